This design comes from an exercise in tuning for small area and a short achievable clock period on the open sky130 flow, not from production work.
RTL that was checked went through simulation tests only; none was proved equivalent to the original.
Runs are listed by start time; runs that overlapped did not see each other's results, and the first one shown may already differ from the original design.
The series may have gaps, and a smaller design here may also do less where the tests do not look.
For run 4, only the layout was checked, not whether the RTL still works.
No activity file was given, so power comes from the tool's default toggle rates.

$ cat constraint.sdc
create_clock -name core_clock -period 9.0 [get_ports {clk}]
set_input_delay 1.8000 -clock core_clock [delete_from_list [all_inputs] [get_ports {clk}]]
set_output_delay 1.8000 -clock core_clock [all_outputs]
set_load 0.01 [all_outputs]
$ cat run.sh
#!/bin/bash
# synth_recipe.tcl (not shown) runs the flow's synth.tcl, then flattens the netlist and writes it again
# the make line also repeats each setting of config.mk as NAME=value (left out here)
make -C /OpenROAD-flow-scripts/flow DESIGN_CONFIG=/design/flow/config.mk WORK_HOME=/design/flow/orfs CLKGATE_MAP_FILE= SYNTH_SCRIPT=/design/flow/synth_recipe.tcl finish
$ cat config.mk
export PLATFORM = sky130hd
export DESIGN_NAME = btb_predictor
export DESIGN_NICKNAME = btb_predictor
export VERILOG_FILES = /design/flow/design.v
export SDC_FILE = /design/flow/constraint.sdc
export NUM_CORES = 4
export LEC_CHECK = 0
export CAP_MARGIN = 20
export CORE_MARGIN = 2
export CORE_UTILIZATION = 40
export SLEW_MARGIN = 20
$ cat design.v
package btb_predictor_pkg;
  localparam int BTB_ENTRIES = 64;
  localparam int ADDR_BUS    = 32;
  typedef enum logic [1:0] {
    SNT = 2'b00,
    WNT = 2'b01,
    WT  = 2'b10,
    ST  = 2'b11
  } ctr_e;
  localparam ctr_e CTR_RESET = WNT;
  localparam ctr_e CTR_ALLOC = WT;
endpackage
import btb_predictor_pkg::*;
module btb_sat_ctr
(
  input  btb_predictor_pkg::ctr_e i_ctr,
  input  logic i_taken,
  output btb_predictor_pkg::ctr_e o_ctr
);
  always_comb begin
    o_ctr = i_ctr;
    if (i_taken) begin
      if (i_ctr != ST) o_ctr = btb_predictor_pkg::ctr_e'(i_ctr + 2'd1);
    end else begin
      if (i_ctr != SNT) o_ctr = btb_predictor_pkg::ctr_e'(i_ctr - 2'd1);
    end
  end
endmodule
import btb_predictor_pkg::*;
module btb_predictor
#(
  parameter int ENTRIES = BTB_ENTRIES
) (
  input  logic                clk,
  input  logic                rst,
  input  logic [ADDR_BUS-1:0] pc,
  output logic                btb_pre_taken,
  output logic [ADDR_BUS-1:0] btb_pre_addr,
  input  logic                update_en,
  input  logic [ADDR_BUS-1:0] update_pc,
  input  logic                update_taken,
  input  logic [ADDR_BUS-1:0] update_target,
  input  logic                invalidate
);
  localparam int IDX_W = $clog2(ENTRIES);
  localparam int TAG_W = 30 - IDX_W;
  logic [ENTRIES-1:0] r_valid;
  btb_predictor_pkg::ctr_e               r_ctr [ENTRIES];
  logic [TAG_W-1:0]   r_tag [ENTRIES];
  logic [29:0]        r_tgt [ENTRIES];
  logic [IDX_W-1:0] w_idx;
  logic [IDX_W-1:0] w_u_idx;
  logic [TAG_W-1:0] w_tag;
  logic [TAG_W-1:0] w_u_tag;
  logic             w_hit;
  logic             w_u_hit;
  btb_predictor_pkg::ctr_e             w_u_ctr_nxt;
  logic             w_unused;
  assign w_idx   = pc[IDX_W+1:2];
  assign w_tag   = pc[31:IDX_W+2];
  assign w_u_idx = update_pc[IDX_W+1:2];
  assign w_u_tag = update_pc[31:IDX_W+2];
  assign w_hit   = r_valid[w_idx] && (r_tag[w_idx] == w_tag);
  assign w_u_hit = r_valid[w_u_idx] && (r_tag[w_u_idx] == w_u_tag);
  assign w_unused = ^{pc[1:0], update_pc[1:0], update_target[1:0]};
  assign btb_pre_taken = w_hit && r_ctr[w_idx][1];
  assign btb_pre_addr  = btb_pre_taken ? {r_tgt[w_idx], 2'b00} : '0;
  btb_sat_ctr u_sat_ctr (
    .i_ctr   (r_ctr[w_u_idx]),
    .i_taken (update_taken),
    .o_ctr   (w_u_ctr_nxt)
  );
  always_ff @(posedge clk or posedge rst) begin
    if (rst) begin
      r_valid <= '0;
      for (int i = 0; i < ENTRIES; i++) r_ctr[i] <= CTR_RESET;
    end else if (invalidate) begin
      r_valid <= '0;
    end else if (update_en) begin
      if (w_u_hit) begin
        r_ctr[w_u_idx] <= w_u_ctr_nxt;
      end else if (update_taken) begin
        r_valid[w_u_idx] <= 1'b1;
        r_ctr[w_u_idx]   <= CTR_ALLOC;
      end
    end
  end
  always_ff @(posedge clk) begin
    if (!invalidate && update_en && update_taken) begin
      r_tag[w_u_idx] <= w_u_tag;
      r_tgt[w_u_idx] <= update_target[31:2];
    end
  end
endmodule
==> summary.txt, run 1 <==
Outcome
  • Outcome: timing/DRC/antenna clean

Pwr
  • Comb power frac: 0.069
  • VDD IR max: between 0.15 and 0.2 mV
  • Power Dens Cells: slightly above 200 mW/mm^2
  • Clk network pwr share: 0.421
  • P_leak: ~57 nW
  • Sequential Power Share: 0.510
  • Switch share: 0.2280
  • P_int: 28.28 mW
  • Switching power: 8.355 mW

Die
  • Core area: roughly 0.39 mm^2
  • Initial Util: 0.4014
  • Num ports: 134
  • Rows: 230
  • Total die area: about 0.4 mm^2
  • Die Span Y: approximately 630 um
  • Die Wd: ~630 um

Finish
  • Non-Filler Instances: roughly 14000
  • Nets@finish: 8499
  • Syn-to-layout area delta: 14.17%
  • Fraction of layout instances using a drive strength above 1: 0.2978

Worst setup path
  • Req. time, crit path: 7.20 ns
  • Critical path peak fanout: 13
  • Flop2flop setup slack: around 4.3 ns
  • Arrival time at the worst endpoint: between 7 and 8 ns
  • Critical path launch point type: input port
  • Slowest CP cell: or4b_4
  • Dominant cell type by count on the critical path: buf_4
  • Max incr delay on CP: 0.66 ns
  • Path depth of the worst reg2reg path: 12
  • R2r endpoint: r_ctr[19][1]
  • Crit path kind: in -> out
  • Worst r2r src: r_tag[30][21]
  • Worst-path cell chain: bufbuf_16 -> mux4_2 -> mux4_2 -> mux4_2 -> xnor2_2 -> buf_4 -> nand4_1 -> buf_4 -> or4_4 -> buf_4 -> or4b_4 -> buf_12 -> buf_4 -> nor2b_1 -> clkdlybuf4s50_1
  • Crit. End Element: output pin

Clock tree
  • TritonCTS clock tree: built
  • CTS Buffer Depth: 4
  • Skew-Pair Late Insertion Delay: 1.00 ns
  • H-tree levels: 5
  • Total CTS buffers: 376
  • Root buf cell: clkbuf_16
  • CTS sink count: 3648
  • Clk slew on worst S/H paths: 0.06 ns

Yosys
  • Synth Register Bits: 3648
  • Synth area leader: edfxtp_1
  • Syn Inst Count: between 8000 and 9000
  • Netlist Area Pre-Place: between 0.15 and 0.2 mm^2
  • Synth warnings: 4
  • Commonest cells in the netlist: 3456 x edfxtp_1, 1280 x mux4_2, 344 x clkbuf_1
  • Ys flop type: edfxtp_1
  • Top post-synthesis cells by area: edfxtp_1 66%, mux4_2 18%, dfrtp_1 2.0%
  • Seq/Total Area, Yosys: 0.6907
  • Yosys cell types: 82
  • Cell with the most instances after synthesis: edfxtp_1
  • EDFF count, synth: 3456
  • Mapped Avg Cell Area: slightly below 20 um^2
  • Synth top area share: 0.6597
  • Post-synth ARST share: 0.05263

Global route
  • Overflow after GRT: 0
  • Vias in the first global route: about 91000
  • Total global-route track usage: 0.2712
  • First-pass GRT wire length: around 750 mm
  • Largest net degree at the start of global routing: 140
  • Initial antenna violation count: between 40 and 50

Run
  • Max Cap Viol: 0

STA
  • RSZ-0062 raised after global routing: no
  • Fmax: 112.3 MHz
  • Worst rel slew slack: 0.1391
  • Slew Viols, Final: 0
  • Setup Viol. Count Final: 0
  • Fin. Hold Viols: 0
  • Final Critical Period: roughly 8.9 ns
  • Period utilisation layout: 0.9894
  • Final Skew: roughly 0.083 ns
  • Setup total negative slack: 0 ns
  • Slew @ Worst Pin: between 1 and 1.5 ns

Placement
  • Placer Congestion: 0.9252
  • DP Cell Count: ~13000
  • Final HPWL DP: slightly above 300 mm
  • Port Buf Inserts: about 130

Route
  • Via density: around 6.7
  • TritonRoute pass-1 iters: 6
  • Drc violations: 0
  • Wire per inst: 39.61 um
  • Via count: approximately 94000
  • DRT iter0 DRCs: roughly 15000
  • Antenna viol nets, final: 0
  • WL final: around 550 mm

Hold path
  • Hold depth: 2
  • Min-delay worst type: reg -> reg
  • Hold Crit Endpoint: r_valid[54]
  • Hold Crit Start: r_valid[54]
[placed cells by master (no fill, tap or decap), types with 66 or more instances in the layout]
cell type,n
a221oi_1,185
nor2_4,67
a21oi_1,152
buf_12,89
nand2_1,257
clkbuf_16,384
nand3_1,68
edfxtp_1,3456
mux2_2,66
clkbuf_1,68
mux2i_1,254
buf_4,356
dfrtp_1,128
o21ai_0,102
a22oi_1,135
clkinv_1,113
o32ai_1,77
inv_1,115
o22ai_1,95
nor2_1,110
mux4_2,1280
[final cells by class]
type | instances | area (um^2)
Fill cell | 32949 | 212300
Sequential cell | 3648 | 108700
Multi-Input combinational cell | 3673 | 46200
Clock buffer | 451 | 9828
Tap cell | 5220 | 6531
Timing Repair Buffer | 571 | 5648
Clock inverter | 238 | 2172
Inverter | 123 | 506.7
Antenna cell | 27 | 67.56
[worst max path at each step]
stage / cells after the start / from / slack (ns) / end
finish: 15 / pc[2] / 0.1 / btb_pre_addr[3]
global route: 16 / pc[2] / 0.01 / btb_pre_addr[31]
CTS: 15 / pc[2] / 0.02 / btb_pre_addr[31]
detailed placement: 15 / pc[2] / -0.34 / btb_pre_addr[21]
global placement: 15 / pc[2] / -0.36 / btb_pre_addr[21]
floorplan: 13 / pc[3] / 1.51 / btb_pre_addr[10]
[repair_timing]
item,4_1_cts,5_1_grt
gates resized for setup,5,5
pin swaps,1,2
hold buffers,0,0
cloned,1,2
setup buffers,3,13
setup endpoints to repair,30,23
[registers in the layout, summed over array words and instances (netlist names)]
signal / count
r_ctr: 128
r_tag: 1536
r_tgt: 1920
r_valid: 64
[power by group through the flow]
stage	Clock (mW)	Combinational [mW]	Sequential [mW]
3_5_place_dp	0	2.46	19.0
5_1_grt	16.2	2.62	18.7
3_3_place_gp	0	2.43	19.0
2_1_floorplan	0	1.42	19.0
6_report	15.4	2.53	18.7
4_1_cts	15.6	2.48	18.7
[stage by stage]
stage	hold slack (ns)	setup slack, ns	utilization	power (mW)	cell area (um^2)
5_1_grt	0.5613	0.01114	0.4581	37.48	179600
2_1_floorplan	0.4890	1.512	-	20.42	157300
4_1_cts	0.5356	0.02074	0.4573	36.72	179300
3_3_place_gp	0.5061	-0.3607	0.4263	21.45	167100
6_report	0.5407	0.09531	0.4583	36.64	179600
3_5_place_dp	0.5210	-0.3428	0.4265	21.49	167200
[worst max-delay path: cells and delay by family]
family                 cells  cell delay, ns
XOR/XNOR                   1            0.15
buffers and inverters      7            1.89
AND/OR/NAND/NOR            4            1.64
multiplexers               3            1.60
[cells by family (layout without fill, tap and decap cells)]
kind of cell | Yosys count | after routing | share of synthesized area
buffers and inverters | 765 | 1383 | 0.01990
DFF | 3648 | 3648 | 0.6907
muxes | 1600 | 1600 | 0.2041
and+or+nand+nor | 847 | 847 | 0.02654
AOI/OAI and AO/OA | 1173 | 1173 | 0.05574
adders and majority gates | 6 | 6 | 0.0004613
xor gates and xnor gates | 45 | 45 | 0.002505
other | 1 | 29 | 0.00002384
[layer usage]
layer | GRT usage | vias up | wire, um
met2 | 0.4158 | 6778 | 252400
li1 | - | 35191 | -
met4 | 0.1407 | 44 | 32530
met3 | 0.06753 | 1615 | 61590
met1 | 0.3594 | 50234 | 205500
met5 | 0.002778 | - | 570
==> inputs of run 2 (changes only) <==
==> design.v (replaced) <==
package btb_predictor_pkg;
  localparam int BTB_ENTRIES = 64;
  localparam int ADDR_BUS    = 32;
  typedef enum logic [1:0] {
    SNT = 2'b00,
    WNT = 2'b01,
    WT  = 2'b10,
    ST  = 2'b11
  } ctr_e;
  localparam ctr_e CTR_RESET = WNT;
  localparam ctr_e CTR_ALLOC = WT;
endpackage
import btb_predictor_pkg::*;
module btb_sat_ctr
(
  input  btb_predictor_pkg::ctr_e i_ctr,
  input  logic i_taken,
  output btb_predictor_pkg::ctr_e o_ctr
);
  always_comb begin
    o_ctr = i_ctr;
    if (i_taken) begin
      if (i_ctr != ST) o_ctr = btb_predictor_pkg::ctr_e'(i_ctr + 2'd1);
    end else begin
      if (i_ctr != SNT) o_ctr = btb_predictor_pkg::ctr_e'(i_ctr - 2'd1);
    end
  end
endmodule
module btb_dec
#(
  parameter int IDX_W = 6
) (
  input  logic [IDX_W-1:0]    i_idx,
  output logic [2**IDX_W-1:0] o_sel
);
  always_comb begin
    for (int i = 0; i < 2**IDX_W; i++) o_sel[i] = (i_idx == i[IDX_W-1:0]);
  end
endmodule
module btb_aoi3
(
  input  logic [2:0] i_sel,
  input  logic [2:0] i_d,
  output logic       o_n
);
  assign o_n = ~|(i_sel & i_d);
endmodule
module btb_rd_bit
#(
  parameter int N = 64
) (
  input  logic [N-1:0] i_sel,
  input  logic [N-1:0] i_d,
  output logic         o_d
);
  localparam int N3 = N / 3;
  localparam int NR = N - 3 * N3;
  localparam int NL = N3 + NR;
  logic [NL-1:0] w_n;
  for (genvar g = 0; g < N3; g++) begin : g_leaf
    btb_aoi3 u_leaf (.i_sel(i_sel[3*g +: 3]), .i_d(i_d[3*g +: 3]), .o_n(w_n[g]));
  end
  for (genvar g = 0; g < NR; g++) begin : g_rest
    assign w_n[N3+g] = ~(i_sel[3*N3+g] & i_d[3*N3+g]);
  end
  assign o_d = ~&w_n;
endmodule
module btb_rd
#(
  parameter int N = 64,
  parameter int W = 24
) (
  input  logic [N-1:0]   i_sel,
  input  logic [N*W-1:0] i_data,
  output logic [W-1:0]   o_data
);
  for (genvar b = 0; b < W; b++) begin : g_bit
    logic [N-1:0] w_col;
    for (genvar i = 0; i < N; i++) begin : g_col
      assign w_col[i] = i_data[i*W + b];
    end
    btb_rd_bit #(.N(N)) u_bit (.i_sel(i_sel), .i_d(w_col), .o_d(o_data[b]));
  end
endmodule
import btb_predictor_pkg::*;
module btb_predictor
#(
  parameter int ENTRIES = BTB_ENTRIES
) (
  input  logic                clk,
  input  logic                rst,
  input  logic [ADDR_BUS-1:0] pc,
  output logic                btb_pre_taken,
  output logic [ADDR_BUS-1:0] btb_pre_addr,
  input  logic                update_en,
  input  logic [ADDR_BUS-1:0] update_pc,
  input  logic                update_taken,
  input  logic [ADDR_BUS-1:0] update_target,
  input  logic                invalidate
);
  localparam int IDX_W = $clog2(ENTRIES);
  localparam int TAG_W = 30 - IDX_W;
  localparam int LW    = TAG_W + 31;   
  localparam int UW    = TAG_W + 3;    
  logic [ENTRIES-1:0] r_valid;
  logic [1:0]         r_ctr [ENTRIES];
  logic [TAG_W-1:0]   r_tag [ENTRIES];
  logic [29:0]        r_tgt [ENTRIES];
  logic [TAG_W-1:0]   w_tag, w_u_tag;
  logic [ENTRIES-1:0] w_sel, w_u_sel;
  assign w_tag   = pc[31:IDX_W+2];
  assign w_u_tag = update_pc[31:IDX_W+2];
  btb_dec #(.IDX_W(IDX_W)) u_dec_l (.i_idx(pc[IDX_W+1:2]),        .o_sel(w_sel));
  btb_dec #(.IDX_W(IDX_W)) u_dec_u (.i_idx(update_pc[IDX_W+1:2]), .o_sel(w_u_sel));
  logic [ENTRIES*LW-1:0] w_l_data;
  logic [ENTRIES*UW-1:0] w_u_data;
  always_comb begin
    for (int i = 0; i < ENTRIES; i++) begin
      w_l_data[i*LW +: LW] = {r_valid[i] & r_ctr[i][1], r_tgt[i], r_tag[i]};
      w_u_data[i*UW +: UW] = {r_valid[i], r_ctr[i], r_tag[i]};
    end
  end
  logic [LW-1:0] w_l_rd;
  btb_rd #(.N(ENTRIES), .W(LW)) u_rd_l (.i_sel(w_sel), .i_data(w_l_data), .o_data(w_l_rd));
  assign btb_pre_taken = w_l_rd[LW-1] && (w_l_rd[TAG_W-1:0] == w_tag);
  assign btb_pre_addr  = {w_l_rd[TAG_W +: 30] & {30{btb_pre_taken}}, 2'b00};
  logic [UW-1:0] w_u_rd;
  btb_rd #(.N(ENTRIES), .W(UW)) u_rd_u (.i_sel(w_u_sel), .i_data(w_u_data), .o_data(w_u_rd));
  logic w_u_hit;
  assign w_u_hit = w_u_rd[UW-1] && (w_u_rd[TAG_W-1:0] == w_u_tag);
  btb_predictor_pkg::ctr_e w_u_ctr_inc;
  btb_sat_ctr u_sat_ctr (
    .i_ctr   (btb_predictor_pkg::ctr_e'(w_u_rd[TAG_W +: 2])),
    .i_taken (update_taken),
    .o_ctr   (w_u_ctr_inc)
  );
  logic       w_do, w_wr_tt, w_wr_ctr, w_wr_v;
  logic [1:0] w_ctr_nxt;
  assign w_do      = !invalidate && update_en;
  assign w_wr_tt   = w_do && update_taken;
  assign w_wr_ctr  = w_do && (w_u_hit || update_taken);
  assign w_wr_v    = w_do && !w_u_hit && update_taken;
  assign w_ctr_nxt = w_u_hit ? w_u_ctr_inc : CTR_ALLOC;
  always_ff @(posedge clk or posedge rst) begin
    if (rst) begin
      r_valid <= '0;
    end else if (invalidate) begin
      r_valid <= '0;
    end else begin
      for (int i = 0; i < ENTRIES; i++)
        if (w_wr_v && w_u_sel[i]) r_valid[i] <= 1'b1;
    end
  end
  always_ff @(posedge clk) begin
    for (int i = 0; i < ENTRIES; i++) begin
      if (w_wr_ctr && w_u_sel[i]) r_ctr[i] <= w_ctr_nxt;
      if (w_wr_tt && w_u_sel[i]) begin
        r_tag[i] <= w_u_tag;
        r_tgt[i] <= update_target[31:2];
      end
    end
  end
endmodule
--- a/config.mk
+++ b/config.mk
@@ -8,4 +8,6 @@
 export CAP_MARGIN = 20
 export CORE_MARGIN = 2
 export CORE_UTILIZATION = 40
+export SETUP_SLACK_MARGIN = 2.5
 export SLEW_MARGIN = 20
+export SYNTH_HIERARCHICAL = 1
==> run 2 against run 1 <==
  * Still clean on timing, DRC and antenna
  * Via count fell by 4.5%
  * Non-clock buffer count increased by 98
  * Worst hold slack improved by 0.19 ns
  * Die area decreased by 13%
  * First-iteration DRC count grew 61%
  * Power is 6.3% lower
  * Largest cell class unchanged
==> summary.txt, run 2 <==
Route
  • Wire per inst: 36.15 um (-8.7%)
  • Antenna viol nets, final: 0 (unchanged)
  • WL final: 462.0 mm (-16%)
  • TritonRoute pass-1 iters: 14 (+8)
  • DRT iter0 DRCs: 23742 (+61%)
  • Via count: 89644 (-4.5%)
  • Drc violations: 0 (unchanged)
  • Via density: 7.015 (+4.3%)

Worst setup path
  • Req. time, crit path: 7.20 ns (about the same)
  • Levels on crit path: 20 (+5)
  • Max incr delay on CP: 0.53 ns (-0.13 ns)
  • Arrival time at the worst endpoint: 5.79 ns (-1.31 ns)
  • Crit path kind: in -> out
  • Dominant cell type by count on the critical path: buf_12
  • Cell family with most CP delay: simple AND/OR/NAND/NOR gates
  • Crit. End Element: output pin
  • Flop2flop setup slack: 4.61 ns (+0.36 ns)
  • Path depth of the worst reg2reg path: 9 (-3)
  • Slowest CP cell: nand4_1
  • Worst-path cell chain: buf_12 -> buf_12 -> nand4b_1 -> buf_6 -> nor2_4 -> buf_12 -> buf_16 -> a222oi_1 -> nand4_1 -> nor4_4 -> buf_4 -> nand2_1 -> xor2_1 -> nor3_1 -> buf_4 -> nand3_4 -> buf_12 -> buf_16 -> nor4_4 -> buf_2
  • Worst r2r src: r_tag[3][0]
  • Worst Path Buf+Inv: 10 (+3)
  • Critical path launch point type: input port
  • Critical path peak fanout: 10 (-3)
  • R2r endpoint: r_ctr[45][1]

Clock tree
  • Cts hold-fix bufs: 0 (unchanged)
  • Skew-Pair Late Insertion Delay: 0.91 ns (-0.09 ns)
  • Root buf cell: clkbuf_16
  • CTS sink count: 3648 (unchanged)
  • H-tree levels: 5 (unchanged)
  • CTS Buffer Depth: 4 (unchanged)
  • Total CTS buffers: 358 (-4.8%)
  • Clk slew on worst S/H paths: 0.06 ns (about the same)
  • TritonCTS clock tree: built

STA
  • Slew @ Worst Pin: 1.198 ns (-0.08381 ns)
  • Fin. Hold Viols: 0 (unchanged)
  • Setup Viol. Count Final: 0 (unchanged)
  • Final Critical Period: 7.588 ns (-1.317 ns)
  • Worst rel slew slack: 0.1992 (+0.06012)
  • Setup total negative slack: 0 ns (unchanged)
  • Period utilisation layout: 0.8431 (-0.1463)
  • Fmax: 131.8 MHz (+17%)
  • Post-route worst setup slack: 1.412 ns (+1.317 ns)
  • Final Skew: 0.04525 ns (-0.03809 ns)
  • RSZ-0062 raised after global routing: yes
  • Slew Viols, Final: 0 (unchanged)

Die
  • Die Wd: 587.6 um (-6.9%)
  • Initial Util: 0.4013 (about the same)
  • Num ports: 134 (unchanged)
  • Die Span Y: 587.6 um (-6.9%)
  • Core area: 0.3395 mm^2 (-13%)
  • Rows: 214 (-7.0%)
  • Total die area: 0.3453 mm^2 (-13%)

Outcome
  • Outcome: timing/DRC/antenna clean

Placement
  • Final HPWL DP: 266.4 mm (-14%)
  • Pre-CTS worst setup slack: 0.1293 ns (+0.4721 ns)
  • Placer Congestion: 0.8962 (-3.1%)
  • DP Cell Count: 12032 (-8.9%)
  • Port Buf Inserts: 125 (unchanged)

Global route
  • Vias in the first global route: 85211 (-6.5%)
  • Total global-route track usage: 0.2551 (-0.01609)
  • Initial antenna violation count: 16 (-61%)
  • Overflow after GRT: 0 (unchanged)
  • Largest net degree at the start of global routing: 130 (-7.1%)
  • First-pass GRT wire length: 638.3 mm (-15%)

Yosys
  • Seq/Total Area, Yosys: 0.8017 (+0.1110)
  • Netlist Area Pre-Place: 0.1362 mm^2 (-13%)
  • Syn Inst Count: 7044 (-13%)
  • Mux contribution to synthesized area: 0 (-0.2041)
  • Synth top area share: 0.7900 (+0.1303)
  • Yosys cell types: 36 (-56%)
  • Simple-Gate Fraction of Synth Area: 0.05012 (+0.02358)
  • Synth area leader: edfxtp_1
  • Synth warnings: 12 (+8)
  • Synth Register Bits: 3648 (unchanged)
  • Cell with the most instances after synthesis: edfxtp_1
  • Commonest cells in the netlist: 3584 x edfxtp_1, 1722 x a222oi_1, 338 x nand4_1
  • Mapped Avg Cell Area: 19.34 um^2 (-0.61%)
  • Post-synth ARST share: 0.01754 (-0.03509)
  • Main combinational cell family by area after synthesis: compound AO/OA/AOI/OAI gates
  • Ys flop type: edfxtp_1
  • Top post-synthesis cells by area: edfxtp_1 79%, a222oi_1 13%, nand4_1 1.6%
  • XOR/XNOR Fraction of Synth Area: 0.003022 (+0.0005164)
  • EDFF count, synth: 3584 (+3.7%)
  • Area fraction in compound gates after synthesis: 0.1405 (+0.08474)
  • Adder-cell share of the synthesized area: 0.0001653 (-0.0002960)

Pwr
  • P_leak: 50.74 nW (-10%)
  • VDD IR max: 0.1636 mV (-14%)
  • Power Dens Cells: 213.3 mW/mm^2 (+4.6%)

Finish
  • Most flop-heavy register: r_tgt
  • Max reg flops: 1920 (unchanged)
  • Commonest cells after routing, fill and taps aside: 3584 x edfxtp_1, 1722 x a222oi_1, 423 x buf_4
  • Syn-to-layout area delta: 18.08%
  • Nets@finish: 8069 (-5.1%)
  • Commonest non-fill, non-tap cell in the layout: edfxtp_1
  • Fillers: 28252 (-14%)
  • Non-Filler Instances: 12779 (-8.4%)
  • Area of the multi-input gates: 0.02828 mm^2 (-39%)
  • Biggest regs: r_tgt (1920), r_tag (1536), r_ctr (128)
  • Fraction of layout instances using a drive strength above 1: 0.1707 (-0.1271)
  • Reg area: 0.1092 mm^2 (+0.52%)

Hold path
  • Hold Crit Start: r_valid[42]
  • Hold depth: 3 (+1)
  • Hold Crit Endpoint: r_valid[42]
  • Min-delay worst type: reg -> reg

Run
  • Max Cap Viol: 0 (unchanged)
## run 2: worst register-to-register path, cell delays in order (launching register included)
cell,delay (ns)
edfxtp_1,0.39
a222oi_1,0.39
nand4_1,0.62
nor4_4,0.54
nand2_1,0.14
xnor2_2,0.33
nand4_1,0.16
or4_1,0.66
or3_2,0.51
buf_4,0.26
## run 2: cell type report
cell class | instances | share of cell area
Antenna cell | 2 | 0.00003111
Clock buffer | 459 | 0.05929
Clock inverter | 174 | 0.008758
Inverter | 34 | 0.0007933
Multi-Input combinational cell | 3257 | 0.1758
Sequential cell | 3648 | 0.6790
Tap cell | 4536 | 0.03528
Timing Repair Buffer | 669 | 0.04108
## run 2: per-layer routing
layer,wire (um),track usage
met1,168300,0.3509
met2,203100,0.3787
met3,63700,0.05966
met4,26820,0.1324
met5,70,0
## run 2: report_power, final
part           leakage (nW)  switching (mW)  internal (mW)
clock network          5.32            6.25           8.00
registers              33.4          0.0129           18.7
logic                  12.0            1.02          0.357
## run 2: stage by stage
| stage | power [mW] | util | area, um^2 | hold slack (ns) |
|---|---|---|---|---|
| after floorplan | 19.52 | - | 137100 | 0.6830 |
| after global placement | 20.29 | 0.4357 | 147900 | 0.6993 |
| after detailed placement | 20.32 | 0.4357 | 147900 | 0.7122 |
| after CTS | 34.39 | 0.4726 | 160500 | 0.7241 |
| after global routing | 35.11 | 0.4738 | 160900 | 0.7565 |
| final | 34.31 | 0.4738 | 160900 | 0.7286 |
## run 2: kinds of logic after synthesis
logic type / after synthesis
DFF: 3648
AOI/OAI and AO/OA: 1997
and+or+nand+nor: 1205
buffers and inverters: 144
xor gates and xnor gates: 47
adders and majority gates: 2
other: 1
## run 2: per-module statistics from Yosys (local to each module, per instance), a selection
module / times used / cell area (um^2) / cells / flops+latches
btb_sat_ctr: 1 / 26.28 / 3 / 0
btb_aoi3: 1722 / 10.01 / 1 / 0
btb_predictor: 1 / 113800 / 4391 / 3648
## run 2: worst max path at each step
stage	startpoint	endpoint	slack [ns]
2_1_floorplan	pc[5]	btb_pre_addr[10]	2.28
3_3_place_gp	pc[6]	btb_pre_addr[10]	0.02
3_5_place_dp	pc[6]	btb_pre_addr[10]	0.13
4_1_cts	pc[6]	btb_pre_addr[16]	1.54
5_1_grt	pc[6]	btb_pre_addr[11]	1.40
6_report	pc[6]	btb_pre_addr[10]	1.41
## run 2: repair_timing
action	4_1_cts	5_1_grt
endpoints found under the setup margin	193	346
resized for setup	266	42
gates cloned	17	0
pin swaps	135	21
setup buffers	84	9
==> inputs of run 3 (changes only) <==
--- a/config.mk
+++ b/config.mk
@@ -8,6 +8,5 @@
 export CAP_MARGIN = 20
 export CORE_MARGIN = 2
 export CORE_UTILIZATION = 40
-export SETUP_SLACK_MARGIN = 2.5
 export SLEW_MARGIN = 20
 export SYNTH_HIERARCHICAL = 1
==> run 3 against run 2 <==
  * Still clean on timing, DRC and antenna
  * Critical path depth down 3
  * Utilization down 0.64 points
  * Worst hold slack better by 0.0024 ns
  * Largest power group unchanged
==> summary.txt, run 3 <==
Route
  • Antenna viol nets, final: 0 (unchanged)
  • Via density: 7.008 (-0.10%)
  • Wire per inst: 35.67 um (-1.3%)
  • Via count: 88843 (-0.89%)
  • TritonRoute pass-1 iters: 14 (unchanged)
  • WL final: 452.3 mm (-2.1%)
  • Drc violations: 0 (unchanged)
  • DRT iter0 DRCs: 22702 (-4.4%)

Yosys
  • Cell with the most instances after synthesis: edfxtp_1
  • Top post-synthesis cells by area: edfxtp_1 79%, a222oi_1 13%, nand4_1 1.6%
  • Ys flop type: edfxtp_1
  • Synth area leader: edfxtp_1
  • EDFF count, synth: 3584 (unchanged)
  • Synth Register Bits: 3648 (unchanged)
  • Synth top area share: 0.7900 (unchanged)
  • Yosys cell types: 36 (unchanged)
  • Netlist Area Pre-Place: 0.1362 mm^2 (unchanged)
  • Commonest cells in the netlist: 3584 x edfxtp_1, 1722 x a222oi_1, 338 x nand4_1
  • Syn Inst Count: 7044 (unchanged)
  • Seq/Total Area, Yosys: 0.8017 (unchanged)
  • Mapped Avg Cell Area: 19.34 um^2 (unchanged)
  • Post-synth ARST share: 0.01754 (unchanged)
  • Synth warnings: 12 (unchanged)

Placement
  • Final HPWL DP: 264.2 mm (-0.81%)
  • DP Cell Count: 12043 (+0.091%)
  • Placer Congestion: 0.8959 (about the same)
  • Port Buf Inserts: 125 (unchanged)

Worst setup path
  • Dominant cell type by count on the critical path: buf_4
  • Arrival time at the worst endpoint: 7.00 ns (+1.21 ns)
  • Crit. End Element: output pin
  • Cell family with most CP delay: simple AND/OR/NAND/NOR gates
  • Critical path peak fanout: 31 (+21)
  • Slowest CP cell: clkdlybuf4s50_1
  • Max incr delay on CP: 0.59 ns (+0.06 ns)
  • Critical path launch point type: input port
  • Crit path kind: in -> out
  • Worst-path cell chain: clkdlybuf4s50_1 -> buf_4 -> or4_4 -> nor2_4 -> buf_12 -> buf_4 -> a222oi_1 -> nand4_1 -> nor4_1 -> buf_4 -> nand2_1 -> xor2_1 -> nor4_1 -> nand3_2 -> buf_12 -> nor4_2 -> clkdlybuf4s50_1
  • Worst Path Buf+Inv: 7 (-3)
  • Req. time, crit path: 7.20 ns (about the same)

STA
  • RSZ-0062 raised after global routing: no
  • Period utilisation layout: 0.9783 (+0.1352)
  • Final Critical Period: 8.805 ns (+1.216 ns)
  • Fmax: 113.6 MHz (-14%)
  • Fin. Hold Viols: 0 (unchanged)
  • Slew @ Worst Pin: 1.225 ns (+0.02648 ns)
  • Setup Viol. Count Final: 0 (unchanged)
  • Setup total negative slack: 0 ns (unchanged)
  • Final Skew: 0.04572 ns (+0.0004652 ns)
  • Slew Viols, Final: 0 (unchanged)
  • Worst rel slew slack: 0.1826 (-0.01663)

Clock tree
  • Total CTS buffers: 357 (-0.28%)
  • CTS Buffer Depth: 4 (unchanged)
  • Cts hold-fix bufs: 0 (unchanged)
  • CTS sink count: 3648 (unchanged)
  • Clk slew on worst S/H paths: 0.06 ns (about the same)
  • H-tree levels: 5 (unchanged)
  • TritonCTS clock tree: built
  • Skew-Pair Late Insertion Delay: 0.90 ns (about the same)
  • Root buf cell: clkbuf_16

Finish
  • Area of the multi-input gates: 0.02747 mm^2 (-2.9%)
  • Biggest regs: r_tgt (1920), r_tag (1536), r_ctr (128)
  • Syn-to-layout area delta: 16.48%
  • Reg area: 0.1092 mm^2 (unchanged)
  • Fillers: 28484 (+0.82%)
  • Fraction of layout instances using a drive strength above 1: 0.1524 (-0.01831)
  • Max reg flops: 1920 (unchanged)
  • Non-Filler Instances: 12678 (-0.79%)
  • Commonest non-fill, non-tap cell in the layout: edfxtp_1
  • Commonest cells after routing, fill and taps aside: 3584 x edfxtp_1, 1722 x a222oi_1, 408 x buf_4
  • ANT cells: 0 (-2)
  • Nets@finish: 7974 (-1.2%)
  • Most flop-heavy register: r_tgt

Outcome
  • Outcome: timing/DRC/antenna clean

Global route
  • Total global-route track usage: 0.2494 (-0.005748)
  • First-pass GRT wire length: 626.2 mm (-1.9%)
  • Largest net degree at the start of global routing: 112 (-14%)
  • Initial antenna violation count: 14 (-2)
  • Vias in the first global route: 84451 (-0.89%)
  • Overflow after GRT: 0 (unchanged)

Pwr
  • P_int: 27.13 mW (+0.39%)
  • P_leak: 49.61 nW (-2.2%)
  • Switch share: 0.2100 (-0.002356)
  • Switching power: 7.211 mW (-1.0%)
  • VDD IR max: 0.1617 mV (-1.1%)
  • Clk network pwr share: 0.418 (+0.003)
  • Comb power frac: 0.038 (-0.002)
  • Sequential Power Share: 0.544 (about the same)
  • Power Dens Cells: 216.4 mW/mm^2 (+1.5%)

Die
  • Die Wd: 587.6 um (unchanged)
  • Initial Util: 0.4013 (unchanged)
  • Num ports: 134 (unchanged)
  • Core area: 0.3395 mm^2 (unchanged)
  • Rows: 214 (unchanged)
  • Die Span Y: 587.6 um (unchanged)
  • Total die area: 0.3453 mm^2 (unchanged)

Hold path
  • Min-delay worst type: reg -> reg

Run
  • Max Cap Viol: 0 (unchanged)
## run 3: changes by cell type in the layout (fill, tap and decap cells not counted), moves of 13 or more
cell             change
buf_12              -38
buf_16              -13
buf_2               -32
buf_4               -15
buf_6               -22
clkbuf_1            -22
clkdlybuf4s50_1     +39
clkinv_2            +23
nor2_4              -16
nor4_1              +18
nor4_2              +16
nor4_4              -34
## run 3: path summary, 6_finish.rpt
| path | from | endpoint | slack [ns] | cells past startpoint |
|---|---|---|---|---|
| setup / recovery | pc[5] | btb_pre_addr[16] | 0.20 | 17 |
| hold / removal | r_valid[55] | r_valid[55] | 0.73 | 3 |
| setup reg to reg | r_tag[3][22] | r_ctr[4][1] | 4.10 | 10 |
| hold reg to reg | r_valid[55] | r_valid[55] | 0.73 | 3 |
| max in group asynchronous | rst | r_valid[18] | 6.84 | 3 |
| min in group asynchronous | rst | r_valid[44] | 1.52 | 3 |
## run 3: stage by stage
step	instance area [um^2]	power (mW)	setup WS, ns	util	hold slack (ns)
6_report	158700	34.35	0.1954	0.4674	0.7311
5_1_grt	158700	35.13	0.1359	0.4674	0.7489
4_1_cts	158500	34.42	0.1505	0.4668	0.7293
3_5_place_dp	147500	20.31	0.1677	0.4344	0.7145
3_3_place_gp	147500	20.28	0.1302	0.4344	0.7026
2_1_floorplan	136200	19.48	1.010	-	0.6830
## run 3: repair_timing
item | CTS | global route
gates resized for setup | 0 | 4
endpoints found under the setup margin | 0 | 12
setup buffers | 0 | 2
## run 3: area by class of cell
type | count | area share
clock buffers | 437 | 0.05973
clock inverters | 191 | 0.009611
inverters | 34 | 0.0008042
multi-input cells | 3253 | 0.1731
flip-flops and latches | 3648 | 0.6883
well taps | 4536 | 0.03576
repair buffers | 579 | 0.03274
## run 3: worst min-delay path: cells and delay by family, from the launching register on
family | cells | cell delay, ns
AO/OA/AOI/OAI | 2 | 0.16
flip-flops | 1 | 0.39
AND/OR/NAND/NOR | 1 | 0.15
## run 3: kinds of logic (layout without fill, tap and decap cells)
family / Yosys count / after routing / share of synthesized area
flip-flops: 3648 / 3648 / 0.8017
AND/OR/NAND/NOR: 1205 / 1205 / 0.05012
other: 1 / 2 / 0.00002753
AO/OA/AOI/OAI: 1997 / 1997 / 0.1405
buffers and inverters: 144 / 1241 / 0.004436
XOR/XNOR: 47 / 47 / 0.003022
adder cells (fa/ha/maj): 2 / 2 / 0.0001653
## run 3: power groups by stage
stage | logic (mW) | clock network, mW | registers, mW
floorplan | 0.432 | 0 | 19.0
global placement | 1.23 | 0 | 19.0
detailed placement | 1.26 | 0 | 19.1
CTS | 1.26 | 14.5 | 18.7
global route | 1.33 | 15.1 | 18.7
finish | 1.29 | 14.4 | 18.7
## run 3: metal layers
layer | GRT usage | vias to the layer above | routed length (um)
li1 | - | 35297 | -
met1 | 0.3438 | 44956 | 164300
met2 | 0.3688 | 7550 | 198100
met3 | 0.06186 | 1030 | 64530
met4 | 0.1239 | 10 | 25300
met5 | 0.001779 | - | 126
## run 3: modules after synthesis, one instance, submodules excluded, excerpt
module	cells	cell area [um^2]	copies in the design	flops+latches
btb_aoi3	1	10.01	1722	0
btb_predictor	4391	113800	1	3648
btb_sat_ctr	3	26.28	1	0
==> inputs of run 4 (changes only) <==
--- a/design.v
+++ b/design.v
@@ -27,14 +27,23 @@
   end
 endmodule
 module btb_dec
-#(
-  parameter int IDX_W = 6
-) (
-  input  logic [IDX_W-1:0]    i_idx,
-  output logic [2**IDX_W-1:0] o_sel
-);
-  always_comb begin
-    for (int i = 0; i < 2**IDX_W; i++) o_sel[i] = (i_idx == i[IDX_W-1:0]);
+(
+  input  logic [5:0]  i_idx,
+  output logic [63:0] o_sel
+);
+  logic [5:0] w_idx_n;
+  logic [7:0] w_lo_n, w_hi_n;
+  assign w_idx_n = ~i_idx;
+  for (genvar j = 0; j < 8; j++) begin : g_pre
+    btb_nand3 u_lo (.i_a({j[2] ? i_idx[2] : w_idx_n[2],
+                          j[1] ? i_idx[1] : w_idx_n[1],
+                          j[0] ? i_idx[0] : w_idx_n[0]}), .o_y(w_lo_n[j]));
+    btb_nand3 u_hi (.i_a({j[2] ? i_idx[5] : w_idx_n[5],
+                          j[1] ? i_idx[4] : w_idx_n[4],
+                          j[0] ? i_idx[3] : w_idx_n[3]}), .o_y(w_hi_n[j]));
+  end
+  for (genvar i = 0; i < 64; i++) begin : g_sel
+    btb_nor2 u_sel (.i_a({w_hi_n[i/8], w_lo_n[i%8]}), .o_y(o_sel[i]));
   end
 endmodule
 module btb_aoi3
@@ -45,41 +54,62 @@
 );
   assign o_n = ~|(i_sel & i_d);
 endmodule
+module btb_nor2 (input logic [1:0] i_a, output logic o_y);
+  assign o_y = ~|i_a;
+endmodule
+module btb_nand2 (input logic [1:0] i_a, output logic o_y);
+  assign o_y = ~&i_a;
+endmodule
+module btb_nand3 (input logic [2:0] i_a, output logic o_y);
+  assign o_y = ~&i_a;
+endmodule
+module btb_nand4 (input logic [3:0] i_a, output logic o_y);
+  assign o_y = ~&i_a;
+endmodule
+module btb_nor3 (input logic [2:0] i_a, output logic o_y);
+  assign o_y = ~|i_a;
+endmodule
+module btb_xnor2 (input logic i_a, input logic i_b, output logic o_y);
+  assign o_y = ~(i_a ^ i_b);
+endmodule
+module btb_aoi21 (input logic [1:0] i_a, input logic i_b, output logic o_y);
+  assign o_y = ~(&i_a | i_b);
+endmodule
 module btb_rd_bit
-#(
-  parameter int N = 64
-) (
-  input  logic [N-1:0] i_sel,
-  input  logic [N-1:0] i_d,
-  output logic         o_d
-);
-  localparam int N3 = N / 3;
-  localparam int NR = N - 3 * N3;
-  localparam int NL = N3 + NR;
-  logic [NL-1:0] w_n;
-  for (genvar g = 0; g < N3; g++) begin : g_leaf
-    btb_aoi3 u_leaf (.i_sel(i_sel[3*g +: 3]), .i_d(i_d[3*g +: 3]), .o_n(w_n[g]));
-  end
-  for (genvar g = 0; g < NR; g++) begin : g_rest
-    assign w_n[N3+g] = ~(i_sel[3*N3+g] & i_d[3*N3+g]);
-  end
-  assign o_d = ~&w_n;
+(
+  input  logic [63:0] i_sel,
+  input  logic [63:0] i_d,
+  output logic [1:0]  o_n
+);
+  logic [21:0] w_l;
+  logic [5:0]  w_g;
+  for (genvar g = 0; g < 21; g++) begin : g_leaf
+    btb_aoi3 u_leaf (.i_sel(i_sel[3*g +: 3]), .i_d(i_d[3*g +: 3]), .o_n(w_l[g]));
+  end
+  btb_nand2 u_leaf_last (.i_a({i_sel[63], i_d[63]}), .o_y(w_l[21]));
+  btb_nand4 u_g0 (.i_a(w_l[3:0]),   .o_y(w_g[0]));
+  btb_nand4 u_g1 (.i_a(w_l[7:4]),   .o_y(w_g[1]));
+  btb_nand3 u_g2 (.i_a(w_l[10:8]),  .o_y(w_g[2]));
+  btb_nand4 u_g3 (.i_a(w_l[14:11]), .o_y(w_g[3]));
+  btb_nand4 u_g4 (.i_a(w_l[18:15]), .o_y(w_g[4]));
+  btb_nand3 u_g5 (.i_a(w_l[21:19]), .o_y(w_g[5]));
+  btb_nor3 u_h0 (.i_a(w_g[2:0]), .o_y(o_n[0]));
+  btb_nor3 u_h1 (.i_a(w_g[5:3]), .o_y(o_n[1]));
 endmodule
 module btb_rd
 #(
-  parameter int N = 64,
   parameter int W = 24
 ) (
-  input  logic [N-1:0]   i_sel,
-  input  logic [N*W-1:0] i_data,
-  output logic [W-1:0]   o_data
+  input  logic [63:0]     i_sel,
+  input  logic [64*W-1:0] i_data,
+  output logic [2*W-1:0]  o_n
 );
   for (genvar b = 0; b < W; b++) begin : g_bit
-    logic [N-1:0] w_col;
-    for (genvar i = 0; i < N; i++) begin : g_col
+    logic [63:0] w_col;
+    for (genvar i = 0; i < 64; i++) begin : g_col
       assign w_col[i] = i_data[i*W + b];
     end
-    btb_rd_bit #(.N(N)) u_bit (.i_sel(i_sel), .i_d(w_col), .o_d(o_data[b]));
+    btb_rd_bit u_bit (.i_sel(i_sel), .i_d(w_col), .o_n(o_n[2*b +: 2]));
   end
 endmodule
 import btb_predictor_pkg::*;
@@ -110,8 +140,8 @@
   logic [ENTRIES-1:0] w_sel, w_u_sel;
   assign w_tag   = pc[31:IDX_W+2];
   assign w_u_tag = update_pc[31:IDX_W+2];
-  btb_dec #(.IDX_W(IDX_W)) u_dec_l (.i_idx(pc[IDX_W+1:2]),        .o_sel(w_sel));
-  btb_dec #(.IDX_W(IDX_W)) u_dec_u (.i_idx(update_pc[IDX_W+1:2]), .o_sel(w_u_sel));
+  btb_dec u_dec_l (.i_idx(pc[IDX_W+1:2]),        .o_sel(w_sel));
+  btb_dec u_dec_u (.i_idx(update_pc[IDX_W+1:2]), .o_sel(w_u_sel));
   logic [ENTRIES*LW-1:0] w_l_data;
   logic [ENTRIES*UW-1:0] w_u_data;
   always_comb begin
@@ -120,12 +150,35 @@
       w_u_data[i*UW +: UW] = {r_valid[i], r_ctr[i], r_tag[i]};
     end
   end
-  logic [LW-1:0] w_l_rd;
-  btb_rd #(.N(ENTRIES), .W(LW)) u_rd_l (.i_sel(w_sel), .i_data(w_l_data), .o_data(w_l_rd));
-  assign btb_pre_taken = w_l_rd[LW-1] && (w_l_rd[TAG_W-1:0] == w_tag);
-  assign btb_pre_addr  = {w_l_rd[TAG_W +: 30] & {30{btb_pre_taken}}, 2'b00};
-  logic [UW-1:0] w_u_rd;
-  btb_rd #(.N(ENTRIES), .W(UW)) u_rd_u (.i_sel(w_u_sel), .i_data(w_u_data), .o_data(w_u_rd));
+  logic [2*LW-1:0] w_l_n;
+  btb_rd #(.W(LW)) u_rd_l (.i_sel(w_sel), .i_data(w_l_data), .o_n(w_l_n));
+  logic [TAG_W-1:0] w_l_tag, w_eq;
+  for (genvar b = 0; b < TAG_W; b++) begin : g_eq
+    btb_nand2 u_rd (.i_a(w_l_n[2*b +: 2]), .o_y(w_l_tag[b]));
+    btb_xnor2 u_eq (.i_a(w_l_tag[b]), .i_b(w_tag[b]), .o_y(w_eq[b]));
+  end
+  logic       w_l_vt;
+  logic [5:0] w_eq_n;
+  logic [1:0] w_eq_h;
+  logic       w_miss;
+  btb_nand2 u_vt (.i_a(w_l_n[2*(LW-1) +: 2]), .o_y(w_l_vt));
+  for (genvar g = 0; g < 6; g++) begin : g_eq4
+    btb_nand4 u_eq4 (.i_a(w_eq[4*g +: 4]), .o_y(w_eq_n[g]));
+  end
+  btb_nor3  u_eqh0 (.i_a(w_eq_n[2:0]), .o_y(w_eq_h[0]));
+  btb_nor3  u_eqh1 (.i_a(w_eq_n[5:3]), .o_y(w_eq_h[1]));
+  btb_nand3 u_miss (.i_a({w_l_vt, w_eq_h}), .o_y(w_miss));
+  assign btb_pre_taken = ~w_miss;
+  for (genvar b = 0; b < 30; b++) begin : g_addr
+    btb_aoi21 u_addr (.i_a(w_l_n[2*(TAG_W+b) +: 2]), .i_b(w_miss), .o_y(btb_pre_addr[b+2]));
+  end
+  assign btb_pre_addr[1:0] = 2'b00;
+  logic [2*UW-1:0] w_u_n;
+  logic [UW-1:0]   w_u_rd;
+  btb_rd #(.W(UW)) u_rd_u (.i_sel(w_u_sel), .i_data(w_u_data), .o_n(w_u_n));
+  always_comb begin
+    for (int b = 0; b < UW; b++) w_u_rd[b] = ~&w_u_n[2*b +: 2];
+  end
   logic w_u_hit;
   assign w_u_hit = w_u_rd[UW-1] && (w_u_rd[TAG_W-1:0] == w_u_tag);
   btb_predictor_pkg::ctr_e w_u_ctr_inc;
--- a/config.mk
+++ b/config.mk
@@ -8,5 +8,8 @@
 export CAP_MARGIN = 20
 export CORE_MARGIN = 2
 export CORE_UTILIZATION = 40
+export CTS_CLUSTER_DIAMETER = 80
+export CTS_CLUSTER_SIZE = 20
+export SETUP_SLACK_MARGIN = 3.0
 export SLEW_MARGIN = 20
 export SYNTH_HIERARCHICAL = 1
==> run 4 against run 3 <==
  * Critical path type unchanged
  * Power fell by 14%
  * Via count fell by 1.2%
  * Sequential power barely moved
  * Sequential share of layout area rose by 2.4 points
  * Setup slack improved by 0.95 ns
  * Global-route usage rose by 1.8 points
  * Non-clock buffer count fell by 9
  * Count of clock-buffer cells in the layout fell by 178
  * Critical endpoint is now btb_pre_addr[7]
==> summary.txt, run 4 <==
Yosys
  • Yosys cell types: 25 (-31%)
  • Netlist Area Pre-Place: 0.1352 mm^2 (-0.74%)
  • EDFF count, synth: 3584 (unchanged)
  • Synth top area share: 0.7959 (+0.005862)
  • Seq/Total Area, Yosys: 0.8077 (+0.005949)
  • Synth warnings: 11 (-1)
  • Post-synth ARST share: 0.01754 (unchanged)
  • Mapped Avg Cell Area: 19.51 um^2 (+0.90%)
  • Cell with the most instances after synthesis: edfxtp_1
  • Top post-synthesis cells by area: edfxtp_1 80%, a222oi_1 13%, nand4_1 1.6%
  • Synth Register Bits: 3648 (unchanged)
  • Syn Inst Count: 6930 (-1.6%)
  • Synth area leader: edfxtp_1
  • Commonest cells in the netlist: 3584 x edfxtp_1, 1722 x a222oi_1, 337 x nand4_1
  • Ys flop type: edfxtp_1

Finish
  • Most flop-heavy register: r_tgt
  • Nets@finish: 7777 (-2.5%)
  • Max reg flops: 1920 (unchanged)
  • Final Cell Area: 0.1533 mm^2 (-3.4%)
  • Commonest non-fill, non-tap cell in the layout: edfxtp_1
  • Syn-to-layout area delta: 13.36%
  • Fraction of layout instances using a drive strength above 1: 0.1557 (+0.003277)
  • Fillers: 28284 (-0.70%)
  • Commonest cells after routing, fill and taps aside: 3584 x edfxtp_1, 1722 x a222oi_1, 383 x buf_4
  • Biggest regs: r_tgt (1920), r_tag (1536), r_ctr (128)

Pwr
  • Power Dens Cells: 193.4 mW/mm^2 (-11%)
  • VDD IR max: 0.1679 mV (+3.8%)
  • P_leak: 46.64 nW (-6.0%)

Die
  • Core area: 0.3366 mm^2 (-0.86%)
  • Initial Util: 0.4018 (+0.0004986)
  • Die Wd: 585.4 um (-0.37%)
  • Rows: 213 (-0.47%)
  • Die Span Y: 585.4 um (-0.37%)
  • Total die area: 0.3427 mm^2 (-0.73%)
  • Num ports: 134 (unchanged)

STA
  • Fmax: 127.4 MHz (+12%)
  • Setup Viol. Count Final: 0 (unchanged)
  • Period utilisation layout: 0.8723 (-0.1060)
  • Fin. Hold Viols: 0 (unchanged)
  • Final Skew: 0.06643 ns (+0.02071 ns)
  • Setup total negative slack: 0 ns (unchanged)
  • Slew @ Worst Pin: 1.209 ns (-0.01557 ns)
  • Final Critical Period: 7.851 ns (-0.9538 ns)
  • RSZ-0062 raised after global routing: yes
  • Worst rel slew slack: 0.1894 (+0.006863)
  • Slew Viols, Final: 0 (unchanged)
  • Post-route worst setup slack: 1.149 ns (+0.9538 ns)

Global route
  • First-pass GRT wire length: 646.0 mm (+3.2%)
  • Largest net degree at the start of global routing: 67 (-40%)
  • Vias in the first global route: 82684 (-2.1%)
  • Initial antenna violation count: 23 (+9)
  • Overflow after GRT: 0 (unchanged)
  • Total global-route track usage: 0.2671 (+0.01773)

Hold path
  • Min-delay worst type: reg -> reg

Route
  • Antenna viol nets, final: 0 (unchanged)
  • Wire per inst: 38.76 um (+8.7%)
  • WL final: 475.0 mm (+5.0%)
  • DRT iter0 DRCs: 22692 (-0.044%)
  • Via count: 87753 (-1.2%)
  • Via density: 7.161 (+2.2%)
  • TritonRoute pass-1 iters: 14 (unchanged)
  • Drc violations: 0 (unchanged)

Placement
  • Area post-placement: 0.1455 mm^2 (-1.4%)
  • Placer Congestion: 0.9206 (+2.8%)
  • Pre-CTS worst setup slack: -0.05332 ns (-0.2210 ns)
  • Port Buf Inserts: 125 (unchanged)
  • Final HPWL DP: 275.1 mm (+4.1%)

Worst setup path
  • Req. time, crit path: 7.20 ns (about the same)
  • Arrival time at the worst endpoint: 6.05 ns (-0.95 ns)
  • Crit. End Element: output pin
  • Critical path launch point type: input port
  • Critical path peak fanout: 8 (-74%)
  • Crit path kind: in -> out

Clock tree
  • Skew-Pair Late Insertion Delay: 0.93 ns (+0.03 ns)
  • CTS sink count: 3648 (unchanged)
  • TritonCTS clock tree: built
  • Total CTS buffers: 210 (-41%)
  • H-tree levels: 4 (-1)
  • Cts hold-fix bufs: 0 (unchanged)
  • Clk slew on worst S/H paths: 0.08 ns (+0.02 ns)
  • CTS Buffer Depth: 4 (unchanged)
  • Root buf cell: clkbuf_16

Run
  • Max Cap Viol: 0 (unchanged)

Outcome
  • Outcome: timing/DRC/antenna clean
run 4: cell count changes after synthesis, sizes merged, moves of 19 or more:
cell | previous run | this run
a31o | 64 | 0
and3 | 129 | 19
a211oi | 82 | 1
nor2b | 65 | 1
nand3 | 86 | 198
o22ai | 0 | 64
a31oi | 64 | 0
nor4 | 117 | 10
clkbuf | 67 | 21
inv | 34 | 144
nand2 | 169 | 242
buf | 43 | 16
xor2 | 19 | 0
nor3 | 3 | 166
run 4: final timing paths:
check,from,cells past startpoint,endpoint,slack [ns]
max reg2reg,r_tag[48][0],9,r_ctr[44][1],4.88
min,r_valid[46],2,r_valid[46],0.56
min in group asynchronous,rst,3,r_valid[25],1.51
max in group asynchronous,rst,3,r_valid[34],6.83
min reg2reg,r_valid[46],2,r_valid[46],0.56
max,pc[5],18,btb_pre_addr[7],1.15
run 4: per-layer routing:
| metal | track usage | share of wire | wire length (um) | vias up |
|---|---|---|---|---|
| met4 | 0.1231 | 0.054 | 25500 | 26 |
| li1 | - | - | - | 34104 |
| met1 | 0.3566 | 0.35 | 168400 | 44889 |
| met3 | 0.08672 | 0.16 | 73910 | 1105 |
| met2 | 0.3966 | 0.44 | 206900 | 7629 |
| met5 | 0.002942 | 0.00061 | 292 | - |
run 4: logic make-up (layout without fill, tap and decap cells):
| family | count (synthesis) | in the layout | synth area share |
|---|---|---|---|
| AND/OR/NAND/NOR | 1232 | 1232 | 0.05174 |
| adder cells (fa/ha/maj) | 2 | 2 | 0.0001665 |
| buffers and inverters | 181 | 983 | 0.005283 |
| other | 1 | 8 | 0.00002773 |
| AO/OA/AOI/OAI | 1837 | 1837 | 0.1332 |
| flip-flops | 3648 | 3648 | 0.8077 |
| XOR/XNOR | 29 | 29 | 0.001878 |
run 4: critical path, stage by stage:
cell and delay, ns:
buf_12 0.10, inv_6 0.04, nand3_4 0.10, buf_12 0.16
nor2_4 0.06, buf_4 0.13, a222oi_1 0.38, nand4_1 0.54
nor3_4 0.62, nand2_2 0.17, xnor2_2 0.16, nand4_1 0.42
nor3_2 0.38, nand3_4 0.11, buf_12 0.17, buf_16 0.19
a21oi_4 0.30, buf_6 0.16
run 4: final cells by class:
cell class | count | area (um^2) | share of cell area
inverter | 144 | 645.6 | 0.004212
clock buffer | 259 | 5587 | 0.03644
sequential | 3648 | 109200 | 0.7125
timing repair buffer | 570 | 5329 | 0.03476
antenna | 6 | 15.01 | 0.00009794
clock inverter | 10 | 178.9 | 0.001167
multi-input combinational | 3102 | 26670 | 0.1740
tap | 4515 | 5649 | 0.03685
run 4: repair_timing:
| item | in CTS | in global routing |
|---|---|---|
| endpoints found under the setup margin | 351 | 348 |
| setup buffers | 42 | 7 |
| gates cloned | 11 | 0 |
| resized for setup | 373 | 37 |
| pin swaps | 52 | 28 |
run 4: power by group:
part           switching, mW  internal, mW  leakage, nW
combinational          0.928         0.287         10.4
sequential            0.0130          18.6         33.4
clock                   5.31          4.46         2.81
total                   6.25          23.4         46.6
run 4: per-module statistics from Yosys (local to each module, per instance), a selection:
module / cells / area [um^2] / times used
btb_xnor2: 1 / 8.758 / 24
btb_nand4: 1 / 6.256 / 334
btb_aoi21: 1 / 8.758 / 30
btb_predictor: 4207 / 111800 / 1
btb_nor3: 1 / 10.01 / 166
btb_dec: 6 / 22.52 / 2
btb_nand3: 1 / 5.005 / 197
btb_nor2: 1 / 3.754 / 128
btb_aoi3: 1 / 10.01 / 1722
btb_sat_ctr: 3 / 26.28 / 1
btb_nand2: 1 / 3.754 / 107
run 4: stage by stage:
step / hold slack (ns) / power [mW] / cells / util
2_1_floorplan: 0.5150 / 19.43 / 6931 / -
3_3_place_gp: 0.5275 / 20.14 / 11914 / 0.4322
3_5_place_dp: 0.5411 / 20.16 / 11914 / 0.4322
4_1_cts: 0.5538 / 29.65 / 12236 / 0.4542
5_1_grt: 0.5772 / 30.30 / 12249 / 0.4554
6_report: 0.5557 / 29.65 / 12254 / 0.4554
==> inputs of run 5 (changes only) <==
==> design.v: back to that of run 2 <==
--- a/config.mk
+++ b/config.mk
@@ -10,6 +10,6 @@
 export CORE_UTILIZATION = 40
 export CTS_CLUSTER_DIAMETER = 80
 export CTS_CLUSTER_SIZE = 20
-export SETUP_SLACK_MARGIN = 3.0
+export SETUP_SLACK_MARGIN = 2.5
 export SLEW_MARGIN = 20
 export SYNTH_HIERARCHICAL = 1
==> run 5 against run 4 <==
  * Power is 0.11% lower
  * Clock skew grew 0.013 ns
  * Synthesized area increased by 0.74%
==> summary.txt, run 5 <==
Worst setup path
  • Crit path kind: in -> out
  • Setup crit start: pc[7]
  • Crit. End Element: output pin
  • Slowest CP cell: nand4_1
  • Req. time, crit path: 7.20 ns (about the same)
  • Arrival time at the worst endpoint: 5.93 ns (-0.12 ns)
  • Dominant cell type by count on the critical path: buf_12
  • Worst r2r src: r_tag[3][22]
  • Critical path peak fanout: 8 (unchanged)
  • Max incr delay on CP: 0.54 ns (-0.08 ns)
  • Worst-path cell chain: buf_12 -> buf_12 -> nand4b_1 -> buf_6 -> buf_6 -> nor2_4 -> clkbuf_16 -> buf_12 -> a222oi_1 -> nand4_1 -> nor4_4 -> buf_4 -> nand2_2 -> xor2_1 -> nor3_1 -> buf_4 -> nand3_4 -> buf_12 -> buf_16 -> buf_12 -> nor4_4 -> buf_2
  • Critical path launch point type: input port

Yosys
  • Netlist Area Pre-Place: 0.1362 mm^2 (+0.74%)
  • Ys flop type: edfxtp_1
  • Cell with the most instances after synthesis: edfxtp_1
  • Synth area leader: edfxtp_1
  • Mapped Avg Cell Area: 19.34 um^2 (-0.89%)
  • Synth Register Bits: 3648 (unchanged)
  • Yosys cell types: 36 (+44%)
  • EDFF count, synth: 3584 (unchanged)
  • Top post-synthesis cells by area: edfxtp_1 79%, a222oi_1 13%, nand4_1 1.6%
  • Syn Inst Count: 7044 (+1.6%)
  • Seq/Total Area, Yosys: 0.8017 (-0.005949)
  • Synth warnings: 12 (+1)
  • Synth top area share: 0.7900 (-0.005862)
  • Post-synth ARST share: 0.01754 (unchanged)
  • Commonest cells in the netlist: 3584 x edfxtp_1, 1722 x a222oi_1, 338 x nand4_1

Clock tree
  • TritonCTS clock tree: built
  • Skew-Pair Late Insertion Delay: 0.93 ns (about the same)
  • CTS Buffer Depth: 4 (unchanged)
  • Root buf cell: clkbuf_16
  • CTS sink count: 3648 (unchanged)
  • H-tree levels: 4 (unchanged)
  • Total CTS buffers: 210 (unchanged)
  • Clk slew on worst S/H paths: 0.09 ns (about the same)
  • Cts hold-fix bufs: 0 (unchanged)

Global route
  • Largest net degree at the start of global routing: 130 (+94%)
  • Overflow after GRT: 0 (unchanged)
  • First-pass GRT wire length: 630.2 mm (-2.4%)
  • Vias in the first global route: 83457 (+0.93%)
  • Total global-route track usage: 0.2522 (-0.01498)
  • Initial antenna violation count: 15 (-35%)

Pwr
  • VDD IR max: 0.1885 mV (+12%)
  • P_leak: 48.23 nW (+3.4%)
  • Power, Total: 29.62 mW (-0.11%)
  • Power Dens Cells: 190.2 mW/mm^2 (-1.7%)

Hold path
  • Hold Crit Start: r_valid[42]
  • Min-delay worst type: reg -> reg

Finish
  • Commonest cells after routing, fill and taps aside: 3584 x edfxtp_1, 1722 x a222oi_1, 425 x buf_4
  • Fraction of layout instances using a drive strength above 1: 0.1506 (-0.005131)
  • Nets@finish: 7934 (+2.0%)
  • Commonest non-fill, non-tap cell in the layout: edfxtp_1
  • Biggest regs: r_tgt (1920), r_tag (1536), r_ctr (128)
  • Most flop-heavy register: r_tgt
  • Syn-to-layout area delta: 14.32%
  • Max reg flops: 1920 (unchanged)

Route
  • Drc violations: 0 (unchanged)
  • DRT iter0 DRCs: 22970 (+1.2%)
  • Antenna viol nets, final: 0 (unchanged)
  • TritonRoute pass-1 iters: 14 (unchanged)
  • Via count: 88682 (+1.1%)
  • WL final: 458.5 mm (-3.5%)
  • Via density: 7.141 (-0.28%)
  • Wire per inst: 36.93 um (-4.7%)

STA
  • Slew @ Worst Pin: 1.196 ns (-0.01342 ns)
  • Final Critical Period: 7.726 ns (-0.1244 ns)
  • Setup Viol. Count Final: 0 (unchanged)
  • Worst rel slew slack: 0.2009 (+0.01145)
  • Setup total negative slack: 0 ns (unchanged)
  • RSZ-0062 raised after global routing: yes
  • Slew Viols, Final: 0 (unchanged)
  • Fmax: 129.4 MHz (+1.6%)
  • Final Skew: 0.07912 ns (+0.01270 ns)
  • Period utilisation layout: 0.8585 (-0.01382)
  • Fin. Hold Viols: 0 (unchanged)

Outcome
  • Outcome: timing/DRC/antenna clean

Placement
  • Placer Congestion: 0.8962 (-2.7%)
  • Final HPWL DP: 266.4 mm (-3.2%)
  • Port Buf Inserts: 125 (unchanged)

Die
  • Rows: 214 (+0.47%)
  • Die Wd: 587.6 um (+0.37%)
  • Initial Util: 0.4013 (-0.0004986)
  • Total die area: 0.3453 mm^2 (+0.74%)
  • Num ports: 134 (unchanged)
  • Core area: 0.3395 mm^2 (+0.87%)
  • Die Span Y: 587.6 um (+0.37%)

Run
  • Max Cap Viol: 0 (unchanged)
run 5: area by class of cell:
cell class                 count  area [um^2]
inverter                      34        127.6
multi-input combinational   3257        28290
tap                         4536         5675
clock inverter                16        166.4
clock buffer                 240         5431
antenna                        5        12.51
timing repair buffer         682         6814
sequential                  3648       109200
fill                       28651       183800
run 5: worst max-delay path, delay by kind of cell:
family / cells / cell delay, ns
AOI/OAI and AO/OA: 1 / 0.29
xor gates and xnor gates: 1 / 0.15
buffers and inverters: 12 / 1.84
and+or+nand+nor: 8 / 1.80
run 5: stage by stage:
stage | hold slack, ns | instance area [um^2] | util | setup WS, ns | cells
after floorplan | 0.6830 | 137100 | - | 2.278 | 7045
after global placement | 0.6993 | 147900 | 0.4357 | 0.02306 | 12032
after detailed placement | 0.7122 | 147900 | 0.4357 | 0.1293 | 12032
after CTS | 0.7269 | 155000 | 0.4566 | 1.515 | 12381
after global routing | 0.7607 | 155700 | 0.4587 | 1.299 | 12415
final | 0.7285 | 155700 | 0.4587 | 1.274 | 12418
run 5: per-layer routing:
layer,GRT usage,up-vias,wire (um)
li1,-,34974,-
met1,0.3483,45151,166300
met5,0,-,44
met2,0.3745,7520,200800
met3,0.05519,1029,63780
met4,0.1327,8,27590
run 5: repair_timing:
item | CTS | global route
pin swaps | 100 | 57
setup buffers | 77 | 25
gates cloned | 16 | 3
resized for setup | 266 | 52
setup endpoints to repair | 150 | 292
run 5: per-module statistics from Yosys, one instance, submodules excluded, excerpt:
| module | cell area, um^2 | times used | cells inside |
|---|---|---|---|
| btb_sat_ctr | 26.28 | 1 | 3 |
| btb_aoi3 | 10.01 | 1722 | 1 |
| btb_predictor | 113800 | 1 | 4391 |
run 5: power by group:
part / leakage [nW] / switching [mW] / internal (mW) / total (mW)
clock: 2.73 / 5.26 / 4.31 / 9.58
sequential: 33.4 / 0.0128 / 18.6 / 18.7
combinational: 12.1 / 1.02 / 0.360 / 1.38
total: 48.2 / 6.30 / 23.3 / 29.6
run 5: worst paths after layout:
check,depth (start not counted),slack (ns),endpoint
max,22,1.27,btb_pre_addr[4]
min,3,0.73,r_valid[42]
max reg2reg,9,4.47,r_ctr[3][1]
min reg2reg,3,0.73,r_valid[42]
max in group asynchronous,3,6.79,r_valid[46]
min in group asynchronous,3,1.51,r_valid[33]
run 5: kinds of logic (layout without fill, tap and decap cells):
family | count (synthesis) | count (layout) | share of synthesized area
adder cells (fa/ha/maj) | 2 | 2 | 0.0001653
buffers and inverters | 144 | 972 | 0.004436
flip-flops | 3648 | 3648 | 0.8017
other | 1 | 7 | 0.00002753
AO/OA/AOI/OAI | 1997 | 1997 | 0.1405
XOR/XNOR | 47 | 47 | 0.003022
AND/OR/NAND/NOR | 1205 | 1209 | 0.05012
==> inputs of run 6 (changes only) <==
--- a/design.v
+++ b/design.v
@@ -27,14 +27,23 @@
   end
 endmodule
 module btb_dec
-#(
-  parameter int IDX_W = 6
-) (
-  input  logic [IDX_W-1:0]    i_idx,
-  output logic [2**IDX_W-1:0] o_sel
-);
-  always_comb begin
-    for (int i = 0; i < 2**IDX_W; i++) o_sel[i] = (i_idx == i[IDX_W-1:0]);
+(
+  input  logic [5:0]  i_idx,
+  output logic [63:0] o_sel
+);
+  logic [5:0] w_idx_n;
+  logic [7:0] w_lo_n, w_hi_n;
+  assign w_idx_n = ~i_idx;
+  for (genvar j = 0; j < 8; j++) begin : g_pre
+    btb_nand3 u_lo (.i_a({j[2] ? i_idx[2] : w_idx_n[2],
+                          j[1] ? i_idx[1] : w_idx_n[1],
+                          j[0] ? i_idx[0] : w_idx_n[0]}), .o_y(w_lo_n[j]));
+    btb_nand3 u_hi (.i_a({j[2] ? i_idx[5] : w_idx_n[5],
+                          j[1] ? i_idx[4] : w_idx_n[4],
+                          j[0] ? i_idx[3] : w_idx_n[3]}), .o_y(w_hi_n[j]));
+  end
+  for (genvar i = 0; i < 64; i++) begin : g_sel
+    btb_nor2 u_sel (.i_a({w_hi_n[i/8], w_lo_n[i%8]}), .o_y(o_sel[i]));
   end
 endmodule
 module btb_aoi3
@@ -45,42 +54,106 @@
 );
   assign o_n = ~|(i_sel & i_d);
 endmodule
+module btb_nor2 (input logic [1:0] i_a, output logic o_y);
+  assign o_y = ~|i_a;
+endmodule
+module btb_nand2 (input logic [1:0] i_a, output logic o_y);
+  assign o_y = ~&i_a;
+endmodule
+module btb_nand3 (input logic [2:0] i_a, output logic o_y);
+  assign o_y = ~&i_a;
+endmodule
+module btb_nand4 (input logic [3:0] i_a, output logic o_y);
+  assign o_y = ~&i_a;
+endmodule
+module btb_nor3 (input logic [2:0] i_a, output logic o_y);
+  assign o_y = ~|i_a;
+endmodule
+module btb_xnor2 (input logic i_a, input logic i_b, output logic o_y);
+  assign o_y = ~(i_a ^ i_b);
+endmodule
+module btb_aoi21 (input logic [1:0] i_a, input logic i_b, output logic o_y);
+  assign o_y = ~(&i_a | i_b);
+endmodule
 module btb_rd_bit
-#(
-  parameter int N = 64
-) (
-  input  logic [N-1:0] i_sel,
-  input  logic [N-1:0] i_d,
-  output logic         o_d
-);
-  localparam int N3 = N / 3;
-  localparam int NR = N - 3 * N3;
-  localparam int NL = N3 + NR;
-  logic [NL-1:0] w_n;
-  for (genvar g = 0; g < N3; g++) begin : g_leaf
-    btb_aoi3 u_leaf (.i_sel(i_sel[3*g +: 3]), .i_d(i_d[3*g +: 3]), .o_n(w_n[g]));
-  end
-  for (genvar g = 0; g < NR; g++) begin : g_rest
-    assign w_n[N3+g] = ~(i_sel[3*N3+g] & i_d[3*N3+g]);
-  end
-  assign o_d = ~&w_n;
+(
+  input  logic [63:0] i_sel,
+  input  logic [63:0] i_d,
+  output logic [1:0]  o_n
+);
+  logic [21:0] w_l;
+  logic [5:0]  w_g;
+  for (genvar g = 0; g < 21; g++) begin : g_leaf
+    btb_aoi3 u_leaf (.i_sel(i_sel[3*g +: 3]), .i_d(i_d[3*g +: 3]), .o_n(w_l[g]));
+  end
+  btb_nand2 u_leaf_last (.i_a({i_sel[63], i_d[63]}), .o_y(w_l[21]));
+  btb_nand4 u_g0 (.i_a(w_l[3:0]),   .o_y(w_g[0]));
+  btb_nand4 u_g1 (.i_a(w_l[7:4]),   .o_y(w_g[1]));
+  btb_nand3 u_g2 (.i_a(w_l[10:8]),  .o_y(w_g[2]));
+  btb_nand4 u_g3 (.i_a(w_l[14:11]), .o_y(w_g[3]));
+  btb_nand4 u_g4 (.i_a(w_l[18:15]), .o_y(w_g[4]));
+  btb_nand3 u_g5 (.i_a(w_l[21:19]), .o_y(w_g[5]));
+  btb_nor3 u_h0 (.i_a(w_g[2:0]), .o_y(o_n[0]));
+  btb_nor3 u_h1 (.i_a(w_g[5:3]), .o_y(o_n[1]));
 endmodule
 module btb_rd
 #(
-  parameter int N = 64,
   parameter int W = 24
 ) (
-  input  logic [N-1:0]   i_sel,
-  input  logic [N*W-1:0] i_data,
-  output logic [W-1:0]   o_data
+  input  logic [63:0]     i_sel,
+  input  logic [64*W-1:0] i_data,
+  output logic [2*W-1:0]  o_n
 );
   for (genvar b = 0; b < W; b++) begin : g_bit
-    logic [N-1:0] w_col;
-    for (genvar i = 0; i < N; i++) begin : g_col
+    logic [63:0] w_col;
+    for (genvar i = 0; i < 64; i++) begin : g_col
       assign w_col[i] = i_data[i*W + b];
     end
-    btb_rd_bit #(.N(N)) u_bit (.i_sel(i_sel), .i_d(w_col), .o_d(o_data[b]));
-  end
+    btb_rd_bit u_bit (.i_sel(i_sel), .i_d(w_col), .o_n(o_n[2*b +: 2]));
+  end
+endmodule
+module btb_match
+(
+  input  logic [23:0] i_tag,
+  input  logic [23:0] i_ptag,
+  input  logic        i_sel,
+  input  logic        i_vt,
+  output logic        o_match_n
+);
+  logic [23:0] w_eq;
+  logic [5:0]  w_n;
+  logic [1:0]  w_h;
+  for (genvar k = 0; k < 24; k++) begin : g_eq
+    btb_xnor2 u_eq (.i_a(i_tag[k]), .i_b(i_ptag[k]), .o_y(w_eq[k]));
+  end
+  for (genvar g = 0; g < 6; g++) begin : g_n
+    btb_nand4 u_n (.i_a(w_eq[4*g +: 4]), .o_y(w_n[g]));
+  end
+  btb_nor3  u_h0 (.i_a(w_n[2:0]), .o_y(w_h[0]));
+  btb_nor3  u_h1 (.i_a(w_n[5:3]), .o_y(w_h[1]));
+  btb_nand4 u_m  (.i_a({w_h, i_sel, i_vt}), .o_y(o_match_n));
+endmodule
+module btb_none
+(
+  input  logic [63:0] i_n,
+  output logic        o_none
+);
+  logic [15:0] w_a;
+  logic [7:0]  w_b;
+  logic [1:0]  w_c;
+  for (genvar g = 0; g < 16; g++) begin : g_a
+    btb_nand4 u_a (.i_a(i_n[4*g +: 4]), .o_y(w_a[g]));
+  end
+  for (genvar g = 0; g < 8; g++) begin : g_b
+    btb_nor2 u_b (.i_a(w_a[2*g +: 2]), .o_y(w_b[g]));
+  end
+  for (genvar g = 0; g < 2; g++) begin : g_c
+    btb_nand4 u_c (.i_a(w_b[4*g +: 4]), .o_y(w_c[g]));
+  end
+  btb_nor2 u_d (.i_a(w_c), .o_y(o_none));
+endmodule
+module btb_nor4 (input logic [3:0] i_a, output logic o_y);
+  assign o_y = ~|i_a;
 endmodule
 import btb_predictor_pkg::*;
 module btb_predictor
@@ -100,7 +173,6 @@
 );
   localparam int IDX_W = $clog2(ENTRIES);
   localparam int TAG_W = 30 - IDX_W;
-  localparam int LW    = TAG_W + 31;   
   localparam int UW    = TAG_W + 3;    
   logic [ENTRIES-1:0] r_valid;
   logic [1:0]         r_ctr [ENTRIES];
@@ -110,22 +182,39 @@
   logic [ENTRIES-1:0] w_sel, w_u_sel;
   assign w_tag   = pc[31:IDX_W+2];
   assign w_u_tag = update_pc[31:IDX_W+2];
-  btb_dec #(.IDX_W(IDX_W)) u_dec_l (.i_idx(pc[IDX_W+1:2]),        .o_sel(w_sel));
-  btb_dec #(.IDX_W(IDX_W)) u_dec_u (.i_idx(update_pc[IDX_W+1:2]), .o_sel(w_u_sel));
-  logic [ENTRIES*LW-1:0] w_l_data;
+  btb_dec u_dec_l (.i_idx(pc[IDX_W+1:2]),        .o_sel(w_sel));
+  btb_dec u_dec_u (.i_idx(update_pc[IDX_W+1:2]), .o_sel(w_u_sel));
+  logic [ENTRIES-1:0]    w_match_n;
+  logic [ENTRIES*30-1:0] w_l_data;
+  logic                  w_miss;
+  for (genvar i = 0; i < ENTRIES; i++) begin : g_match
+    btb_match u_match (
+      .i_tag     (r_tag[i]),
+      .i_ptag    (w_tag),
+      .i_sel     (w_sel[i]),
+      .i_vt      (r_valid[i] & r_ctr[i][1]),
+      .o_match_n (w_match_n[i])
+    );
+    assign w_l_data[i*30 +: 30] = r_tgt[i];
+  end
+  btb_none u_none (.i_n(w_match_n), .o_none(w_miss));
+  logic [59:0] w_l_n;
+  btb_rd #(.W(30)) u_rd_l (.i_sel(w_sel), .i_data(w_l_data), .o_n(w_l_n));
+  assign btb_pre_taken = ~w_miss;
+  for (genvar b = 0; b < 30; b++) begin : g_addr
+    btb_aoi21 u_addr (.i_a(w_l_n[2*b +: 2]), .i_b(w_miss), .o_y(btb_pre_addr[b+2]));
+  end
+  assign btb_pre_addr[1:0] = 2'b00;
   logic [ENTRIES*UW-1:0] w_u_data;
   always_comb begin
-    for (int i = 0; i < ENTRIES; i++) begin
-      w_l_data[i*LW +: LW] = {r_valid[i] & r_ctr[i][1], r_tgt[i], r_tag[i]};
-      w_u_data[i*UW +: UW] = {r_valid[i], r_ctr[i], r_tag[i]};
-    end
-  end
-  logic [LW-1:0] w_l_rd;
-  btb_rd #(.N(ENTRIES), .W(LW)) u_rd_l (.i_sel(w_sel), .i_data(w_l_data), .o_data(w_l_rd));
-  assign btb_pre_taken = w_l_rd[LW-1] && (w_l_rd[TAG_W-1:0] == w_tag);
-  assign btb_pre_addr  = {w_l_rd[TAG_W +: 30] & {30{btb_pre_taken}}, 2'b00};
-  logic [UW-1:0] w_u_rd;
-  btb_rd #(.N(ENTRIES), .W(UW)) u_rd_u (.i_sel(w_u_sel), .i_data(w_u_data), .o_data(w_u_rd));
+    for (int i = 0; i < ENTRIES; i++) w_u_data[i*UW +: UW] = {r_valid[i], r_ctr[i], r_tag[i]};
+  end
+  logic [2*UW-1:0] w_u_n;
+  logic [UW-1:0]   w_u_rd;
+  btb_rd #(.W(UW)) u_rd_u (.i_sel(w_u_sel), .i_data(w_u_data), .o_n(w_u_n));
+  always_comb begin
+    for (int b = 0; b < UW; b++) w_u_rd[b] = ~&w_u_n[2*b +: 2];
+  end
   logic w_u_hit;
   assign w_u_hit = w_u_rd[UW-1] && (w_u_rd[TAG_W-1:0] == w_u_tag);
   btb_predictor_pkg::ctr_e w_u_ctr_inc;
--- a/config.mk
+++ b/config.mk
@@ -10,6 +10,6 @@
 export CORE_UTILIZATION = 40
 export CTS_CLUSTER_DIAMETER = 80
 export CTS_CLUSTER_SIZE = 20
-export SETUP_SLACK_MARGIN = 2.5
+export SETUP_SLACK_MARGIN = 3.0
 export SLEW_MARGIN = 20
 export SYNTH_HIERARCHICAL = 1
==> run 6 against run 5 <==
  * Cell count is 12% higher
  * Cell area is 6.5% higher
  * Sequential share of layout area is 4.3 points lower
  * Via count is 1.7% higher
  * Clock power is 4% higher
  * Power is 2.8% higher
  * Critical path type unchanged
  * First-iteration DRC count is 21% lower
  * Worst hold slack worse by 0.17 ns
==> summary.txt, run 6 <==
Yosys
  • Top post-synthesis cells by area: edfxtp_1 74%, xnor2_1 9.3%, a222oi_1 8.2%
  • Synth top area share: 0.7380 (-0.05194)
  • Syn Inst Count: 8261 (+17%)
  • Synth area leader: edfxtp_1
  • Cell with the most instances after synthesis: edfxtp_1
  • Commonest cells in the netlist: 3584 x edfxtp_1, 1541 x xnor2_1, 1197 x a222oi_1
  • Synth Register Bits: 3648 (unchanged)
  • Mapped Avg Cell Area: 17.65 um^2 (-8.7%)
  • EDFF count, synth: 3584 (unchanged)
  • Yosys cell types: 25 (-31%)
  • Synth warnings: 14 (+2)
  • Ys flop type: edfxtp_1
  • Post-synth ARST share: 0.01754 (unchanged)
  • Seq/Total Area, Yosys: 0.7490 (-0.05272)
  • Netlist Area Pre-Place: 0.1458 mm^2 (+7.0%)

Clock tree
  • H-tree levels: 4 (unchanged)
  • Skew-Pair Late Insertion Delay: 0.93 ns (about the same)
  • CTS sink count: 3648 (unchanged)
  • CTS Buffer Depth: 4 (unchanged)
  • Cts hold-fix bufs: 0 (unchanged)
  • Total CTS buffers: 214 (+1.9%)
  • TritonCTS clock tree: built
  • Clk slew on worst S/H paths: 0.09 ns (about the same)
  • Root buf cell: clkbuf_16

Hold path
  • Hold Crit Start: r_valid[46]
  • Hold depth: 2 (-1)
  • Hold Crit Endpoint: r_valid[46]
  • Min-delay worst type: reg -> reg

Route
  • Drc violations: 0 (unchanged)
  • Via density: 6.460 (-9.5%)
  • Wire per inst: 34.78 um (-5.8%)
  • TritonRoute pass-1 iters: 13 (-1)
  • WL final: 485.4 mm (+5.8%)
  • Antenna viol nets, final: 0 (unchanged)
  • Via count: 90161 (+1.7%)
  • DRT iter0 DRCs: 18234 (-21%)

Die
  • Total die area: 0.3694 mm^2 (+7.0%)
  • Die Wd: 607.8 um (+3.4%)
  • Die Span Y: 607.8 um (+3.4%)
  • Initial Util: 0.4023 (+0.0009950)
  • Rows: 221 (+3.3%)
  • Num ports: 134 (unchanged)
  • Core area: 0.3625 mm^2 (+6.8%)

Finish
  • Nets@finish: 9133 (+15%)
  • Most flop-heavy register: r_tgt
  • Area of the multi-input gates: 0.03755 mm^2 (+33%)
  • Fillers: 30830 (+7.6%)
  • Final core area utilization: 0.4575 (-0.001249)
  • Max reg flops: 1920 (unchanged)
  • Syn-to-layout area delta: 13.73%
  • Commonest non-fill, non-tap cell in the layout: edfxtp_1
  • Final Cell Area: 0.1658 mm^2 (+6.5%)
  • Fraction of layout instances using a drive strength above 1: 0.1463 (-0.004303)
  • Reg area: 0.1092 mm^2 (unchanged)
  • Commonest cells after routing, fill and taps aside: 3584 x edfxtp_1, 1528 x xnor2_1, 1197 x a222oi_1
  • Biggest regs: r_tgt (1920), r_tag (1536), r_ctr (128)

Global route
  • Largest net degree at the start of global routing: 67 (-48%)
  • Vias in the first global route: 86304 (+3.4%)
  • First-pass GRT wire length: 669.2 mm (+6.2%)
  • Initial antenna violation count: 25 (+10)
  • Overflow after GRT: 0 (unchanged)
  • Total global-route track usage: 0.2534 (+0.001276)

STA
  • Fin. Hold Viols: 0 (unchanged)
  • Final Skew: 0.06350 ns (-0.01562 ns)
  • RSZ-0062 raised after global routing: yes
  • Setup Viol. Count Final: 0 (unchanged)
  • Worst hold slack: 0.5537 ns (-0.1748 ns)
  • Setup total negative slack: 0 ns (unchanged)
  • Final Critical Period: 6.515 ns (-1.212 ns)
  • Slew @ Worst Pin: 1.139 ns (-0.05707 ns)
  • Worst rel slew slack: 0.2408 (+0.03994)
  • Slew Viols, Final: 0 (unchanged)
  • Fmax: 153.5 MHz (+19%)
  • Period utilisation layout: 0.7239 (-0.1346)

Pwr
  • Comb power frac: 0.058 (+0.011)
  • Switch share: 0.2185 (+0.005921)
  • Clk network pwr share: 0.329 (+0.006)
  • VDD IR max: 0.1472 mV (-22%)
  • P_int: 23.79 mW (+2.0%)
  • Power Dens Cells: 183.5 mW/mm^2 (-3.5%)
  • Sequential Power Share: 0.613 (-0.017)
  • Switching power: 6.651 mW (+5.6%)
  • P_leak: 49.48 nW (+2.6%)

Worst setup path
  • Path depth of the worst reg2reg path: 10 (+1)
  • Arrival time at the worst endpoint: 4.71 ns (-1.22 ns)
  • Worst r2r src: r_tag[18][16]
  • Setup crit start: pc[18]
  • R2r endpoint: r_ctr[62][1]
  • Flop2flop setup slack: 4.90 ns (+0.43 ns)
  • Critical path launch point type: input port
  • Critical path peak fanout: 6 (-2)
  • Req. time, crit path: 7.20 ns (about the same)
  • Crit path kind: in -> out
  • Crit. End Element: output pin

Outcome
  • Outcome: timing/DRC/antenna clean

Placement
  • Final HPWL DP: 301.4 mm (+13%)
  • Port Buf Inserts: 125 (unchanged)
  • Placer Congestion: 0.9296 (+3.7%)
  • Area post-placement: 0.1563 mm^2 (+5.6%)

Run
  • Max Cap Viol: 0 (unchanged)
run 6: changes by cell type after synthesis, moves of 78 or more:
cell | before | now
xnor2_1 | 28 | 1541
and3_1 | 129 | 19
nor4_1 | 88 | 10
nor3_2 | 0 | 242
inv_1 | 34 | 144
nand4_1 | 338 | 697
a222oi_1 | 1722 | 1197
a211oi_1 | 82 | 1
run 6: logic make-up after synthesis:
kind of cell / count (synthesis) / synth area share
XOR/XNOR: 1541 / 0.09256
buffers and inverters: 181 / 0.004899
flip-flops: 3648 / 0.7490
other: 1 / 0.00002572
AO/OA/AOI/OAI: 1312 / 0.08749
adder cells (fa/ha/maj): 2 / 0.0001544
AND/OR/NAND/NOR: 1576 / 0.06584
run 6: critical path, cell delays in order:
cell and delay (ns):
buf_16 0.14, xnor2_2 0.17, nand4_1 0.16, nor3_4 0.31, nand4_1 0.47, nand4_1 0.33
nor2_4 0.10, nand4_1 0.29, nor2_4 0.09, buf_12 0.16, buf_16 0.17, buf_4 0.15
a21oi_4 0.20, buf_6 0.14
run 6: worst max-delay path by stage:
stage          slack, ns               end  depth (start not counted)
3_5_place_dp        0.93  btb_pre_addr[13]                         10
4_1_cts             2.66  btb_pre_addr[14]                         13
2_1_floorplan       3.02     btb_pre_taken                          9
5_1_grt             2.55  btb_pre_addr[13]                         13
3_3_place_gp        0.92  btb_pre_addr[13]                         11
6_report            2.49  btb_pre_addr[27]                         14
run 6: repair_timing:
item | in CTS | in global routing
pin swaps | 79 | 33
gates cloned | 21 | 0
resized for setup | 527 | 42
setup buffers | 52 | 19
endpoints found under the setup margin | 351 | 351
run 6: stage by stage:
stage / total power, mW / std cells / setup slack, ns
6_report: 30.44 / 13956 / 2.485
5_1_grt: 31.20 / 13944 / 2.550
4_1_cts: 30.53 / 13921 / 2.662
3_5_place_dp: 20.60 / 13516 / 0.9251
3_3_place_gp: 20.57 / 13516 / 0.9189
2_1_floorplan: 19.66 / 8262 / 3.019
run 6: area by class of cell:
cell class / count / area share
inverter: 144 / 0.003478
clock buffer: 315 / 0.03528
multi-input combinational: 4434 / 0.2264
sequential: 3648 / 0.6586
timing repair buffer: 590 / 0.03848
tap: 4794 / 0.03617
clock inverter: 17 / 0.001373
antenna: 14 / 0.0002112
run 6: layer usage:
layer,global-route usage,up-vias,wire [um]
met1,0.3532,46634,189300
met2,0.3903,5826,217200
met4,0.09384,16,20870
li1,-,36902,-
met3,0.05496,783,57860
met5,0,-,152
run 6: power by group through the flow:
stage	combinational, mW	sequential (mW)	clock, mW
2_1_floorplan	0.608	19.1	0
3_3_place_gp	1.52	19.1	0
3_5_place_dp	1.55	19.1	0
5_1_grt	1.82	18.7	10.7
4_1_cts	1.72	18.7	10.1
6_report	1.76	18.7	10.0
run 6: per-module statistics from Yosys, one instance, submodules excluded, excerpt:
| module | cells inside | flops+latches |
|---|---|---|
| btb_predictor | 4207 | 3648 |
| btb_sat_ctr | 3 | 0 |
| btb_dec | 6 | 0 |
| btb_aoi3 | 1 | 0 |
| btb_nor3 | 1 | 0 |
| btb_aoi21 | 1 | 0 |
| btb_xnor2 | 1 | 0 |
| btb_nand4 | 1 | 0 |
| btb_nand3 | 1 | 0 |
| btb_nand2 | 1 | 0 |
| btb_nor2 | 1 | 0 |
==> inputs of run 7 (changes only) <==
--- a/config.mk
+++ b/config.mk
@@ -8,8 +8,8 @@
 export CAP_MARGIN = 20
 export CORE_MARGIN = 2
 export CORE_UTILIZATION = 40
-export CTS_CLUSTER_DIAMETER = 80
-export CTS_CLUSTER_SIZE = 20
+export CTS_CLUSTER_DIAMETER = 100
+export CTS_CLUSTER_SIZE = 24
 export SETUP_SLACK_MARGIN = 3.0
 export SLEW_MARGIN = 20
 export SYNTH_HIERARCHICAL = 1
==> run 7 against run 6 <==
  * Cell area down 0.37%
  * Cell count fell by 0.47%
  * Still clean
  * Combinational power increased by 2%
  * Power decreased by 3.3%
  * Synthesized cell count unchanged
  * Sequential share of layout area grew 0.24 points
  * Global-route usage decreased by 0.079 points
  * Critical endpoint is now btb_pre_addr[9]
  * Largest cell class unchanged
  * Via count grew 0.11%
  * Clock power shrank about 10%
  * Clock skew down 0.011 ns
  * Register-to-register slack worse by 0.06 ns
==> summary.txt, run 7 <==
Outcome
  • Outcome: timing/DRC/antenna clean

Route
  • Via count: 90256 (+0.11%)
  • Wire per inst: 35.15 um (+1.1%)
  • DRT iter0 DRCs: 18318 (+0.46%)
  • WL final: 488.3 mm (+0.61%)
  • Drc violations: 0 (unchanged)
  • Antenna viol nets, final: 0 (unchanged)
  • TritonRoute pass-1 iters: 13 (unchanged)
  • Via density: 6.497 (+0.57%)

Pwr
  • P_leak: 49.19 nW (-0.58%)
  • Power Dens Cells: 178.2 mW/mm^2 (-2.9%)
  • VDD IR max: 0.1592 mV (+8.2%)

Finish
  • Syn-to-layout area delta: 13.31%
  • Max reg flops: 1920 (unchanged)
  • Fraction of layout instances using a drive strength above 1: 0.1441 (-0.002115)
  • Biggest regs: r_tgt (1920), r_tag (1536), r_ctr (128)
  • Commonest cells after routing, fill and taps aside: 3584 x edfxtp_1, 1520 x xnor2_1, 1197 x a222oi_1
  • Most flop-heavy register: r_tgt
  • Commonest non-fill, non-tap cell in the layout: edfxtp_1
  • Nets@finish: 9109 (-0.26%)

Clock tree
  • H-tree levels: 4 (unchanged)
  • CTS Buffer Depth: 4 (unchanged)
  • Root buf cell: clkbuf_16
  • TritonCTS clock tree: built
  • Cts hold-fix bufs: 0 (unchanged)
  • CTS sink count: 3648 (unchanged)
  • Total CTS buffers: 178 (-17%)
  • Skew-Pair Late Insertion Delay: 0.91 ns (-0.02 ns)
  • Clk slew on worst S/H paths: 0.10 ns (about the same)

Yosys
  • Ys flop type: edfxtp_1
  • Synth top area share: 0.7380 (unchanged)
  • Synth Register Bits: 3648 (unchanged)
  • Netlist Area Pre-Place: 0.1458 mm^2 (unchanged)
  • Commonest cells in the netlist: 3584 x edfxtp_1, 1541 x xnor2_1, 1197 x a222oi_1
  • Mapped Avg Cell Area: 17.65 um^2 (unchanged)
  • Syn Inst Count: 8261 (unchanged)
  • Seq/Total Area, Yosys: 0.7490 (unchanged)
  • Post-synth ARST share: 0.01754 (unchanged)
  • Top post-synthesis cells by area: edfxtp_1 74%, xnor2_1 9.3%, a222oi_1 8.2%
  • EDFF count, synth: 3584 (unchanged)
  • Yosys cell types: 25 (unchanged)
  • Synth area leader: edfxtp_1
  • Cell with the most instances after synthesis: edfxtp_1
  • Synth warnings: 14 (unchanged)

Global route
  • Total global-route track usage: 0.2526 (-0.0007910)
  • Overflow after GRT: 0 (unchanged)
  • First-pass GRT wire length: 666.9 mm (-0.34%)
  • Initial antenna violation count: 27 (+8.0%)
  • Vias in the first global route: 86056 (-0.29%)
  • Largest net degree at the start of global routing: 67 (unchanged)

STA
  • Post-route worst setup slack: 2.595 ns (+0.1101 ns)
  • Final Critical Period: 6.405 ns (-0.1101 ns)
  • Setup Viol. Count Final: 0 (unchanged)
  • Slew Viols, Final: 0 (unchanged)
  • Worst rel slew slack: 0.2379 (-0.002923)
  • Fmax: 156.1 MHz (+1.7%)
  • RSZ-0062 raised after global routing: yes
  • Slew @ Worst Pin: 1.142 ns (+0.002720 ns)
  • Worst hold slack: 0.5565 ns (+0.002719 ns)
  • Setup total negative slack: 0 ns (unchanged)
  • Final Skew: 0.05227 ns (-0.01123 ns)
  • Fin. Hold Viols: 0 (unchanged)
  • Period utilisation layout: 0.7116 (-0.01223)

Die
  • Die Wd: 607.8 um (unchanged)
  • Initial Util: 0.4023 (unchanged)
  • Num ports: 134 (unchanged)
  • Total die area: 0.3694 mm^2 (unchanged)
  • Core area: 0.3625 mm^2 (unchanged)
  • Rows: 221 (unchanged)
  • Die Span Y: 607.8 um (unchanged)

Worst setup path
  • R2r endpoint: r_ctr[8][1]
  • Path depth of the worst reg2reg path: 10 (unchanged)
  • Worst r2r src: r_tag[6][4]
  • Critical path peak fanout: 18 (+12)
  • Arrival time at the worst endpoint: 4.60 ns (-0.11 ns)
  • Req. time, crit path: 7.20 ns (about the same)
  • Crit path kind: in -> out
  • Flop2flop setup slack: 4.84 ns (-0.06 ns)
  • Crit. End Element: output pin
  • Critical path launch point type: input port

Placement
  • Pre-CTS worst setup slack: 0.9251 ns (unchanged)
  • Final HPWL DP: 301.4 mm (unchanged)
  • Placer Congestion: 0.9296 (unchanged)
  • Port Buf Inserts: 125 (unchanged)

Hold path
  • Min-delay worst type: reg -> reg
  • Hold Crit Start: r_valid[46]
  • Hold depth: 2 (unchanged)
  • Hold Crit Endpoint: r_valid[46]

Run
  • Max Cap Viol: 0 (unchanged)
## run 7: timing repair
| item | in CTS | in global routing |
|---|---|---|
| endpoints found under the setup margin | 351 | 351 |
| pin swaps | 80 | 78 |
| resized for setup | 524 | 95 |
| setup buffers | 50 | 21 |
| gates cloned | 21 | 12 |
## run 7: kinds of logic (layout without fill, tap and decap cells)
group	after synthesis	in the layout	synth area share
XOR/XNOR	1541	1541	0.09256
flip-flops	3648	3648	0.7490
AO/OA/AOI/OAI	1312	1313	0.08749
AND/OR/NAND/NOR	1576	1576	0.06584
other	1	11	0.00002572
buffers and inverters	181	1006	0.004899
adder cells (fa/ha/maj)	2	2	0.0001544
## run 7: report_power, final
group          total, mW  switching [mW]  leakage (nW)  internal [mW]
Clock               8.98            5.19          2.36           3.78
Combinational       1.80            1.21          13.4          0.585
Sequential          18.7          0.0157          33.4           18.6
## run 7: per-stage QoR
| stage | instances | power (mW) | utilization | cell area [um^2] |
|---|---|---|---|---|
| after detailed placement | 13516 | 20.60 | 0.4310 | 156300 |
| after CTS | 13847 | 29.45 | 0.4527 | 164100 |
| final | 13891 | 29.44 | 0.4558 | 165200 |
| after floorplan | 8262 | 19.66 | - | 145800 |
| after global placement | 13516 | 20.57 | 0.4310 | 156300 |
| after global routing | 13884 | 30.15 | 0.4557 | 165200 |
## run 7: per-layer routing
| layer | GRT usage | routed length (um) |
|---|---|---|
| met5 | 0 | 22 |
| met4 | 0.08946 | 19580 |
| met3 | 0.05347 | 57470 |
| met2 | 0.3911 | 219800 |
| met1 | 0.3528 | 191400 |
## run 7: worst max-delay path, stage by stage
cell     delay (ns)
buf_16         0.20
buf_16         0.21
xnor2_1        0.14
nand4_1        0.18
nor3_4         0.28
nand4_1        0.29
nand4_1        0.19
nor2_1         0.07
nand4_1        0.30
nor2_4         0.07
buf_12         0.17
buf_12         0.15
buf_16         0.15
a21oi_4        0.18
buf_2          0.16
## run 7: how the worst max path moves through the flow
stage / start / end / slack (ns) / depth (start not counted)
3_3_place_gp: pc[3] / btb_pre_addr[13] / 0.92 / 11
4_1_cts: pc[12] / btb_pre_addr[14] / 2.66 / 13
5_1_grt: pc[16] / btb_pre_addr[14] / 2.62 / 15
6_report: pc[27] / btb_pre_addr[9] / 2.60 / 15
2_1_floorplan: pc[5] / btb_pre_taken / 3.02 / 9
3_5_place_dp: pc[2] / btb_pre_addr[13] / 0.93 / 10
## run 7: area by class of cell
type | count | area [um^2]
Clock inverter | 4 | 32.53
Antenna cell | 9 | 22.52
Multi-Input combinational cell | 4434 | 37610
Timing Repair Buffer | 602 | 6898
Tap cell | 4794 | 5998
Fill cell | 30943 | 197300
Sequential cell | 3648 | 109200
Clock buffer | 256 | 4873
Inverter | 144 | 569.3
## run 7: per-module statistics from Yosys (local to each module, per instance), excerpt
module / cells inside / area (um^2)
btb_aoi21: 1 / 8.758
btb_aoi3: 1 / 10.01
btb_predictor: 4207 / 111800
btb_nand4: 1 / 6.256
btb_nor2: 1 / 3.754
btb_nor3: 1 / 10.01
btb_xnor2: 1 / 8.758
btb_dec: 6 / 22.52
==> inputs of run 8 (changes only) <==
--- a/design.v
+++ b/design.v
@@ -134,23 +134,26 @@
   btb_nand4 u_m  (.i_a({w_h, i_sel, i_vt}), .o_y(o_match_n));
 endmodule
 module btb_none
-(
-  input  logic [63:0] i_n,
-  output logic        o_none
+#(
+  parameter int NC = 4
+) (
+  input  logic [63:0]   i_n,
+  output logic [NC-1:0] o_none
 );
   logic [15:0] w_a;
   logic [7:0]  w_b;
-  logic [1:0]  w_c;
   for (genvar g = 0; g < 16; g++) begin : g_a
     btb_nand4 u_a (.i_a(i_n[4*g +: 4]), .o_y(w_a[g]));
   end
   for (genvar g = 0; g < 8; g++) begin : g_b
     btb_nor2 u_b (.i_a(w_a[2*g +: 2]), .o_y(w_b[g]));
   end
-  for (genvar g = 0; g < 2; g++) begin : g_c
-    btb_nand4 u_c (.i_a(w_b[4*g +: 4]), .o_y(w_c[g]));
-  end
-  btb_nor2 u_d (.i_a(w_c), .o_y(o_none));
+  for (genvar c = 0; c < NC; c++) begin : g_copy
+    logic [1:0] w_c;
+    btb_nand4 u_c0 (.i_a(w_b[3:0]), .o_y(w_c[0]));
+    btb_nand4 u_c1 (.i_a(w_b[7:4]), .o_y(w_c[1]));
+    btb_nor2  u_d  (.i_a(w_c), .o_y(o_none[c]));
+  end
 endmodule
 module btb_nor4 (input logic [3:0] i_a, output logic o_y);
   assign o_y = ~|i_a;
@@ -186,7 +189,7 @@
   btb_dec u_dec_u (.i_idx(update_pc[IDX_W+1:2]), .o_sel(w_u_sel));
   logic [ENTRIES-1:0]    w_match_n;
   logic [ENTRIES*30-1:0] w_l_data;
-  logic                  w_miss;
+  logic [3:0]            w_miss;
   for (genvar i = 0; i < ENTRIES; i++) begin : g_match
     btb_match u_match (
       .i_tag     (r_tag[i]),
@@ -197,12 +200,12 @@
     );
     assign w_l_data[i*30 +: 30] = r_tgt[i];
   end
-  btb_none u_none (.i_n(w_match_n), .o_none(w_miss));
+  btb_none #(.NC(4)) u_none (.i_n(w_match_n), .o_none(w_miss));
   logic [59:0] w_l_n;
   btb_rd #(.W(30)) u_rd_l (.i_sel(w_sel), .i_data(w_l_data), .o_n(w_l_n));
-  assign btb_pre_taken = ~w_miss;
+  assign btb_pre_taken = ~w_miss[0];
   for (genvar b = 0; b < 30; b++) begin : g_addr
-    btb_aoi21 u_addr (.i_a(w_l_n[2*b +: 2]), .i_b(w_miss), .o_y(btb_pre_addr[b+2]));
+    btb_aoi21 u_addr (.i_a(w_l_n[2*b +: 2]), .i_b(w_miss[b/8]), .o_y(btb_pre_addr[b+2]));
   end
   assign btb_pre_addr[1:0] = 2'b00;
   logic [ENTRIES*UW-1:0] w_u_data;
==> run 8 against run 7 <==
  * Sequential share of layout area shrank 0.80 points
  * Synthesized cell count increased by 0.11%
  * Die area hardly changed
  * Worst hold slack worse by 0.0014 ns
  * Combinational power increased by 5%
  * Count of clock-buffer cells in the layout down 25
  * Cell count grew 0.54%
  * Synthesized area is essentially flat
  * Largest power group unchanged
==> summary.txt, run 8 <==
Outcome
  • Outcome: timing/DRC/antenna clean

Clock tree
  • Skew-Pair Late Insertion Delay: 0.94 ns (+0.03 ns)
  • Total CTS buffers: 177 (-0.56%)
  • Root buf cell: clkbuf_16
  • H-tree levels: 4 (unchanged)
  • Clk slew on worst S/H paths: 0.10 ns (about the same)
  • CTS sink count: 3648 (unchanged)
  • TritonCTS clock tree: built
  • CTS Buffer Depth: 4 (unchanged)

Yosys
  • Ys flop type: edfxtp_1
  • Synth Register Bits: 3648 (unchanged)
  • Cell with the most instances after synthesis: edfxtp_1
  • Mapped Avg Cell Area: 17.64 um^2 (about the same)
  • Synth top area share: 0.7378 (about the same)
  • Syn Inst Count: 8270 (+0.11%)
  • EDFF count, synth: 3584 (unchanged)
  • Yosys cell types: 25 (unchanged)
  • Commonest cells in the netlist: 3584 x edfxtp_1, 1541 x xnor2_1, 1197 x a222oi_1
  • Post-synth ARST share: 0.01754 (unchanged)
  • Netlist Area Pre-Place: 0.1459 mm^2 (about the same)
  • Synth area leader: edfxtp_1
  • Synth warnings: 14 (unchanged)
  • Top post-synthesis cells by area: edfxtp_1 74%, xnor2_1 9.3%, a222oi_1 8.2%
  • Seq/Total Area, Yosys: 0.7488 (about the same)

Pwr
  • VDD IR max: 0.1835 mV (+15%)
  • Power Dens Cells: 177.2 mW/mm^2 (-0.54%)
  • Power, Total: 29.64 mW (+0.67%)
  • P_leak: 50.28 nW (+2.2%)

STA
  • Final Critical Period: 6.295 ns (-0.1097 ns)
  • Period utilisation layout: 0.6994 (-0.01219)
  • Final Skew: 0.08106 ns (+0.02879 ns)
  • Fmax: 158.9 MHz (+1.7%)
  • Setup Viol. Count Final: 0 (unchanged)
  • Slew Viols, Final: 0 (unchanged)
  • Setup total negative slack: 0 ns (unchanged)
  • Fin. Hold Viols: 0 (unchanged)
  • Slew @ Worst Pin: 1.150 ns (+0.008331 ns)
  • Worst rel slew slack: 0.2334 (-0.004444)
  • RSZ-0062 raised after global routing: yes

Placement
  • Final HPWL DP: 310.4 mm (+3.0%)
  • Placer Congestion: 0.9648 (+3.8%)
  • Port Buf Inserts: 125 (unchanged)

Finish
  • Most flop-heavy register: r_tgt
  • Fraction of layout instances using a drive strength above 1: 0.1564 (+0.01223)
  • Max reg flops: 1920 (unchanged)
  • Commonest cells after routing, fill and taps aside: 3584 x edfxtp_1, 1509 x xnor2_1, 1197 x a222oi_1
  • Nets@finish: 9200 (+1.0%)
  • Syn-to-layout area delta: 14.65%
  • Fillers: 30868 (-0.24%)
  • Biggest regs: r_tgt (1920), r_tag (1536), r_ctr (128)
  • Commonest non-fill, non-tap cell in the layout: edfxtp_1

Die
  • Core area: 0.3628 mm^2 (about the same)
  • Rows: 221 (unchanged)
  • Num ports: 134 (unchanged)
  • Initial Util: 0.4021 (about the same)
  • Die Wd: 607.9 um (about the same)
  • Total die area: 0.3695 mm^2 (about the same)
  • Die Span Y: 607.9 um (about the same)

Worst setup path
  • Req. time, crit path: 7.20 ns (about the same)
  • Path depth of the worst reg2reg path: 11 (+1)
  • Crit path kind: in -> out
  • Critical path launch point type: input port
  • Capture point of the critical path: btb_pre_addr[15]
  • Arrival time at the worst endpoint: 4.49 ns (-0.11 ns)
  • Crit. End Element: output pin
  • Critical path peak fanout: 8 (-10)
  • Setup crit start: pc[18]
  • R2r endpoint: r_valid[31]
  • Flop2flop setup slack: 4.61 ns (-0.23 ns)
  • Worst r2r src: r_tag[0][23]

Route
  • Drc violations: 0 (unchanged)
  • Via density: 6.587 (+1.4%)
  • Wire per inst: 36.63 um (+4.2%)
  • Via count: 91993 (+1.9%)
  • WL final: 511.6 mm (+4.8%)
  • Antenna viol nets, final: 0 (unchanged)
  • DRT iter0 DRCs: 19039 (+3.9%)
  • TritonRoute pass-1 iters: 8 (-5)

Global route
  • Initial antenna violation count: 26 (-3.7%)
  • Total global-route track usage: 0.2671 (+0.01449)
  • Vias in the first global route: 87609 (+1.8%)
  • Met2 Use GR: 0.4153 (+0.02421)
  • First-pass GRT wire length: 698.2 mm (+4.7%)
  • Grt met3 use: 0.06161 (+0.008139)
  • GR peak layer: met2
  • Overflow after GRT: 0 (unchanged)
  • Largest net degree at the start of global routing: 67 (unchanged)
  • Met1 Use GR: 0.3612 (+0.008391)

Run
  • Max Cap Viol: 0 (unchanged)

Hold path
  • Min-delay worst type: reg -> reg
  • Hold depth: 2 (unchanged)
run 8: cell count changes in the layout (fill, tap and decap cells not counted), moves of 11 or more:
cell / delta
buf_12: +35
bufbuf_16: +19
clkbuf_1: -20
clkbuf_16: -13
nand3_1: -13
nor2_4: +12
nor3_2: -23
nor3_4: +23
xnor2_1: -11
xnor2_2: +12
run 8: layout make-up:
type | count | area [um^2] | share of cell area
sequential | 3648 | 109200 | 0.6531
multi-input combinational | 4444 | 38030 | 0.2274
timing repair buffer | 684 | 8477 | 0.05068
tap | 4794 | 5998 | 0.03586
clock buffer | 231 | 4696 | 0.02808
inverter | 144 | 581.8 | 0.003479
clock inverter | 13 | 219.0 | 0.001309
antenna | 8 | 20.02 | 0.0001197
run 8: cell families after synthesis:
logic type,after synthesis,synth area share
AOI/OAI and AO/OA,1312,0.08746
xor gates and xnor gates,1541,0.09253
adders and majority gates,2,0.0001544
buffers and inverters,181,0.004898
DFF,3648,0.7488
other,1,0.00002571
and+or+nand+nor,1585,0.06615
run 8: critical path: stages:
cell and delay [ns]:
buf_16 0.15, buf_16 0.17, xnor2_2 0.13, nand4_1 0.15
nor3_2 0.30, nand4_1 0.38, nand4_1 0.26, nor2_4 0.05
buf_12 0.14, nand4_1 0.18, nor2_4 0.09, buf_12 0.16
a21oi_4 0.33, buf_6 0.16
run 8: Yosys stat by module (local to each module, per instance), excerpt:
| module | cells | area (um^2) | copies in the design |
|---|---|---|---|
| btb_aoi21 | 1 | 8.758 | 30 |
| btb_aoi3 | 1 | 10.01 | 1197 |
| btb_dec | 6 | 22.52 | 2 |
| btb_nand2 | 1 | 3.754 | 57 |
| btb_nand3 | 1 | 5.005 | 146 |
| btb_nand4 | 1 | 6.256 | 700 |
| btb_nor2 | 1 | 3.754 | 140 |
| btb_nor3 | 1 | 10.01 | 242 |
| btb_predictor | 4207 | 111800 | 1 |
| btb_sat_ctr | 3 | 26.28 | 1 |
| btb_xnor2 | 1 | 8.758 | 1536 |
run 8: worst min-delay path by stage:
stage          slack [ns]     endpoint        start
2_1_floorplan        0.51  r_valid[34]  r_valid[34]
3_3_place_gp         0.53  r_valid[44]  r_valid[44]
3_5_place_dp         0.54  r_valid[52]  r_valid[52]
4_1_cts              0.55  r_valid[52]  r_valid[52]
5_1_grt              0.58  r_valid[52]  r_valid[52]
6_report             0.56  r_valid[52]  r_valid[52]
run 8: per-stage QoR:
stage,util,std cells,setup WS (ns),hold slack [ns],instance area (um^2)
detailed placement,0.4310,13522,0.8698,0.5402,156400
floorplan,-,8271,3.088,0.5150,145900
global placement,0.4310,13522,0.9241,0.5278,156400
CTS,0.4595,13940,2.846,0.5549,166700
finish,0.4610,13966,2.705,0.5550,167200
global route,0.4610,13961,2.753,0.5819,167200
run 8: report_power, final:
group	internal (mW)	leakage (nW)	switching (mW)
sequential	18.6	33.4	0.0158
combinational	0.631	14.5	1.26
clock	3.77	2.38	5.31
total	23.0	50.3	6.59
run 8: layer usage:
metal  wire, um  up-vias
met4      24750        6
met3      64160      873
li1           -    37003
met5         48        -
met1     191300    47621
met2     231400     6490
run 8: what timing repair did:
action	4_1_cts	5_1_grt
setup buffers	130	14
endpoints found under the hold margin	0	0
hold buffers	0	0
cloned	44	2
resized for setup	687	58
setup endpoints to repair	351	351
pin swaps	221	77

[separate check: timing with driven ports]
How much do the figures lean on ideal ports? The routed layouts below were timed once more, with nothing changed but the port constraints. Step 1: set_driving_cell puts a clkbuf_16 on clk and a buf_2 on each other input, an assumption about the parent block. Step 2 adds t to the input delays and takes it off the output delays; t is the mean of the earliest and latest rising clock arrival at the registers after step 1. Input paths then give back, and output paths get back, about the clock's delay inside the block. Slacks: no drivers / after step 1 / after step 2; pairs: no drivers / after step 1.
run	t, ns	slack for setup (ns)	worst setup path after step 2
run 1	1.083	0.095 / -0.204 / -0.204	input to output
run 2	0.989	1.412 / 1.269 / 1.269	input to output
run 3	0.983	0.195 / 0.161 / 0.161	input to output
run 4	0.996	1.149 / 0.901 / 0.901	input to output
run 5	1.004	1.274 / 1.136 / 1.136	input to output
run 6	1.011	2.485 / 2.235 / 2.048	input to register
run 7	1.004	2.595 / 2.376 / 1.992	input to register
run 8	1.006	2.705 / 2.457 / 1.914	input to register
Met with ideal ports but missed after step 2: setup timing in run 1. The setup slack of run 8, which loses most, moves by -0.248 ns with the drivers and by -0.791 ns with both steps.
